This design comes from an exercise in tuning for small area, a short achievable clock period and few clock cycles per item on the open sky130 flow, not from production work. The RTL was checked by simulation tests, not by an equivalence proof against the original design. The runs stand in the order in which they began. Some may have run side by side, so a run need not build on the results above it, and the first need not be the original design. Not every run is shown, and edits may drop behaviour that the tests do not exercise. Power figures rest on the tool's default switching activity, not on a simulated workload.

==> flow/design.v <==
package ias_pkg;
    localparam logic [7:0] OP_NOP      = 8'd0;
    localparam logic [7:0] OP_LOAD     = 8'd1;
    localparam logic [7:0] OP_STORE    = 8'd2;
    localparam logic [7:0] OP_ADD      = 8'd3;
    localparam logic [7:0] OP_SUB      = 8'd4;
    localparam logic [7:0] OP_JUMP     = 8'd5;
    localparam logic [7:0] OP_STORE_AC = 8'd6;
    localparam logic [7:0] OP_JUMP_POS = 8'd7;
    localparam logic [7:0] OP_LOAD_MQ  = 8'd8;
    localparam logic [7:0] OP_MUL      = 8'd9;
    typedef enum logic [2:0] {
        S_IDLE,
        S_FETCH,
        S_DECODE,
        S_EXECUTE,
        S_WRITE_BACK
    } state_t;
    function automatic logic is_mem_op(input logic [7:0] opc);
        is_mem_op = !(opc == OP_NOP || opc == OP_JUMP || opc == OP_JUMP_POS);
    endfunction
endpackage
module ias_ram_p #(
    parameter int DATA_W    = 8,
    parameter int ADDR_W    = 8,
    parameter int MEM_DEPTH = 256
) (
    input  logic              clk,
    input  logic              we_i,
    input  logic [ADDR_W-1:0] waddr_i,
    input  logic [DATA_W-1:0] wdata_i,
    input  logic [ADDR_W-1:0] raddr_i,
    output logic [DATA_W-1:0] rdata_o
);
    logic [DATA_W-1:0] mem [MEM_DEPTH];
    always_ff @(posedge clk) begin
        if (we_i) begin
            mem[waddr_i] <= wdata_i;
        end
        rdata_o <= mem[raddr_i];
    end
endmodule
module ias_core_p #(
    parameter int DATA_W    = 8,
    parameter int ADDR_W    = 8,
    parameter int MEM_DEPTH = 256,
    parameter int OPC_W     = 8
) (
    input  logic              clk,
    input  logic              reset,
    input  logic              instr_valid,
    output logic              instr_ready,
    input  logic [OPC_W-1:0]  opcode,
    input  logic [ADDR_W-1:0] address,
    input  logic [DATA_W-1:0] data_in,
    output logic [DATA_W-1:0] data_out,
    output logic [DATA_W-1:0] mq_out,
    output logic [ADDR_W-1:0] pc_out,
    output logic              done,
    output logic              carry,
    output logic              err
);
    localparam logic [7:0] OP_MAX = ias_pkg::OP_MUL;
    localparam logic [ADDR_W:0] DEPTH_L = (ADDR_W+1)'(MEM_DEPTH);
    ias_pkg::state_t            state_q;
    logic [OPC_W-1:0]  ir_opc_q;
    logic [ADDR_W-1:0] ir_addr_q;
    logic [DATA_W-1:0] ir_data_q;
    logic [DATA_W-1:0] ac_q, mq_q;
    logic [ADDR_W-1:0] pc_q;
    logic              carry_q, done_q, err_q, ready_q, illegal_q;
    logic [DATA_W-1:0] ac_d, mq_d, ram_wdata, ram_rdata;
    logic [ADDR_W-1:0] pc_d;
    logic              carry_d, exec_we, ram_we, addr_oob;
    logic [DATA_W:0]   sum, diff;
    logic [2*DATA_W-1:0] prod;
    ias_ram_p #(
        .DATA_W   (DATA_W),
        .ADDR_W   (ADDR_W),
        .MEM_DEPTH(MEM_DEPTH)
    ) u_ram (
        .clk    (clk),
        .we_i   (ram_we),
        .waddr_i(ir_addr_q),
        .wdata_i(ram_wdata),
        .raddr_i(ir_addr_q),
        .rdata_o(ram_rdata)
    );
    assign addr_oob = ({1'b0, ir_addr_q} >= DEPTH_L);
    assign ram_we   = exec_we && (state_q == ias_pkg::S_EXECUTE) && !reset;
    always_comb begin
        ac_d      = ac_q;
        mq_d      = mq_q;
        carry_d   = carry_q;
        pc_d      = pc_q + ADDR_W'(1);
        exec_we   = 1'b0;
        ram_wdata = ir_data_q;
        sum       = {1'b0, ac_q} + {1'b0, ram_rdata};
        diff      = {1'b0, ac_q} - {1'b0, ram_rdata};
        prod      = {{DATA_W{1'b0}}, mq_q} * {{DATA_W{1'b0}}, ram_rdata};
        if (!illegal_q) begin
            case (ir_opc_q)
                ias_pkg::OP_LOAD:     ac_d = ram_rdata;
                ias_pkg::OP_STORE:    exec_we = 1'b1;
                ias_pkg::OP_ADD:      {carry_d, ac_d} = sum;
                ias_pkg::OP_SUB:      {carry_d, ac_d} = diff;
                ias_pkg::OP_JUMP:     pc_d = ir_addr_q;
                ias_pkg::OP_STORE_AC: begin
                    exec_we   = 1'b1;
                    ram_wdata = ac_q;
                end
                ias_pkg::OP_JUMP_POS: if (!ac_q[DATA_W-1]) pc_d = ir_addr_q;
                ias_pkg::OP_LOAD_MQ:  mq_d = ram_rdata;
                ias_pkg::OP_MUL:      {ac_d, mq_d} = prod;
                default:     ;
            endcase
        end
    end
    always_ff @(posedge clk) begin
        if (reset) begin
            state_q   <= ias_pkg::S_IDLE;
            ir_opc_q  <= '0;
            ir_addr_q <= '0;
            ir_data_q <= '0;
            ac_q      <= '0;
            mq_q      <= '0;
            pc_q      <= '0;
            carry_q   <= 1'b0;
            done_q    <= 1'b0;
            err_q     <= 1'b0;
            ready_q   <= 1'b1;
            illegal_q <= 1'b0;
        end else begin
            case (state_q)
                ias_pkg::S_IDLE: begin
                    done_q <= 1'b0;
                    err_q  <= 1'b0;
                    if (instr_valid && ready_q) begin
                        ir_opc_q  <= opcode;
                        ir_addr_q <= address;
                        ir_data_q <= data_in;
                        ready_q   <= 1'b0;
                        state_q   <= ias_pkg::S_FETCH;
                    end
                end
                ias_pkg::S_FETCH: state_q <= ias_pkg::S_DECODE;
                ias_pkg::S_DECODE: begin
                    illegal_q <= (ir_opc_q > OP_MAX) || (ias_pkg::is_mem_op(ir_opc_q) && addr_oob);
                    state_q   <= ias_pkg::S_EXECUTE;
                end
                ias_pkg::S_EXECUTE: begin
                    ac_q    <= ac_d;
                    mq_q    <= mq_d;
                    carry_q <= carry_d;
                    pc_q    <= pc_d;
                    done_q  <= 1'b1;
                    err_q   <= illegal_q;
                    state_q <= ias_pkg::S_WRITE_BACK;
                end
                ias_pkg::S_WRITE_BACK: begin
                    done_q  <= 1'b0;
                    err_q   <= 1'b0;
                    ready_q <= 1'b1;
                    state_q <= ias_pkg::S_IDLE;
                end
                default: state_q <= ias_pkg::S_IDLE;
            endcase
        end
    end
    assign instr_ready = ready_q;
    assign data_out    = ac_q;
    assign mq_out      = mq_q;
    assign pc_out      = pc_q;
    assign done        = done_q;
    assign carry       = carry_q;
    assign err         = err_q;
endmodule
==> flow/run.sh <==
#!/bin/bash
# synth_recipe.tcl (not shown) runs the flow's synth.tcl, then flattens the netlist and writes it again
# the make line also repeats each setting of config.mk as NAME=value (left out here)
make -C /OpenROAD-flow-scripts/flow DESIGN_CONFIG=/design/flow/config.mk WORK_HOME=/design/flow/orfs CLKGATE_MAP_FILE= SYNTH_SCRIPT=/design/flow/synth_recipe.tcl finish
==> flow/config.mk <==
export PLATFORM = sky130hd
export DESIGN_NAME = ias_core_p
export DESIGN_NICKNAME = ias_core_p
export VERILOG_FILES = /design/flow/design.v
export SDC_FILE = /design/flow/constraint.sdc
export NUM_CORES = 4
export LEC_CHECK = 0
export CAP_MARGIN = 20
export CORE_MARGIN = 2
export CORE_UTILIZATION = 40
export SLEW_MARGIN = 20
==> flow/constraint.sdc <==
create_clock -name core_clock -period 6.0 [get_ports {clk}]
set_input_delay 1.2000 -clock core_clock [delete_from_list [all_inputs] [get_ports {clk}]]
set_output_delay 1.2000 -clock core_clock [all_outputs]
set_load 0.01 [all_outputs]
==> impl_metrics.toml, run 1 <==
[run_status]
status = "timing/DRC/antenna clean"

[global_routing]
grt_pass1_vias = 42400
busiest_layer = "met2"
grt_util_met2_pct = 31.9
met3_usage_pct = 3.63
grt.total_usage_pct = 20.5
antenna_found_initial = 10
grt_use_met1_pct = 29.2
grt_max_degree = 146
grt_pass1_wl_microns = 318000
overflow = 0

[placement]
post-place-ws_ns = 1.16
place.gp.congestion = 0.876
dp_cells = 6943
portBuffers = 54
place_hpwl_microns = 139000

[power_and_ir_drop]
seqPwrFrac_pct = 51.5
p_int_w = 0.0246
clockPowerShare_pct = 40.2
swShare_pct = 23.4
static-leakage-power_nw = 30.2
combinationalPowerShare_pct = 8.3
ir_drop_mv = 0.289
power.switching_w = 0.00752
cellPowerDensity_nw_per_um2 = 334

[yosys]
synth_cell_types = 74
ys_seq_elements = 2112
ys.flop_type = "edfxtp_1"
yosys.area.top_type = "edfxtp_1"
synthAdderAreaFrac_pct = 1.68
yosysWarnings = 2
synthSimpleGateAreaFrac_pct = 3.58
synth-xor-area-share_pct = 0.114
synth_area_sq_um = 84600
ys_seq_area_share_pct = 74.2
synth_edf_count = 2048
netlist_top_cells_count = "edfxtp_1 (2048), mux4_2 (579), nor2_1 (321)"
synthTopCellsByArea = "edfxtp_1 (73%), mux4_2 (15%), dfxtp_1 (1.5%)"
synth_nets = 4262
synth_comb_area_leader = "multiplexers"
synth.mux.area_fraction_pct = 16.3
syn_inst = 4144
synth_most_common_cell = "edfxtp_1"
ys_async_sr_fraction_pct = 0
avgSynthCellArea_sq_um = 20.4
synth_compound_area_share_pct = 2.37
yosysTopAreaCellShare_pct = 72.7

[floorplanning]
ioPinCount = 55
std_cell_rows = 168
die_width_microns = 464
start_util_pct = 40.3
die_h_microns = 464
dieArea_sq_um = 215000
core_area_sq_um = 210000

[timing]
hold_viol = 0
setup_viol = 0
slew_headroom_pct = 19.8
period_minus_slack_ns = 4.84
fin_crit_sh_pct = 80.6
rsz0062_at_grt = "no"
fmax_ghz = 0.207
skew_ns = 0.0341
drv_slew = 0
setup_ws_ns = 1.16
hold_slack_ns = 0.468
worstMarginPinSlew_ns = 1.19
setup_tns_ns = 0

[finish]
drive_above_1_share_pct = 24.1
final_cells = 7329
final_nets = 4469
n_fill_cell = 17400
final_util_pct = 45.7
syn2layout_area_growth_pct = 13.3

[cts]
clockRootBuffer = "clkbuf_16"
cts.repair.resized = 0
cts_made_buffers = 211
tritoncts = "built"
cts-htree-levels = 4
cts.path.max_buffers = 3
cts.reportedPaths.clkPinSlew_ns = 0.06
post-cts-setup-buffer-count = 0
holdBufCountCts = 0
clkSinkCount = 2112
clk_latency_ns = 0.86

[detailed_routing]
first_pass_iters = 5
drc = 0
wirelength_microns = 223000
vias = 42700
vias_per_cell = 5.83
ant_nets = 0
drt_first_iter_violations = 5509
wire_per_inst_microns = 30.4

[setup_path]
startpoint_type = "flip-flop"
worstSetupEndpointType = "flip-flop"
critPathKind = "flip-flop to flip-flop"
cp_max_fo = 12
cp.required_ns = 6.76
arrival_ns = 5.60

[run]
drv_cap = 0

[worst_hold_path]
min_path_type = "flip-flop to flip-flop"
final timing paths:
| check | startpoint | endpoint | slack [ns] | cells after the start |
|---|---|---|---|---|
| max reg2reg | u_ram.rdata_o[3]$_DFF_P_ | ac_q[7]$_SDFFE_PP0P_ | 1.16 | 16 |
| min reg2reg | ir_data_q[0]$_SDFFE_PP0P_ | ir_data_q[0]$_SDFFE_PP0P_ | 0.47 | 2 |
| max | u_ram.rdata_o[3]$_DFF_P_ | ac_q[7]$_SDFFE_PP0P_ | 1.16 | 16 |
| min | ir_data_q[0]$_SDFFE_PP0P_ | ir_data_q[0]$_SDFFE_PP0P_ | 0.47 | 2 |
registers in the layout, indices dropped and copies added (netlist names):
| name | cells |
|---|---|
| ac_q | 8 |
| carry_q | 1 |
| done_q | 1 |
| err_q | 1 |
| illegal_q | 1 |
| ir_addr_q | 8 |
| ir_data_q | 8 |
| ir_opc_q | 8 |
| mq_q | 8 |
| pc_q | 8 |
| ready_q | 1 |
| state_q | 3 |
| u_ram.mem | 2048 |
| u_ram.rdata_o | 8 |
kinds of logic after synthesis:
| kind of cell | Yosys count |
|---|---|
| DFF | 2112 |
| and+or+nand+nor | 683 |
| muxes | 657 |
| buffers and inverters | 300 |
| AOI/OAI and AO/OA | 290 |
| adders and majority gates | 91 |
| xor gates and xnor gates | 11 |
critical path: stages (launching register included):
cell	delay (ns)
dfxtp_1	0.66
nand2_1	0.15
fa_1	0.51
fa_1	0.55
inv_1	0.05
fa_1	0.47
inv_1	0.05
fa_1	0.47
inv_1	0.04
ha_1	0.33
o21a_1	0.13
o31a_1	0.13
o41a_1	0.37
a31oi_1	0.22
xnor2_1	0.10
o221a_2	0.25
o41ai_1	0.28
stage by stage:
step,cell area (sq um),power (W)
after floorplan,84600,0.0183
after global placement,89200,0.0195
after detailed placement,89200,0.0195
after CTS,95900,0.0323
after global routing,95900,0.0329
final,95900,0.0321
power groups by stage:
stage                     clock (W)  sequential (W)  combinational [W]
after global routing         0.0136          0.0165            0.00278
after CTS                    0.0131          0.0165            0.00266
after detailed placement          0          0.0168            0.00266
after floorplan                   0          0.0167            0.00160
after global placement            0          0.0168            0.00263
final                        0.0129          0.0165            0.00265
layer usage:
| layer | share of wire, % | vias up |
|---|---|---|
| met2 | 47 | 2000 |
| met4 | 3.5 | 2 |
| met3 | 8.3 | 362 |
| met1 | 41 | 22900 |
| li1 | - | 17400 |
| met5 | 0.0058 | - |
cell usage in the layout (no fill, tap or decap), types with 47 or more instances in the layout:
cell / instances
a21oi_1: 83
and2_1: 51
buf_4: 151
clkbuf_1: 47
clkbuf_16: 213
clkdlybuf4s50_1: 53
dfxtp_1: 60
edfxtp_1: 2048
ha_1: 53
inv_1: 69
mux2i_1: 67
mux4_2: 579
nand2_1: 155
nor2_1: 320
layout make-up:
type	count	area, sq um	area share (%)
Antenna cell	1	2.50	0.00261
Clock buffer	260	5510	5.74
Clock inverter	125	1210	1.26
Inverter	70	263	0.274
Multi-Input combinational cell	1732	20600	21.5
Sequential cell	2112	62800	65.5
Tap cell	2805	3510	3.66
Timing Repair Buffer	224	2040	2.13
Testbench counts, summed over its fixed seeds: cycles 120,000, items 24,000.
==> inputs of run 2 (changes only) <==
==> flow/design.v (replaced) <==
package ias_pkg;
    localparam logic [7:0] OP_NOP      = 8'd0;
    localparam logic [7:0] OP_LOAD     = 8'd1;
    localparam logic [7:0] OP_STORE    = 8'd2;
    localparam logic [7:0] OP_ADD      = 8'd3;
    localparam logic [7:0] OP_SUB      = 8'd4;
    localparam logic [7:0] OP_JUMP     = 8'd5;
    localparam logic [7:0] OP_STORE_AC = 8'd6;
    localparam logic [7:0] OP_JUMP_POS = 8'd7;
    localparam logic [7:0] OP_LOAD_MQ  = 8'd8;
    localparam logic [7:0] OP_MUL      = 8'd9;
    typedef enum logic [2:0] {
        S_IDLE,
        S_FETCH,
        S_DECODE,
        S_EXECUTE,
        S_WRITE_BACK
    } state_t;
    function automatic logic is_mem_op(input logic [7:0] opc);
        is_mem_op = !(opc == OP_NOP || opc == OP_JUMP || opc == OP_JUMP_POS);
    endfunction
endpackage
module ias_ram_p #(
    parameter int DATA_W    = 8,
    parameter int ADDR_W    = 8,
    parameter int MEM_DEPTH = 256
) (
    input  logic              clk,
    input  logic              we_i,
    input  logic [ADDR_W-1:0] waddr_i,
    input  logic [DATA_W-1:0] wdata_i,
    input  logic [ADDR_W-1:0] raddr_i,
    output logic [DATA_W-1:0] rdata_o
);
    logic [DATA_W-1:0] mem [MEM_DEPTH];
    always_ff @(posedge clk) begin
        if (we_i) begin
            mem[waddr_i] <= wdata_i;
        end
    end
    assign rdata_o = mem[raddr_i];
endmodule
module ias_core_p #(
    parameter int DATA_W    = 8,
    parameter int ADDR_W    = 8,
    parameter int MEM_DEPTH = 256,
    parameter int OPC_W     = 8
) (
    input  logic              clk,
    input  logic              reset,
    input  logic              instr_valid,
    output logic              instr_ready,
    input  logic [OPC_W-1:0]  opcode,
    input  logic [ADDR_W-1:0] address,
    input  logic [DATA_W-1:0] data_in,
    output logic [DATA_W-1:0] data_out,
    output logic [DATA_W-1:0] mq_out,
    output logic [ADDR_W-1:0] pc_out,
    output logic              done,
    output logic              carry,
    output logic              err
);
    typedef struct packed {
        logic load, store, add, sub, jump, stac, jpos, ldmq, mul, ill;
    } dec_t;
    function automatic dec_t decode(input logic [OPC_W-1:0] opc);
        dec_t d;
        d       = '0;
        d.load  = (opc == ias_pkg::OP_LOAD);
        d.store = (opc == ias_pkg::OP_STORE);
        d.add   = (opc == ias_pkg::OP_ADD);
        d.sub   = (opc == ias_pkg::OP_SUB);
        d.jump  = (opc == ias_pkg::OP_JUMP);
        d.stac  = (opc == ias_pkg::OP_STORE_AC);
        d.jpos  = (opc == ias_pkg::OP_JUMP_POS);
        d.ldmq  = (opc == ias_pkg::OP_LOAD_MQ);
        d.mul   = (opc == ias_pkg::OP_MUL);
        d.ill   = (opc > ias_pkg::OP_MUL);
        decode = d;
    endfunction
    logic              ready_q;
    logic              s1_v, s2_v;
    dec_t              s1_op, s2_op;
    logic [ADDR_W-1:0] s1_a, s2_a;
    logic [DATA_W-1:0] s1_d, s2_d, s2_m;
    logic [DATA_W-1:0] ac_q, mq_q;
    logic [ADDR_W-1:0] pc_q;
    logic              carry_q, done_q, err_q;
    logic [DATA_W-1:0] ram_rdata, wdata, m1;
    logic              we;
    logic [DATA_W:0]   sum, diff;
    logic [2*DATA_W-1:0] prod;
    assign we    = s2_v && (s2_op.store || s2_op.stac);
    assign wdata = s2_op.stac ? ac_q : s2_d;
    ias_ram_p #(
        .DATA_W   (DATA_W),
        .ADDR_W   (ADDR_W),
        .MEM_DEPTH(MEM_DEPTH)
    ) u_ram (
        .clk    (clk),
        .we_i   (we),
        .waddr_i(s2_a),
        .wdata_i(wdata),
        .raddr_i(s1_a),
        .rdata_o(ram_rdata)
    );
    assign m1 = (we && s2_a == s1_a) ? wdata : ram_rdata;
    assign sum  = {1'b0, ac_q} + {1'b0, s2_m};
    assign diff = {1'b0, ac_q} - {1'b0, s2_m};
    assign prod = {{DATA_W{1'b0}}, mq_q} * {{DATA_W{1'b0}}, s2_m};
    always_ff @(posedge clk) begin
        s1_a  <= address;
        s1_d  <= data_in;
        s1_op <= decode(opcode);
        s2_a  <= s1_a;
        s2_d  <= s1_d;
        s2_op <= s1_op;
        s2_m  <= m1;
    end
    always_ff @(posedge clk) begin
        if (reset) begin
            ready_q <= 1'b0;
            s1_v    <= 1'b0;
            s2_v    <= 1'b0;
            ac_q    <= '0;
            mq_q    <= '0;
            pc_q    <= '0;
            carry_q <= 1'b0;
            done_q  <= 1'b0;
            err_q   <= 1'b0;
        end else begin
            ready_q <= 1'b1;
            s1_v    <= instr_valid && ready_q;
            s2_v    <= s1_v;
            done_q  <= s2_v;
            err_q   <= s2_v && s2_op.ill;
            if (s2_v) begin
                pc_q <= pc_q + ADDR_W'(1);
                if (s2_op.jump || (s2_op.jpos && !ac_q[DATA_W-1])) pc_q <= s2_a;
                if (s2_op.load) ac_q <= s2_m;
                if (s2_op.add) {carry_q, ac_q} <= sum;
                if (s2_op.sub) {carry_q, ac_q} <= diff;
                if (s2_op.ldmq) mq_q <= s2_m;
                if (s2_op.mul) {ac_q, mq_q} <= prod;
            end
        end
    end
    assign instr_ready = ready_q;
    assign data_out    = ac_q;
    assign mq_out      = mq_q;
    assign pc_out      = pc_q;
    assign done        = done_q;
    assign carry       = carry_q;
    assign err         = err_q;
endmodule
==> impl_metrics.toml, run 2 <==
[run_status]
status = "complete, but fails checks"
so_faults = "negative setup slack"

[finish]
syn2layout_area_growth_pct = 19.7
drive_above_1_share_pct = 32.5
largest_registers = "u_ram.mem x2048, s1_op x10, s2_op x10"
seq_area_sq_um = 63200
largest_register_ffs = 2048
regMostFlops = "u_ram.mem"
n_fill_cell = 17200
layout_common_cells = "edfxtp_1 (2048), mux4_2 (541), buf_4 (495)"
final_common_cell = "edfxtp_1"
multi_input_area_sq_um = 20900
final_nets = 4919

[setup_path]
rrSetupSlack_ns = -0.87
critPathTopFamily = "adder cells"
slowest_stage = "fa_1"
path_buf_inv = 8
worstSetupEndpointType = "flip-flop"
slowest_delay_ns = 0.56
cp.required_ns = 6.76
arrival_ns = 7.63
critPathKind = "flip-flop to flip-flop"
cp_max_fo = 6
startpoint_type = "flip-flop"

[detailed_routing]
drt_first_iter_violations = 5655
drc = 0
ant_nets = 0
vias = 45000
wirelength_microns = 240000
first_pass_iters = 5
wire_per_inst_microns = 30.8
vias_per_cell = 5.77

[yosys]
yosysWarnings = 2
synth_cell_types = 84
ys_seq_elements = 2130
avgSynthCellArea_sq_um = 20.4
synthTopCellsByArea = "edfxtp_1 (72%), mux4_2 (14%), dfxtp_1 (1.9%)"
ys.flop_type = "edfxtp_1"
synth_most_common_cell = "edfxtp_1"
synth_area_sq_um = 85000
ys_async_sr_fraction_pct = 0
netlist_top_cells_count = "edfxtp_1 (2048), mux4_2 (541), nor2_1 (312)"
synth_nets = 4277
ys_seq_area_share_pct = 74.3
syn_inst = 4158
yosysTopAreaCellShare_pct = 72.4
yosys.area.top_type = "edfxtp_1"
synth_edf_count = 2048

[timing]
fin_crit_sh_pct = 114
skew_ns = 0.0462
drv_slew = 0
setup_viol = 10
worstMarginPinSlew_ns = 1.26
rsz0062_at_grt = "yes"
hold_slack_ns = 0.326
slew_headroom_pct = 14.8
setup_ws_ns = -0.868
hold_viol = 0
period_minus_slack_ns = 6.87
fmax_ghz = 0.146

[cts]
holdBufCountCts = 0
clk_latency_ns = 0.88
cts-htree-levels = 4
cts.path.max_buffers = 3
clkSinkCount = 2130
tritoncts = "built"
cts.reportedPaths.clkPinSlew_ns = 0.06
clockRootBuffer = "clkbuf_16"
cts_made_buffers = 212

[floorplanning]
die_h_microns = 465
start_util_pct = 40.1
ioPinCount = 55
dieArea_sq_um = 216000
die_width_microns = 465
std_cell_rows = 169
core_area_sq_um = 212000

[global_routing]
grt.total_usage_pct = 22.0
grt_pass1_vias = 44600
antenna_found_initial = 5
grt_pass1_wl_microns = 340000
overflow = 0
grt_max_degree = 221

[power_and_ir_drop]
static-leakage-power_nw = 33.2
cellPowerDensity_nw_per_um2 = 313
ir_drop_mv = 0.283

[worst_hold_path]
min_path_type = "flip-flop to flip-flop"

[placement]
place_hpwl_microns = 155000
post-place-ws_ns = -1.43
place.gp.congestion = 0.929
portBuffers = 54

[run]
drv_cap = 0
==> run 2: kinds of logic (layout without fill, tap and decap cells) <==
group / after synthesis / after routing / share of synthesized area, %
flip-flops: 2130 / 2130 / 74.3
multiplexers: 652 / 652 / 15.7
AND/OR/NAND/NOR: 642 / 642 / 3.53
buffers and inverters: 317 / 1137 / 1.98
AO/OA/AOI/OAI: 312 / 312 / 2.67
adder cells (fa/ha/maj): 92 / 92 / 1.69
XOR/XNOR: 13 / 13 / 0.134
other: 0 / 3 / 0
==> run 2: worst paths after layout <==
kind                            cells past startpoint             from                   end
worst min register to register                      0  s1_a[3]$_DFF_P_       s2_a[3]$_DFF_P_
worst min-delay path                                0  s1_a[3]$_DFF_P_       s2_a[3]$_DFF_P_
worst max register to register                     26  s2_a[0]$_DFF_P_  ac_q[7]$_SDFFE_PP0P_
worst max-delay path                               26  s2_a[0]$_DFF_P_  ac_q[7]$_SDFFE_PP0P_
==> run 2: worst reg2reg max path, cell delays in order (launching register included) <==
cell	delay [ns]
dfxtp_4	0.37
buf_12	0.16
buf_16	0.19
buf_12	0.18
buf_12	0.14
buf_4	0.12
mux4_2	0.47
mux4_2	0.53
a22oi_2	0.29
nand3_1	0.12
or3_4	0.43
buf_6	0.15
and2_1	0.17
fa_2	0.40
fa_1	0.51
fa_1	0.56
inv_2	0.04
fa_1	0.55
inv_2	0.05
ha_4	0.27
a21boi_4	0.17
o21ai_2	0.09
a211oi_2	0.27
o21ai_2	0.13
a21oi_2	0.16
xnor2_1	0.09
o211a_1	0.20
==> run 2: per-layer routing <==
layer  global-route usage (%)  wire, microns  vias to the layer above
li1                         -              -                    18400
met1                     31.0          98400                    24100
met2                     33.4         110000                     2104
met3                     5.20          21800                      411
met4                     8.22           9680                        0
met5                        0              0                        -
==> run 2: cell type report <==
| class | count | share of cell area, % |
|---|---|---|
| clock inverter | 132 | 1.46 |
| tap | 2821 | 3.47 |
| timing repair buffer | 669 | 6.53 |
| inverter | 76 | 0.288 |
| clock buffer | 260 | 5.54 |
| sequential | 2130 | 62.1 |
| antenna | 3 | 0.00738 |
| multi-input combinational | 1711 | 20.6 |
==> run 2: where the power goes <==
group          internal [W]  switching [W]  total (W)
combinational      0.000870        0.00115    0.00202
sequential           0.0163      0.0000203     0.0163
clock               0.00770        0.00578     0.0135
==> run 2: stage by stage <==
| stage | TNS (ns) | util (%) | total power, W | instances | area, sq um |
|---|---|---|---|---|---|
| 2_1_floorplan | -0.972 | - | 0.0176 | 4158 | 85300 |
| 3_3_place_gp | -12.59 | 43.9 | 0.0185 | 7321 | 92900 |
| 3_5_place_dp | -12.21 | 43.9 | 0.0185 | 7321 | 92900 |
| 4_1_cts | -5.92 | 47.8 | 0.0319 | 7765 | 101000 |
| 5_1_grt | -8.38 | 48.0 | 0.0327 | 7799 | 102000 |
| 6_report | -6.79 | 48.0 | 0.0318 | 7802 | 102000 |
==> run 2: what timing repair did <==
action / 4_1_cts / 5_1_grt
pin swaps: 35 / 26
setup buffers: 47 / 34
gates resized for setup: 113 / 37
endpoints found under the setup margin: 12 / 11
gates cloned: 6 / 1
Testbench counts for the RTL of run 2, summed over its fixed seeds: cycles 24,024, items 24,000.
==> inputs of run 3 (changes only) <==
--- a/flow/design.v
+++ b/flow/design.v
@@ -23,22 +23,31 @@
 module ias_ram_p #(
     parameter int DATA_W    = 8,
     parameter int ADDR_W    = 8,
-    parameter int MEM_DEPTH = 256
+    parameter int MEM_DEPTH = 256,
+    parameter int LO_W      = 4
 ) (
-    input  logic              clk,
-    input  logic              we_i,
-    input  logic [ADDR_W-1:0] waddr_i,
-    input  logic [DATA_W-1:0] wdata_i,
-    input  logic [ADDR_W-1:0] raddr_i,
-    output logic [DATA_W-1:0] rdata_o
+    input  logic                   clk,
+    input  logic                   we_i,
+    input  logic [ADDR_W-1:0]      waddr_i,
+    input  logic [DATA_W-1:0]      wdata_i,
+    input  logic [LO_W-1:0]        raddr_lo_i,
+    input  logic [ADDR_W-LO_W-1:0] raddr_hi_i,
+    output logic [DATA_W-1:0]      rdata_o
 );
-    logic [DATA_W-1:0] mem [MEM_DEPTH];
-    always_ff @(posedge clk) begin
-        if (we_i) begin
-            mem[waddr_i] <= wdata_i;
+    localparam int NGRP = MEM_DEPTH >> LO_W;
+    logic [DATA_W-1:0] mem_q [MEM_DEPTH];
+    logic [DATA_W-1:0] grp_q [NGRP];
+    for (genvar w = 0; w < MEM_DEPTH; w++) begin : g_word
+        always_ff @(posedge clk) begin
+            if (we_i && waddr_i == ADDR_W'(w)) mem_q[w] <= wdata_i;
         end
     end
-    assign rdata_o = mem[raddr_i];
+    for (genvar g = 0; g < NGRP; g++) begin : g_grp
+        always_ff @(posedge clk) begin
+            grp_q[g] <= mem_q[{g[ADDR_W-LO_W-1:0], raddr_lo_i}];
+        end
+    end
+    assign rdata_o = grp_q[raddr_hi_i];
 endmodule
 module ias_core_p #(
     parameter int DATA_W    = 8,
@@ -60,6 +69,8 @@
     output logic              carry,
     output logic              err
 );
+    localparam int TW   = DATA_W + 4;    
+    localparam int LO_W = 4;             
     typedef struct packed {
         logic load, store, add, sub, jump, stac, jpos, ldmq, mul, ill;
     } dec_t;
@@ -78,50 +89,118 @@
         d.ill   = (opc > ias_pkg::OP_MUL);
         decode = d;
     endfunction
+    function automatic logic [TW-1:0] mtab(input logic [3:0] k, input logic [DATA_W-1:0] m,
+                                           input logic [TW-1:0] m3, input logic [TW-1:0] m5,
+                                           input logic [TW-1:0] m7, input logic [TW-1:0] m9,
+                                           input logic [TW-1:0] m11, input logic [TW-1:0] m13,
+                                           input logic [TW-1:0] m15);
+        logic [TW-1:0] m1;
+        m1 = TW'(m);
+        case (k)
+            4'd0:  mtab = '0;
+            4'd1:  mtab = m1;
+            4'd2:  mtab = m1 << 1;
+            4'd3:  mtab = m3;
+            4'd4:  mtab = m1 << 2;
+            4'd5:  mtab = m5;
+            4'd6:  mtab = m3 << 1;
+            4'd7:  mtab = m7;
+            4'd8:  mtab = m1 << 3;
+            4'd9:  mtab = m9;
+            4'd10: mtab = m5 << 1;
+            4'd11: mtab = m11;
+            4'd12: mtab = m3 << 2;
+            4'd13: mtab = m13;
+            4'd14: mtab = m7 << 1;
+            default: mtab = m15;
+        endcase
+    endfunction
     logic              ready_q;
-    logic              s1_v, s2_v;
-    dec_t              s1_op, s2_op;
-    logic [ADDR_W-1:0] s1_a, s2_a;
-    logic [DATA_W-1:0] s1_d, s2_d, s2_m;
+    logic              s1_v, s2_v, s3_v;
+    dec_t              s1_op, s2_op, s3_op;
+    logic [ADDR_W-1:0] s1_a, s2_a, s3_a;
+    logic [DATA_W-1:0] s1_d, s2_d, s3_d;
+    logic              s1_wr, s2_wr, s3_wr;
+    logic              s1_hit3, s1_hitw, s2_hit3;
+    logic              w_v;              
+    logic [DATA_W-1:0] w_d;
+    logic [DATA_W-1:0] s2_m, s3_m;
+    logic [TW-1:0]     s3_m3, s3_m5, s3_m7, s3_m9, s3_m11, s3_m13, s3_m15;
     logic [DATA_W-1:0] ac_q, mq_q;
     logic [ADDR_W-1:0] pc_q;
     logic              carry_q, done_q, err_q;
-    logic [DATA_W-1:0] ram_rdata, wdata, m1;
+    dec_t              in_op;
+    logic              in_wr;
+    logic [DATA_W-1:0] ram_rdata, wdata, m1, m2;
     logic              we;
+    logic [TW-1:0]     m2x;
     logic [DATA_W:0]   sum, diff;
+    logic [TW-1:0]     pp_hi, pp_lo;
     logic [2*DATA_W-1:0] prod;
-    assign we    = s2_v && (s2_op.store || s2_op.stac);
-    assign wdata = s2_op.stac ? ac_q : s2_d;
+    assign in_op = decode(opcode);
+    assign in_wr = in_op.store || in_op.stac;
+    assign we    = s3_v && s3_wr;
+    assign wdata = s3_op.stac ? ac_q : s3_d;
     ias_ram_p #(
         .DATA_W   (DATA_W),
         .ADDR_W   (ADDR_W),
-        .MEM_DEPTH(MEM_DEPTH)
+        .MEM_DEPTH(MEM_DEPTH),
+        .LO_W     (LO_W)
     ) u_ram (
-        .clk    (clk),
-        .we_i   (we),
-        .waddr_i(s2_a),
-        .wdata_i(wdata),
-        .raddr_i(s1_a),
-        .rdata_o(ram_rdata)
+        .clk       (clk),
+        .we_i      (we),
+        .waddr_i   (s3_a),
+        .wdata_i   (wdata),
+        .raddr_lo_i(address[LO_W-1:0]),
+        .raddr_hi_i(s1_a[ADDR_W-1:LO_W]),
+        .rdata_o   (ram_rdata)
     );
-    assign m1 = (we && s2_a == s1_a) ? wdata : ram_rdata;
-    assign sum  = {1'b0, ac_q} + {1'b0, s2_m};
-    assign diff = {1'b0, ac_q} - {1'b0, s2_m};
-    assign prod = {{DATA_W{1'b0}}, mq_q} * {{DATA_W{1'b0}}, s2_m};
+    always_comb begin
+        m1 = ram_rdata;
+        if (s1_hitw && w_v) m1 = w_d;
+        if (s1_hit3 && we)  m1 = wdata;
+    end
+    assign m2  = (s2_hit3 && we) ? wdata : s2_m;
+    assign m2x = TW'(m2);
+    assign sum   = {1'b0, ac_q} + {1'b0, s3_m};
+    assign diff  = {1'b0, ac_q} - {1'b0, s3_m};
+    assign pp_hi = mtab(mq_q[7:4], s3_m, s3_m3, s3_m5, s3_m7, s3_m9, s3_m11, s3_m13, s3_m15);
+    assign pp_lo = mtab(mq_q[3:0], s3_m, s3_m3, s3_m5, s3_m7, s3_m9, s3_m11, s3_m13, s3_m15);
+    assign prod  = {pp_hi, 4'd0} + {4'd0, pp_lo};
     always_ff @(posedge clk) begin
-        s1_a  <= address;
-        s1_d  <= data_in;
-        s1_op <= decode(opcode);
-        s2_a  <= s1_a;
-        s2_d  <= s1_d;
-        s2_op <= s1_op;
-        s2_m  <= m1;
+        s1_a    <= address;
+        s1_d    <= data_in;
+        s1_op   <= in_op;
+        s1_wr   <= in_wr;
+        s1_hit3 <= s2_wr && (s2_a == address);
+        s1_hitw <= s3_wr && (s3_a == address);
+        w_v     <= we;
+        w_d     <= wdata;
+        s2_a    <= s1_a;
+        s2_d    <= s1_d;
+        s2_op   <= s1_op;
+        s2_wr   <= s1_wr;
+        s2_m    <= m1;
+        s2_hit3 <= s2_wr && (s2_a == s1_a);
+        s3_a    <= s2_a;
+        s3_d    <= s2_d;
+        s3_op   <= s2_op;
+        s3_wr   <= s2_wr;
+        s3_m    <= m2;
+        s3_m3   <= (m2x << 1) + m2x;
+        s3_m5   <= (m2x << 2) + m2x;
+        s3_m7   <= (m2x << 3) - m2x;
+        s3_m9   <= (m2x << 3) + m2x;
+        s3_m11  <= (m2x << 3) + (m2x << 1) + m2x;
+        s3_m13  <= (m2x << 3) + (m2x << 2) + m2x;
+        s3_m15  <= (m2x << 4) - m2x;
     end
     always_ff @(posedge clk) begin
         if (reset) begin
             ready_q <= 1'b0;
             s1_v    <= 1'b0;
             s2_v    <= 1'b0;
+            s3_v    <= 1'b0;
             ac_q    <= '0;
             mq_q    <= '0;
             pc_q    <= '0;
@@ -132,16 +211,17 @@
             ready_q <= 1'b1;
             s1_v    <= instr_valid && ready_q;
             s2_v    <= s1_v;
-            done_q  <= s2_v;
-            err_q   <= s2_v && s2_op.ill;
-            if (s2_v) begin
+            s3_v    <= s2_v;
+            done_q  <= s3_v;
+            err_q   <= s3_v && s3_op.ill;
+            if (s3_v) begin
                 pc_q <= pc_q + ADDR_W'(1);
-                if (s2_op.jump || (s2_op.jpos && !ac_q[DATA_W-1])) pc_q <= s2_a;
-                if (s2_op.load) ac_q <= s2_m;
-                if (s2_op.add) {carry_q, ac_q} <= sum;
-                if (s2_op.sub) {carry_q, ac_q} <= diff;
-                if (s2_op.ldmq) mq_q <= s2_m;
-                if (s2_op.mul) {ac_q, mq_q} <= prod;
+                if (s3_op.jump || (s3_op.jpos && !ac_q[DATA_W-1])) pc_q <= s3_a;
+                if (s3_op.load) ac_q <= s3_m;
+                if (s3_op.add) {carry_q, ac_q} <= sum;
+                if (s3_op.sub) {carry_q, ac_q} <= diff;
+                if (s3_op.ldmq) mq_q <= s3_m;
+                if (s3_op.mul) {ac_q, mq_q} <= prod;
             end
         end
     end
==> impl_metrics.toml, run 3 <==
[run_status]
status = "timing/DRC/antenna clean"

[yosys]
yosysTopAreaCellShare_pct = 68.0
syn_inst = 5865
synthTopCellsByArea = "edfxtp_1 (68%), dfxtp_1 (7.3%), a22oi_1 (4.2%)"
yosys.area.top_type = "edfxtp_1"
netlist_top_cells_count = "edfxtp_1 (2048), nor2_1 (520), a22oi_1 (505)"
yosysWarnings = 4
synth_most_common_cell = "edfxtp_1"
synth_cell_types = 89
synth_nets = 5985
ys_seq_elements = 2377
ys.flop_type = "edfxtp_1"
ys_seq_area_share_pct = 75.3
synth_edf_count = 2048
avgSynthCellArea_sq_um = 15.4
synth_area_sq_um = 90400
ys_async_sr_fraction_pct = 0

[floorplanning]
die_width_microns = 479
core_area_sq_um = 225000
ioPinCount = 55
start_util_pct = 40.2
std_cell_rows = 174
dieArea_sq_um = 230000
die_h_microns = 479

[finish]
final_cells = 9146
syn2layout_area_growth_pct = 13.7
final_area_sq_um = 103000
final_nets = 6070
layout_common_cells = "edfxtp_1 (2048), a22oi_1 (505), nor2_1 (477)"
drive_above_1_share_pct = 10.5
largest_registers = "u_ram.mem_q x2048, u_ram.grp_q x128, s3_m15 x12"
largest_register_ffs = 2048
final_common_cell = "edfxtp_1"
regMostFlops = "u_ram.mem_q"

[worst_hold_path]
min_path_type = "flip-flop to flip-flop"

[timing]
setup_tns_ns = 0
fmax_ghz = 0.220
period_minus_slack_ns = 4.55
fin_crit_sh_pct = 75.8
drv_slew = 0
slew_headroom_pct = 17.1
setup_viol = 0
worstMarginPinSlew_ns = 1.24
hold_viol = 0
rsz0062_at_grt = "no"
setup_ws_ns = 1.45
skew_ns = 0.0930

[global_routing]
overflow = 0
grt_max_degree = 172
grt.total_usage_pct = 26.3
grt_pass1_wl_microns = 429000
grt_pass1_vias = 54000
antenna_found_initial = 9

[detailed_routing]
drc = 0
first_pass_iters = 8
wire_per_inst_microns = 33.9
vias = 57700
ant_nets = 0
wirelength_microns = 310000
drt_first_iter_violations = 8967
vias_per_cell = 6.31

[cts]
clk_latency_ns = 0.91
holdBufCountCts = 0
cts-htree-levels = 4
cts_made_buffers = 224
post-cts-setup-buffer-count = 0
clkSinkCount = 2377
cts.reportedPaths.clkPinSlew_ns = 0.06
cts.path.max_buffers = 3
cts.repair.resized = 0
tritoncts = "built"
clockRootBuffer = "clkbuf_16"

[setup_path]
cp.required_ns = 6.71
arrival_ns = 5.26
cp_max_fo = 72
startpoint_type = "flip-flop"
critPathKind = "flip-flop to flip-flop"
worstSetupEndpointType = "flip-flop"

[placement]
place.gp.congestion = 0.979
portBuffers = 54
place_hpwl_microns = 189000
placed_cell_area_sq_um = 95100
post-place-ws_ns = 1.46
dp_cells = 8713

[run]
drv_cap = 0

[power_and_ir_drop]
fin_total_pwr_w = 0.0360
static-leakage-power_nw = 32.7
ir_drop_mv = 0.275
cellPowerDensity_nw_per_um2 = 350
==> run 3: stage by stage <==
stage	hold WS, ns	util, %
floorplan	0.310	-
global placement	0.310	42.3
detailed placement	0.312	42.3
CTS	0.291	45.7
global route	0.297	45.8
finish	0.285	45.8
==> run 3: worst max-delay path, cell delays in order, from the launching register on <==
cell      delay [ns]
dfxtp_1         0.69
mux2_8          0.62
mux2i_2         0.63
inv_1           0.39
fa_1            0.56
fa_1            0.41
a21o_1          0.18
a21oi_1         0.24
o21bai_1        0.10
a21oi_1         0.23
o21ai_0         0.16
xnor2_1         0.14
==> run 3: cell type report <==
class | instances | area (sq um)
Timing Repair Buffer | 234 | 2290
Antenna cell | 3 | 7.51
Fill cell | 19500 | 122000
Clock inverter | 108 | 1350
Clock buffer | 319 | 6250
Multi-Input combinational cell | 3031 | 20700
Sequential cell | 2377 | 68100
Inverter | 82 | 330
Tap cell | 2992 | 3740
==> run 3: final timing paths <==
kind	from	end	slack, ns	cells after the start
max	s3_op[4]$_DFF_P_	s3_m11[10]$_DFF_P_	1.45	11
min	s1_op[2]$_DFF_P_	s2_op[2]$_DFF_P_	0.29	0
max reg2reg	s3_op[4]$_DFF_P_	s3_m11[10]$_DFF_P_	1.45	11
min reg2reg	s1_op[2]$_DFF_P_	s2_op[2]$_DFF_P_	0.29	0
==> run 3: routing by layer <==
metal  vias up  GRT usage (%)  share of wire (%)
li1      23600              -                  -
met1     29600           36.2                 39
met2      3836           39.4                 44
met3       694           7.52                 12
met4        16           10.1                4.3
met5         -              0              0.031
==> run 3: cell families after synthesis <==
kind of cell | after synthesis | synth area share (%)
multiplexers | 122 | 1.51
buffers and inverters | 457 | 2.15
flip-flops | 2377 | 75.3
XOR/XNOR | 80 | 0.775
AO/OA/AOI/OAI | 1582 | 13.0
adder cells (fa/ha/maj) | 93 | 1.44
AND/OR/NAND/NOR | 1154 | 5.84
==> run 3: report_power, final <==
part | internal, W | switching (W)
Sequential | 0.0183 | 0.000602
Combinational | 0.000861 | 0.00167
Clock | 0.00818 | 0.00640
Testbench counts for the RTL of run 3, summed over its fixed seeds: cycles 24,032, items 24,000.
==> inputs of run 4 (changes only) <==
==> flow/design.v (replaced) <==
package ias_pkg;
    localparam logic [7:0] OP_NOP      = 8'd0;
    localparam logic [7:0] OP_LOAD     = 8'd1;
    localparam logic [7:0] OP_STORE    = 8'd2;
    localparam logic [7:0] OP_ADD      = 8'd3;
    localparam logic [7:0] OP_SUB      = 8'd4;
    localparam logic [7:0] OP_JUMP     = 8'd5;
    localparam logic [7:0] OP_STORE_AC = 8'd6;
    localparam logic [7:0] OP_JUMP_POS = 8'd7;
    localparam logic [7:0] OP_LOAD_MQ  = 8'd8;
    localparam logic [7:0] OP_MUL      = 8'd9;
    typedef enum logic [2:0] {
        S_IDLE,
        S_FETCH,
        S_DECODE,
        S_EXECUTE,
        S_WRITE_BACK
    } state_t;
    function automatic logic is_mem_op(input logic [7:0] opc);
        is_mem_op = !(opc == OP_NOP || opc == OP_JUMP || opc == OP_JUMP_POS);
    endfunction
endpackage
module ias_ram_p #(
    parameter int DATA_W    = 8,
    parameter int ADDR_W    = 8,
    parameter int MEM_DEPTH = 256,
    parameter int LO_W      = 4
) (
    input  logic                         clk,
    input  logic [(1<<LO_W)-1:0]         we_lo_i,
    input  logic [(MEM_DEPTH>>LO_W)-1:0] we_hi_i,
    input  logic [DATA_W-1:0]            wdata_i,
    input  logic [LO_W-1:0]              raddr_lo_i,
    input  logic [ADDR_W-LO_W-1:0]       raddr_hi_i,
    output logic [DATA_W-1:0]            rdata_o
);
    localparam int NGRP = MEM_DEPTH >> LO_W;
    logic [DATA_W-1:0] mem_q [MEM_DEPTH];
    logic [DATA_W-1:0] grp_q [NGRP];
    for (genvar w = 0; w < MEM_DEPTH; w++) begin : g_word
        always_ff @(posedge clk) begin
            if (we_hi_i[w >> LO_W] && we_lo_i[w % (1 << LO_W)]) mem_q[w] <= wdata_i;
        end
    end
    for (genvar g = 0; g < NGRP; g++) begin : g_grp
        always_ff @(posedge clk) begin
            grp_q[g] <= mem_q[{g[ADDR_W-LO_W-1:0], raddr_lo_i}];
        end
    end
    assign rdata_o = grp_q[raddr_hi_i];
endmodule
module ias_core_p #(
    parameter int DATA_W    = 8,
    parameter int ADDR_W    = 8,
    parameter int MEM_DEPTH = 256,
    parameter int OPC_W     = 8
) (
    input  logic              clk,
    input  logic              reset,
    input  logic              instr_valid,
    output logic              instr_ready,
    input  logic [OPC_W-1:0]  opcode,
    input  logic [ADDR_W-1:0] address,
    input  logic [DATA_W-1:0] data_in,
    output logic [DATA_W-1:0] data_out,
    output logic [DATA_W-1:0] mq_out,
    output logic [ADDR_W-1:0] pc_out,
    output logic              done,
    output logic              carry,
    output logic              err
);
    localparam int TW   = DATA_W + 4;    
    localparam int LO_W = 4;             
    localparam int NLO  = 1 << LO_W;
    localparam int NHI  = MEM_DEPTH >> LO_W;
    typedef struct packed {
        logic load, store, add, sub, jump, stac, jpos, ldmq, mul, ill;
    } dec_t;
    function automatic dec_t decode(input logic [OPC_W-1:0] opc);
        dec_t d;
        d       = '0;
        d.load  = (opc == ias_pkg::OP_LOAD);
        d.store = (opc == ias_pkg::OP_STORE);
        d.add   = (opc == ias_pkg::OP_ADD);
        d.sub   = (opc == ias_pkg::OP_SUB);
        d.jump  = (opc == ias_pkg::OP_JUMP);
        d.stac  = (opc == ias_pkg::OP_STORE_AC);
        d.jpos  = (opc == ias_pkg::OP_JUMP_POS);
        d.ldmq  = (opc == ias_pkg::OP_LOAD_MQ);
        d.mul   = (opc == ias_pkg::OP_MUL);
        d.ill   = (opc > ias_pkg::OP_MUL);
        decode = d;
    endfunction
    function automatic logic [15:0] onehot16(input logic [3:0] x);
        onehot16 = 16'd1 << x;
    endfunction
    function automatic logic [TW-1:0] mtab(input logic [15:0] k, input logic [DATA_W-1:0] m,
                                           input logic [TW-1:0] m3, input logic [TW-1:0] m5,
                                           input logic [TW-1:0] m7, input logic [TW-1:0] m9,
                                           input logic [TW-1:0] m11, input logic [TW-1:0] m13,
                                           input logic [TW-1:0] m15);
        logic [TW-1:0] m1;
        m1   = TW'(m);
        mtab = ({TW{k[1]}}  & m1)         | ({TW{k[2]}}  & (m1 << 1)) |
               ({TW{k[3]}}  & m3)         | ({TW{k[4]}}  & (m1 << 2)) |
               ({TW{k[5]}}  & m5)         | ({TW{k[6]}}  & (m3 << 1)) |
               ({TW{k[7]}}  & m7)         | ({TW{k[8]}}  & (m1 << 3)) |
               ({TW{k[9]}}  & m9)         | ({TW{k[10]}} & (m5 << 1)) |
               ({TW{k[11]}} & m11)        | ({TW{k[12]}} & (m3 << 2)) |
               ({TW{k[13]}} & m13)        | ({TW{k[14]}} & (m7 << 1)) |
               ({TW{k[15]}} & m15);
    endfunction
    logic              ready_q;
    logic              s1_v, s2_v, s3_v;
    dec_t              s1_op, s2_op, s3_op;
    logic [ADDR_W-1:0] s1_a, s2_a, s3_a;
    logic [DATA_W-1:0] s1_d, s2_d, s3_d;
    logic              s1_wr, s2_wr, s3_wr;
    logic              s1_hit2, s1_hit3, s1_hitw, s1_fac, s2_fac;
    logic [NLO-1:0]    s3_we_lo;          
    logic [NHI-1:0]    s3_we_hi;
    logic              w_v;               
    logic [DATA_W-1:0] w_d;
    logic [DATA_W-1:0] s2_m, s3_m;
    logic [TW-1:0]     s3_m3, s3_m5, s3_m7, s3_m9, s3_m11, s3_m13, s3_m15;
    logic [DATA_W-1:0] ac_q, mq_q;
    logic [15:0]       mq_hi_oh, mq_lo_oh;    
    logic [ADDR_W-1:0] pc_q;
    logic              carry_q, done_q, err_q;
    logic [DATA_W-1:0] o_ac_q, o_mq_q;
    logic [ADDR_W-1:0] o_pc_q;
    logic              o_carry_q, o_done_q, o_err_q;
    dec_t              in_op;
    logic              in_wr;
    logic [DATA_W-1:0] ram_rdata, wdata, m1, m2;
    logic              we;
    logic [TW-1:0]     m2x;
    logic [DATA_W:0]   sum, diff;
    logic [TW-1:0]     pp_hi, pp_lo;
    logic [2*DATA_W-1:0] prod;
    logic [DATA_W-1:0] ac_d, mq_d;
    logic [ADDR_W-1:0] pc_d;
    logic              carry_d;
    assign in_op = decode(opcode);
    assign in_wr = in_op.store || in_op.stac;
    assign we    = s3_v && s3_wr;
    assign wdata = s3_op.stac ? ac_q : s3_d;
    ias_ram_p #(
        .DATA_W   (DATA_W),
        .ADDR_W   (ADDR_W),
        .MEM_DEPTH(MEM_DEPTH),
        .LO_W     (LO_W)
    ) u_ram (
        .clk       (clk),
        .we_lo_i   (s3_we_lo),
        .we_hi_i   (s3_we_hi),
        .wdata_i   (wdata),
        .raddr_lo_i(address[LO_W-1:0]),
        .raddr_hi_i(s1_a[ADDR_W-1:LO_W]),
        .rdata_o   (ram_rdata)
    );
    always_comb begin
        m1 = ram_rdata;
        if (s1_hitw && w_v) m1 = w_d;
        if (s1_hit3 && we)  m1 = wdata;
        if (s1_hit2)        m1 = s2_d;
    end
    assign m2  = s2_fac ? ac_q : s2_m;
    assign m2x = TW'(m2);
    assign sum   = {1'b0, ac_q} + {1'b0, s3_m};
    assign diff  = {1'b0, ac_q} - {1'b0, s3_m};
    assign pp_hi = mtab(mq_hi_oh, s3_m, s3_m3, s3_m5, s3_m7, s3_m9, s3_m11, s3_m13, s3_m15);
    assign pp_lo = mtab(mq_lo_oh, s3_m, s3_m3, s3_m5, s3_m7, s3_m9, s3_m11, s3_m13, s3_m15);
    assign prod  = {pp_hi, 4'd0} + {4'd0, pp_lo};
    always_comb begin
        ac_d    = ac_q;
        mq_d    = mq_q;
        carry_d = carry_q;
        pc_d    = pc_q + ADDR_W'(1);
        if (s3_op.jump || (s3_op.jpos && !ac_q[DATA_W-1])) pc_d = s3_a;
        if (s3_op.load) ac_d = s3_m;
        if (s3_op.add)  {carry_d, ac_d} = sum;
        if (s3_op.sub)  {carry_d, ac_d} = diff;
        if (s3_op.ldmq) mq_d = s3_m;
        if (s3_op.mul)  {ac_d, mq_d} = prod;
    end
    always_ff @(posedge clk) begin
        s1_a    <= address;
        s1_d    <= data_in;
        s1_op   <= in_op;
        s1_wr   <= in_wr;
        s1_hit2 <= s1_v && s1_op.store && (s1_a == address);
        s1_fac  <= s1_v && s1_op.stac && (s1_a == address);
        s1_hit3 <= s2_wr && (s2_a == address);
        s1_hitw <= s3_wr && (s3_a == address);
        w_v     <= we;
        w_d     <= wdata;
        s2_a    <= s1_a;
        s2_d    <= s1_d;
        s2_op   <= s1_op;
        s2_wr   <= s1_wr;
        s2_m    <= m1;
        s2_fac  <= s1_fac;
        s3_a    <= s2_a;
        s3_d    <= s2_d;
        s3_op   <= s2_op;
        s3_wr   <= s2_wr;
        s3_we_hi <= onehot16(s2_a[ADDR_W-1:LO_W]);
        s3_m    <= m2;
        s3_m3   <= (m2x << 1) + m2x;
        s3_m5   <= (m2x << 2) + m2x;
        s3_m7   <= (m2x << 3) - m2x;
        s3_m9   <= (m2x << 3) + m2x;
        s3_m11  <= (m2x << 3) + (m2x << 1) + m2x;
        s3_m13  <= (m2x << 3) + (m2x << 2) + m2x;
        s3_m15  <= (m2x << 4) - m2x;
    end
    always_ff @(posedge clk) begin
        if (reset) begin
            ready_q   <= 1'b0;
            s1_v      <= 1'b0;
            s2_v      <= 1'b0;
            s3_v      <= 1'b0;
            s3_we_lo  <= '0;
            ac_q      <= '0;
            mq_q      <= '0;
            mq_hi_oh  <= 16'd1;
            mq_lo_oh  <= 16'd1;
            pc_q      <= '0;
            carry_q   <= 1'b0;
            done_q    <= 1'b0;
            err_q     <= 1'b0;
            o_ac_q    <= '0;
            o_mq_q    <= '0;
            o_pc_q    <= '0;
            o_carry_q <= 1'b0;
            o_done_q  <= 1'b0;
            o_err_q   <= 1'b0;
        end else begin
            ready_q   <= 1'b1;
            s1_v      <= instr_valid && ready_q;
            s2_v      <= s1_v;
            s3_v      <= s2_v;
            s3_we_lo  <= (s2_v && s2_wr) ? onehot16(s2_a[LO_W-1:0]) : '0;
            done_q    <= s3_v;
            err_q     <= s3_v && s3_op.ill;
            if (s3_v) begin
                ac_q     <= ac_d;
                mq_q     <= mq_d;
                mq_hi_oh <= onehot16(mq_d[7:4]);
                mq_lo_oh <= onehot16(mq_d[3:0]);
                pc_q     <= pc_d;
                carry_q  <= carry_d;
            end
            o_ac_q    <= ac_q;
            o_mq_q    <= mq_q;
            o_pc_q    <= pc_q;
            o_carry_q <= carry_q;
            o_done_q  <= done_q;
            o_err_q   <= err_q;
        end
    end
    assign instr_ready = ready_q;
    assign data_out    = o_ac_q;
    assign mq_out      = o_mq_q;
    assign pc_out      = o_pc_q;
    assign done        = o_done_q;
    assign carry       = o_carry_q;
    assign err         = o_err_q;
endmodule
--- a/flow/config.mk
+++ b/flow/config.mk
@@ -5,7 +5,9 @@
 export SDC_FILE = /design/flow/constraint.sdc
 export NUM_CORES = 4
 export LEC_CHECK = 0
+export ABC_CLOCK_PERIOD_IN_PS = 2500
 export CAP_MARGIN = 20
 export CORE_MARGIN = 2
-export CORE_UTILIZATION = 40
+export CORE_UTILIZATION = 60
+export SETUP_SLACK_MARGIN = 3.5
 export SLEW_MARGIN = 20
==> impl_metrics.toml, run 4 <==
[placement]
place.gp.congestion = 0.973
portBuffers = 54
place_hpwl_microns = 197000

[setup_path]
critPathKind = "flip-flop to flip-flop"
slowest_delay_ns = 0.58
cp.required_ns = 6.74
slowest_stage = "fa_1"
critPathTopFamily = "compound AO/OA/AOI/OAI gates"
worstSetupEndpointType = "flip-flop"
arrival_ns = 3.90
startpoint_type = "flip-flop"
cp_max_fo = 6
path_buf_inv = 3
crit_chain = "buf_12 > mux2i_4 > buf_12 > inv_4 > fa_1 > ha_4 > a21o_1 > a21oi_2 > nor2b_1 > o21a_1 > o41a_1 > xnor2_1"
path_common_cell = "buf_12"
rrSetupSlack_ns = 2.83

[yosys]
synth_edf_count = 2048
syn_inst = 5953
ys.flop_type = "edfxtp_1"
synthAdderAreaFrac_pct = 1.40
yosysWarnings = 4
synth_comb_area_leader = "compound AO/OA/AOI/OAI gates"
ys_async_sr_fraction_pct = 0
synth_most_common_cell = "edfxtp_1"
synth_compound_area_share_pct = 12.8
synthTopCellsByArea = "edfxtp_1 (66%), dfxtp_1 (9.0%), a22oi_1 (3.8%)"
yosysTopAreaCellShare_pct = 65.8
synth_area_sq_um = 93400
synth_cell_types = 97
synth.mux.area_fraction_pct = 1.82
ys_seq_elements = 2469
synthSimpleGateAreaFrac_pct = 6.28
yosys.area.top_type = "edfxtp_1"
synth_nets = 6073
avgSynthCellArea_sq_um = 15.7
synth-xor-area-share_pct = 0.722
netlist_top_cells_count = "edfxtp_1 (2048), a22oi_1 (476), dfxtp_1 (421)"
ys_seq_area_share_pct = 74.8

[power_and_ir_drop]
seqPwrFrac_pct = 52.5
combinationalPowerShare_pct = 8.2
clockPowerShare_pct = 39.3
power.switching_w = 0.00903
p_int_w = 0.0282
swShare_pct = 24.3
ir_drop_mv = 0.347
cellPowerDensity_nw_per_um2 = 343
static-leakage-power_nw = 36.1

[cts]
clk_latency_ns = 0.90
tritoncts = "built"
cts_made_buffers = 233
clockRootBuffer = "clkbuf_16"
cts.path.max_buffers = 3
cts.reportedPaths.clkPinSlew_ns = 0.06
clkSinkCount = 2469
cts-htree-levels = 4
holdBufCountCts = 0

[floorplanning]
start_util_pct = 60.5
die_h_microns = 399
ioPinCount = 55
std_cell_rows = 144
dieArea_sq_um = 159000
die_width_microns = 399
core_area_sq_um = 154000

[global_routing]
grt.total_usage_pct = 43.0
grt_pass1_vias = 57200
overflow = 0
grt_max_degree = 137
grt_pass1_wl_microns = 466000
antenna_found_initial = 38

[timing]
fin_crit_sh_pct = 52.8
slew_headroom_pct = 18.5
fmax_ghz = 0.316
setup_tns_ns = 0
hold_slack_ns = 0.325
rsz0062_at_grt = "yes"
setup_viol = 0
skew_ns = 0.0587
drv_slew = 0
period_minus_slack_ns = 3.17
worstMarginPinSlew_ns = 1.22
hold_viol = 0

[finish]
seq_area_sq_um = 70100
layout_common_cells = "edfxtp_1 (2048), a22oi_1 (469), dfxtp_1 (362)"
syn2layout_area_growth_pct = 16.1
n_fill_cell = 10100
largest_registers = "u_ram.mem_q x2048, u_ram.grp_q x128"
final_common_cell = "edfxtp_1"
multi_input_area_sq_um = 23100
final_util_pct = 70.2
final_nets = 6332
drive_above_1_share_pct = 16.6
largest_register_ffs = 2048
regMostFlops = "u_ram.mem_q"

[worst_hold_path]
min_path_type = "flip-flop to flip-flop"

[detailed_routing]
first_pass_iters = 9
ant_nets = 0
vias = 62900
drc = 0
wirelength_microns = 356000
drt_first_iter_violations = 12500
wire_per_inst_microns = 41.7
vias_per_cell = 7.38

[run]
drv_cap = 0

[run_status]
status = "timing/DRC/antenna clean"
==> run 4: what timing repair did <==
action | CTS | global route
cloned | 18 | 19
pin swaps | 39 | 73
gates resized for setup | 289 | 168
setup buffers | 86 | 78
endpoints found under the setup margin | 1241 | 726
endpoints found under the hold margin | 0 | 0
==> run 4: path summary, 6_finish.rpt <==
check / startpoint / end / depth (start not counted)
max: s2_fac$_DFF_P_ / s3_m11[10]$_DFF_P_ / 12
min: s2_op[4]$_DFF_P_ / s3_op[4]$_DFF_P_ / 0
max reg2reg: s2_fac$_DFF_P_ / s3_m11[10]$_DFF_P_ / 12
min reg2reg: s2_op[4]$_DFF_P_ / s3_op[4]$_DFF_P_ / 0
==> run 4: stage by stage <==
step           area, sq um  std cells  power, W  setup WS (ns)
2_1_floorplan        94800       5953    0.0211           2.98
3_3_place_gp         97100       7818    0.0223           1.70
3_5_place_dp         97200       7820    0.0223           1.66
4_1_cts             107000       8368    0.0367           2.87
5_1_grt             108000       8472    0.0379           2.76
6_report            108000       8525    0.0372           2.83
==> run 4: power by group through the flow <==
stage | Sequential (W) | Combinational, W | Clock [W]
final | 0.0195 | 0.00306 | 0.0146
after global routing | 0.0195 | 0.00316 | 0.0152
after CTS | 0.0195 | 0.00272 | 0.0146
after detailed placement | 0.0198 | 0.00246 | 0
after global placement | 0.0198 | 0.00242 | 0
after floorplan | 0.0195 | 0.00163 | 0
==> run 4: kinds of logic (layout without fill, tap and decap cells) <==
| family | Yosys count | after routing |
|---|---|---|
| DFF | 2469 | 2469 |
| adders and majority gates | 93 | 93 |
| xor gates and xnor gates | 77 | 77 |
| and+or+nand+nor | 1128 | 1131 |
| other | 0 | 60 |
| muxes | 160 | 165 |
| buffers and inverters | 451 | 911 |
| AOI/OAI and AO/OA | 1575 | 1575 |
==> run 4: layout make-up <==
cell class / instances / area share [%]
inverters: 72 / 0.287
repair buffers: 395 / 4.32
flip-flops and latches: 2469 / 64.6
clock buffers: 344 / 6.08
multi-input cells: 3041 / 21.3
well taps: 2044 / 2.36
diodes: 60 / 0.138
clock inverters: 100 / 0.880
==> run 4: routing by layer <==
layer  up-vias  share of wire [%]  track usage (%)  routed length [microns]
li1      24400                  -                -                        -
met1     31400                 35             58.1                   123000
met2      5968                 42             61.3                   151000
met3      1179                 16             14.4                    58200
met4        15                6.6             24.2                    23600
met5         -              0.061            0.757                      218
Testbench counts for the RTL of run 4, summed over its fixed seeds: cycles 24,040, items 24,000.
==> inputs of run 5 (changes only) <==
--- a/flow/design.v
+++ b/flow/design.v
@@ -91,6 +91,41 @@
         d.ill   = (opc > ias_pkg::OP_MUL);
         decode = d;
     endfunction
+    function automatic logic [15:0] pfx_add(input logic [15:0] a, input logic [15:0] b,
+                                            input logic cin);
+        logic [15:0] g, p, gg, pg;
+        g     = a & b;
+        p     = a ^ b;
+        gg    = g;
+        pg    = p;
+        gg[0] = g[0] | (p[0] & cin);
+        for (int l = 0; l < 4; l++) begin
+            for (int i = 15; i >= (1 << l); i--) begin
+                gg[i] = gg[i] | (pg[i] & gg[i - (1 << l)]);
+                pg[i] = pg[i] & pg[i - (1 << l)];
+            end
+        end
+        pfx_add = p ^ {gg[14:0], cin};
+    endfunction
+    function automatic logic [15:0] add3(input logic [15:0] a, input logic [15:0] b,
+                                         input logic [15:0] c);
+        add3 = pfx_add(a ^ b ^ c, {(a[14:0] & b[14:0]) | (a[14:0] & c[14:0]) |
+                                   (b[14:0] & c[14:0]), 1'b0}, 1'b0);
+    endfunction
+    function automatic logic [TW-1:0] odd_mult(input logic [DATA_W-1:0] m, input int k);
+        logic [15:0] x, r;
+        x = 16'(m);
+        case (k)
+            3:       r = pfx_add(x << 1, x, 1'b0);
+            5:       r = pfx_add(x << 2, x, 1'b0);
+            7:       r = pfx_add(x << 3, ~x, 1'b1);
+            9:       r = pfx_add(x << 3, x, 1'b0);
+            11:      r = add3(x << 3, x << 1, x);
+            13:      r = add3(x << 3, x << 2, x);
+            default: r = pfx_add(x << 4, ~x, 1'b1);
+        endcase
+        odd_mult = TW'(r);
+    endfunction
     function automatic logic [15:0] onehot16(input logic [3:0] x);
         onehot16 = 16'd1 << x;
     endfunction
@@ -134,7 +169,6 @@
     logic              in_wr;
     logic [DATA_W-1:0] ram_rdata, wdata, m1, m2;
     logic              we;
-    logic [TW-1:0]     m2x;
     logic [DATA_W:0]   sum, diff;
     logic [TW-1:0]     pp_hi, pp_lo;
     logic [2*DATA_W-1:0] prod;
@@ -166,12 +200,21 @@
         if (s1_hit2)        m1 = s2_d;
     end
     assign m2  = s2_fac ? ac_q : s2_m;
-    assign m2x = TW'(m2);
-    assign sum   = {1'b0, ac_q} + {1'b0, s3_m};
-    assign diff  = {1'b0, ac_q} - {1'b0, s3_m};
+    logic [TW-1:0] tab_m [7];
+    logic [TW-1:0] tab_ac [7];
+    for (genvar j = 0; j < 7; j++) begin : g_tab
+        assign tab_m[j]  = odd_mult(s2_m, 2 * j + 3);
+        assign tab_ac[j] = odd_mult(ac_q, 2 * j + 3);
+    end
+    logic [15:0] sum16, diff16, prod_hi;
+    assign sum16  = pfx_add(16'(ac_q), 16'(s3_m), 1'b0);
+    assign diff16 = pfx_add(16'(ac_q), {8'hFF, ~s3_m}, 1'b1);
+    assign sum    = sum16[DATA_W:0];
+    assign diff   = diff16[DATA_W:0];
     assign pp_hi = mtab(mq_hi_oh, s3_m, s3_m3, s3_m5, s3_m7, s3_m9, s3_m11, s3_m13, s3_m15);
     assign pp_lo = mtab(mq_lo_oh, s3_m, s3_m3, s3_m5, s3_m7, s3_m9, s3_m11, s3_m13, s3_m15);
-    assign prod  = {pp_hi, 4'd0} + {4'd0, pp_lo};
+    assign prod_hi = pfx_add(16'(pp_hi), 16'(pp_lo[TW-1:4]), 1'b0);
+    assign prod    = {prod_hi[TW-1:0], pp_lo[3:0]};
     always_comb begin
         ac_d    = ac_q;
         mq_d    = mq_q;
@@ -207,13 +250,13 @@
         s3_wr   <= s2_wr;
         s3_we_hi <= onehot16(s2_a[ADDR_W-1:LO_W]);
         s3_m    <= m2;
-        s3_m3   <= (m2x << 1) + m2x;
-        s3_m5   <= (m2x << 2) + m2x;
-        s3_m7   <= (m2x << 3) - m2x;
-        s3_m9   <= (m2x << 3) + m2x;
-        s3_m11  <= (m2x << 3) + (m2x << 1) + m2x;
-        s3_m13  <= (m2x << 3) + (m2x << 2) + m2x;
-        s3_m15  <= (m2x << 4) - m2x;
+        s3_m3   <= s2_fac ? tab_ac[0] : tab_m[0];
+        s3_m5   <= s2_fac ? tab_ac[1] : tab_m[1];
+        s3_m7   <= s2_fac ? tab_ac[2] : tab_m[2];
+        s3_m9   <= s2_fac ? tab_ac[3] : tab_m[3];
+        s3_m11  <= s2_fac ? tab_ac[4] : tab_m[4];
+        s3_m13  <= s2_fac ? tab_ac[5] : tab_m[5];
+        s3_m15  <= s2_fac ? tab_ac[6] : tab_m[6];
     end
     always_ff @(posedge clk) begin
         if (reset) begin
==> flow/config.mk (replaced) <==
export PLATFORM = sky130hd
export DESIGN_NAME = ias_core_p
export DESIGN_NICKNAME = ias_core_p
export VERILOG_FILES = /design/flow/design.v
export SDC_FILE = /design/flow/constraint.sdc
export NUM_CORES = 4
export LEC_CHECK = 0
export CAP_MARGIN = 20
export CORE_MARGIN = 2
export CORE_UTILIZATION = 60
export CTS_CLUSTER_DIAMETER = 60
export CTS_CLUSTER_SIZE = 24
export SETUP_SLACK_MARGIN = 3.3
export SLEW_MARGIN = 20
==> impl_metrics.toml, run 5 <==
[run_status]
status = "complete, but fails checks"
so_faults = "antenna violations"

[cts]
cts_made_buffers = 155
clk_latency_ns = 0.84
clkSinkCount = 2469
cts-htree-levels = 4
clockRootBuffer = "clkbuf_16"
cts.path.max_buffers = 3
cts.reportedPaths.clkPinSlew_ns = 0.08
tritoncts = "built"

[yosys]
yosys.area.top_type = "edfxtp_1"
ys_async_sr_fraction_pct = 0
synth_edf_count = 2048
syn_inst = 6273
avgSynthCellArea_sq_um = 15.3
yosysTopAreaCellShare_pct = 64.2
ys_seq_area_share_pct = 73.0
synth_cell_types = 87
ys_seq_elements = 2469
synthSimpleGateAreaFrac_pct = 6.51
synth_nets = 6460
synth_compound_area_share_pct = 13.2
synth-xor-area-share_pct = 1.06
yosysWarnings = 6
synthAdderAreaFrac_pct = 2.37
ys.flop_type = "edfxtp_1"
netlist_top_cells_count = "edfxtp_1 (2048), a22oi_1 (536), dfxtp_1 (421)"
synth_most_common_cell = "edfxtp_1"
synth_comb_area_leader = "compound AO/OA/AOI/OAI gates"
synth_area_sq_um = 95700
synthTopCellsByArea = "edfxtp_1 (64%), dfxtp_1 (8.8%), a22oi_1 (4.2%)"
synth.mux.area_fraction_pct = 1.58

[global_routing]
grt_max_degree = 188
grt_pass1_wl_microns = 471000
overflow = 0
grt_pass1_vias = 57900
antenna_found_initial = 33
grt.total_usage_pct = 42.2

[power_and_ir_drop]
fin_total_pwr_w = 0.0343
combinationalPowerShare_pct = 8.7
static-leakage-power_nw = 35.4
ir_drop_mv = 0.332
clockPowerShare_pct = 34.3
cellPowerDensity_nw_per_um2 = 320
seqPwrFrac_pct = 57.0
swShare_pct = 25.6
power.switching_w = 0.00877
p_int_w = 0.0256

[finish]
final_nets = 6610
syn2layout_area_growth_pct = 12.0
drive_above_1_share_pct = 13.7
final_common_cell = "edfxtp_1"
largest_register_ffs = 2048
largest_registers = "u_ram.mem_q x2048, u_ram.grp_q x128"
regMostFlops = "u_ram.mem_q"
final_area_sq_um = 107000
layout_common_cells = "edfxtp_1 (2048), a22oi_1 (532), dfxtp_1 (367)"

[placement]
place_hpwl_microns = 207000
portBuffers = 54
post-place-ws_ns = 1.57
placed_cell_area_sq_um = 98900
place.gp.congestion = 0.986

[setup_path]
slowest_stage = "or4_4"
arrival_ns = 3.60
slowest_delay_ns = 0.55
worstSetupEndpointType = "flip-flop"
crit_chain = "buf_6 > a22oi_2 > nand2_1 > a221oi_2 > nand4_1 > ha_4 > or4_4 > o21ai_4 > nor2_2 > xor2_1 > a211oi_1"
cp_max_fo = 3
cp.required_ns = 6.73
startpoint_type = "flip-flop"
critPathKind = "flip-flop to flip-flop"

[detailed_routing]
wire_per_inst_microns = 39.8
drc = 0
first_pass_iters = 19
drt_first_iter_violations = 11100
vias = 63600
wirelength_microns = 348000
ant_nets = 1
vias_per_cell = 7.28

[floorplanning]
die_h_microns = 403
dieArea_sq_um = 163000
std_cell_rows = 146
core_area_sq_um = 158000
die_width_microns = 403
start_util_pct = 60.4
ioPinCount = 55

[timing]
slew_headroom_pct = 14.5
skew_ns = 0.0342
setup_tns_ns = 0
fin_crit_sh_pct = 47.8
hold_viol = 0
worstMarginPinSlew_ns = 1.28
drv_slew = 0
rsz0062_at_grt = "yes"
setup_viol = 0
setup_ws_ns = 3.13
period_minus_slack_ns = 2.87
fmax_ghz = 0.348

[worst_hold_path]
min_path_type = "flip-flop to flip-flop"

[run]
drv_cap = 0
run 5: layout make-up:
class	instances	area [sq um]
Sequential cell	2469	70100
Fill cell	11000	51200
Multi-Input combinational cell	3336	24800
Inverter	88	364
Timing Repair Buffer	373	3770
Antenna cell	104	260
Clock buffer	191	4220
Tap cell	2072	2590
Clock inverter	95	1110
run 5: path summary, 6_finish.rpt:
path | slack, ns | start | cells after the start | to
max | 3.13 | mq_lo_oh[2]$_SDFFE_PP0P_ | 11 | ac_q[5]$_SDFFE_PP0P_
min | 0.33 | s1_d[7]$_DFF_P_ | 0 | s2_d[7]$_DFF_P_
max reg2reg | 3.13 | mq_lo_oh[2]$_SDFFE_PP0P_ | 11 | ac_q[5]$_SDFFE_PP0P_
min reg2reg | 0.33 | s1_d[7]$_DFF_P_ | 0 | s2_d[7]$_DFF_P_
run 5: routing by layer:
layer / global-route usage (%) / vias up / wire length, microns
met4: 24.1 / 14 / 23200
li1: - / 25300 / -
met5: 0 / - / 89
met1: 56.7 / 31800 / 124000
met3: 13.1 / 1054 / 49400
met2: 61.3 / 5428 / 151000
run 5: repair_timing:
action	CTS	global route
setup buffers	121	35
cloned	6	3
pin swaps	46	63
hold buffers	0	0
gates resized for setup	269	129
endpoints found under the setup margin	731	357
endpoints found under the hold margin	0	0
run 5: power by group through the flow:
| stage | Combinational [W] | Sequential [W] | Clock (W) |
|---|---|---|---|
| global route | 0.00315 | 0.0195 | 0.0123 |
| CTS | 0.00278 | 0.0195 | 0.0117 |
| finish | 0.00300 | 0.0196 | 0.0118 |
| global placement | 0.00253 | 0.0199 | 0 |
| detailed placement | 0.00258 | 0.0199 | 0 |
| floorplan | 0.00163 | 0.0195 | 0 |
run 5: kinds of logic (layout without fill, tap and decap cells):
kind of cell    Yosys count  in the layout
xor+xnor                116            116
fa+ha+maj               160            160
mux                     127            131
simple gates           1228           1230
buf+inv                 474            747
other cells               0            104
flops                  2469           2469
compound gates         1699           1699
run 5: critical path, delay by kind of cell (launching register included):
kind | cells | cell delay, ns
simple gates | 4 | 1.03
compound gates | 4 | 0.76
flops | 1 | 0.37
fa+ha+maj | 1 | 0.31
xor+xnor | 1 | 0.18
buf+inv | 1 | 0.13
run 5: metrics by stage:
stage | util [%] | hold slack (ns) | instances
2_1_floorplan | - | 0.310 | 6273
3_3_place_gp | 62.4 | 0.310 | 8173
3_5_place_dp | 62.4 | 0.312 | 8173
4_1_cts | 67.0 | 0.332 | 8586
5_1_grt | 67.6 | 0.338 | 8654
6_report | 67.7 | 0.331 | 8728
Testbench counts for the RTL of run 5, summed over its fixed seeds: cycles 24,040, items 24,000.
==> inputs of run 6 (changes only) <==
--- a/flow/design.v
+++ b/flow/design.v
@@ -27,8 +27,8 @@
     parameter int LO_W      = 4
 ) (
     input  logic                         clk,
-    input  logic [(1<<LO_W)-1:0]         we_lo_i,
-    input  logic [(MEM_DEPTH>>LO_W)-1:0] we_hi_i,
+    input  logic [(1<<LO_W)-1:0]         we_lo_n_i,
+    input  logic [(MEM_DEPTH>>LO_W)-1:0] we_hi_n_i,
     input  logic [DATA_W-1:0]            wdata_i,
     input  logic [LO_W-1:0]              raddr_lo_i,
     input  logic [ADDR_W-LO_W-1:0]       raddr_hi_i,
@@ -39,7 +39,7 @@
     logic [DATA_W-1:0] grp_q [NGRP];
     for (genvar w = 0; w < MEM_DEPTH; w++) begin : g_word
         always_ff @(posedge clk) begin
-            if (we_hi_i[w >> LO_W] && we_lo_i[w % (1 << LO_W)]) mem_q[w] <= wdata_i;
+            if (!(we_hi_n_i[w >> LO_W] || we_lo_n_i[w % (1 << LO_W)])) mem_q[w] <= wdata_i;
         end
     end
     for (genvar g = 0; g < NGRP; g++) begin : g_grp
@@ -152,8 +152,8 @@
     logic [DATA_W-1:0] s1_d, s2_d, s3_d;
     logic              s1_wr, s2_wr, s3_wr;
     logic              s1_hit2, s1_hit3, s1_hitw, s1_fac, s2_fac;
-    logic [NLO-1:0]    s3_we_lo;          
-    logic [NHI-1:0]    s3_we_hi;
+    logic [NLO-1:0]    s3_we_lo_n;        
+    logic [NHI-1:0]    s3_we_hi_n;
     logic              w_v;               
     logic [DATA_W-1:0] w_d;
     logic [DATA_W-1:0] s2_m, s3_m;
@@ -162,9 +162,6 @@
     logic [15:0]       mq_hi_oh, mq_lo_oh;    
     logic [ADDR_W-1:0] pc_q;
     logic              carry_q, done_q, err_q;
-    logic [DATA_W-1:0] o_ac_q, o_mq_q;
-    logic [ADDR_W-1:0] o_pc_q;
-    logic              o_carry_q, o_done_q, o_err_q;
     dec_t              in_op;
     logic              in_wr;
     logic [DATA_W-1:0] ram_rdata, wdata, m1, m2;
@@ -186,8 +183,8 @@
         .LO_W     (LO_W)
     ) u_ram (
         .clk       (clk),
-        .we_lo_i   (s3_we_lo),
-        .we_hi_i   (s3_we_hi),
+        .we_lo_n_i (s3_we_lo_n),
+        .we_hi_n_i (s3_we_hi_n),
         .wdata_i   (wdata),
         .raddr_lo_i(address[LO_W-1:0]),
         .raddr_hi_i(s1_a[ADDR_W-1:LO_W]),
@@ -248,7 +245,7 @@
         s3_d    <= s2_d;
         s3_op   <= s2_op;
         s3_wr   <= s2_wr;
-        s3_we_hi <= onehot16(s2_a[ADDR_W-1:LO_W]);
+        s3_we_hi_n <= ~onehot16(s2_a[ADDR_W-1:LO_W]);
         s3_m    <= m2;
         s3_m3   <= s2_fac ? tab_ac[0] : tab_m[0];
         s3_m5   <= s2_fac ? tab_ac[1] : tab_m[1];
@@ -264,7 +261,7 @@
             s1_v      <= 1'b0;
             s2_v      <= 1'b0;
             s3_v      <= 1'b0;
-            s3_we_lo  <= '0;
+            s3_we_lo_n <= '1;
             ac_q      <= '0;
             mq_q      <= '0;
             mq_hi_oh  <= 16'd1;
@@ -273,18 +270,12 @@
             carry_q   <= 1'b0;
             done_q    <= 1'b0;
             err_q     <= 1'b0;
-            o_ac_q    <= '0;
-            o_mq_q    <= '0;
-            o_pc_q    <= '0;
-            o_carry_q <= 1'b0;
-            o_done_q  <= 1'b0;
-            o_err_q   <= 1'b0;
         end else begin
             ready_q   <= 1'b1;
             s1_v      <= instr_valid && ready_q;
             s2_v      <= s1_v;
             s3_v      <= s2_v;
-            s3_we_lo  <= (s2_v && s2_wr) ? onehot16(s2_a[LO_W-1:0]) : '0;
+            s3_we_lo_n <= (s2_v && s2_wr) ? ~onehot16(s2_a[LO_W-1:0]) : '1;
             done_q    <= s3_v;
             err_q     <= s3_v && s3_op.ill;
             if (s3_v) begin
@@ -295,19 +286,13 @@
                 pc_q     <= pc_d;
                 carry_q  <= carry_d;
             end
-            o_ac_q    <= ac_q;
-            o_mq_q    <= mq_q;
-            o_pc_q    <= pc_q;
-            o_carry_q <= carry_q;
-            o_done_q  <= done_q;
-            o_err_q   <= err_q;
         end
     end
     assign instr_ready = ready_q;
-    assign data_out    = o_ac_q;
-    assign mq_out      = o_mq_q;
-    assign pc_out      = o_pc_q;
-    assign done        = o_done_q;
-    assign carry       = o_carry_q;
-    assign err         = o_err_q;
+    assign data_out    = ac_q;
+    assign mq_out      = mq_q;
+    assign pc_out      = pc_q;
+    assign done        = done_q;
+    assign carry       = carry_q;
+    assign err         = err_q;
 endmodule
--- a/flow/config.mk
+++ b/flow/config.mk
@@ -7,7 +7,7 @@
 export LEC_CHECK = 0
 export CAP_MARGIN = 20
 export CORE_MARGIN = 2
-export CORE_UTILIZATION = 60
+export CORE_UTILIZATION = 50
 export CTS_CLUSTER_DIAMETER = 60
 export CTS_CLUSTER_SIZE = 24
 export SETUP_SLACK_MARGIN = 3.3
==> impl_metrics.toml, run 6 <==
[run_status]
status = "timing/DRC/antenna clean"

[floorplanning]
die_h_microns = 438
ioPinCount = 55
dieArea_sq_um = 192000
std_cell_rows = 159
core_area_sq_um = 187000
die_width_microns = 438
start_util_pct = 50.2

[finish]
final_util_pct = 56.9
largest_register_ffs = 2048
drive_above_1_share_pct = 15.0
final_area_sq_um = 107000
layout_common_cells = "edfxtp_1 (2048), nor2_1 (510), a22oi_1 (510)"
syn2layout_area_growth_pct = 13.5
final_nets = 6586
final_common_cell = "edfxtp_1"
regMostFlops = "u_ram.mem_q"
largest_registers = "u_ram.mem_q x2048, u_ram.grp_q x128"
n_fill_cell = 14600

[yosys]
ys.flop_type = "edfxtp_1"
synthSimpleGateAreaFrac_pct = 5.59
synth_cell_types = 76
synth_comb_area_leader = "compound AO/OA/AOI/OAI gates"
yosysTopAreaCellShare_pct = 65.4
ys_async_sr_fraction_pct = 0
ys_seq_elements = 2442
yosysWarnings = 6
synthAdderAreaFrac_pct = 2.41
synth_nets = 6434
synth.mux.area_fraction_pct = 1.67
netlist_top_cells_count = "edfxtp_1 (2048), nor2_1 (570), a22oi_1 (513)"
syn_inst = 6247
synthTopCellsByArea = "edfxtp_1 (65%), dfxtp_1 (8.4%), a22oi_1 (4.1%)"
synth_area_sq_um = 94100
avgSynthCellArea_sq_um = 15.1
synth_compound_area_share_pct = 13.3
synth_most_common_cell = "edfxtp_1"
ys_seq_area_share_pct = 73.8
yosys.area.top_type = "edfxtp_1"
synth_edf_count = 2048
synth-xor-area-share_pct = 1.10

[timing]
rsz0062_at_grt = "yes"
period_minus_slack_ns = 2.99
fin_crit_sh_pct = 49.9
fmax_ghz = 0.334
hold_viol = 0
setup_tns_ns = 0
worstMarginPinSlew_ns = 1.34
skew_ns = 0.0426
setup_viol = 0
slew_headroom_pct = 10.4
setup_ws_ns = 3.01
drv_slew = 0

[run]
drv_cap = 0

[power_and_ir_drop]
seqPwrFrac_pct = 56.5
p_int_w = 0.0254
ir_drop_mv = 0.260
static-leakage-power_nw = 34.7
swShare_pct = 25.6
combinationalPowerShare_pct = 8.8
clockPowerShare_pct = 34.6
power.switching_w = 0.00876
cellPowerDensity_nw_per_um2 = 320

[worst_hold_path]
hold_path_end = "s2_op[1]$_DFF_P_"
whs_path_depth = 0
min_path_type = "flip-flop to flip-flop"
min_from = "s1_op[1]$_DFF_P_"

[cts]
tritoncts = "built"
cts_made_buffers = 153
clk_latency_ns = 0.86
holdBufCountCts = 0
cts.path.max_buffers = 3
cts.reportedPaths.clkPinSlew_ns = 0.08
clkSinkCount = 2442
clockRootBuffer = "clkbuf_16"
cts-htree-levels = 4

[detailed_routing]
wire_per_inst_microns = 38.9
wirelength_microns = 351000
drt_first_iter_violations = 12000
ant_nets = 0
vias = 63100
vias_per_cell = 6.98
drc = 0
first_pass_iters = 15

[setup_path]
cp.required_ns = 6.78
arrival_ns = 3.78
r2r_start = "s3_m3[5]$_DFF_P_"
startpoint_type = "flip-flop"
reg2reg_depth = 11
r2r_end = "ac_q[7]$_SDFFE_PP0P_"
critPathKind = "flip-flop to flip-flop"
rrSetupSlack_ns = 3.01
cp_max_fo = 6
worstSetupEndpointType = "flip-flop"

[global_routing]
grt.total_usage_pct = 35.5
grt_max_degree = 177
antenna_found_initial = 16
grt_pass1_vias = 57800
overflow = 0
grt_pass1_wl_microns = 473000

[placement]
post-place-ws_ns = 1.58
placed_cell_area_sq_um = 98200
place.gp.congestion = 0.999
place_hpwl_microns = 209000
portBuffers = 54
==> run 6: area by class of cell <==
type	instances	area, sq um	share of cell area [%]
flip-flops and latches	2442	69600	65.2
repair buffers	404	4370	4.10
clock buffers	185	4150	3.89
inverters	88	387	0.362
well taps	2495	3120	2.93
diodes	10	25.0	0.0234
clock inverters	100	1240	1.16
multi-input cells	3310	23800	22.3
==> run 6: per-layer routing <==
| metal | vias to the layer above | share of wire [%] | routed length (microns) | GRT usage [%] |
|---|---|---|---|---|
| met5 | - | 0.085 | 299 | 0.422 |
| met4 | 16 | 5.9 | 20700 | 16.6 |
| met3 | 1034 | 15 | 52600 | 11.7 |
| met2 | 5273 | 43 | 150000 | 51.8 |
| met1 | 31800 | 36 | 127000 | 48.4 |
| li1 | 25000 | - | - | - |
==> run 6: worst max-delay path, cell delays in order, from the launching register on <==
cell      delay (ns)
dfxtp_1         0.41
a22o_1          0.26
a221oi_1        0.20
nand4_1         0.26
ha_2            0.27
or4_4           0.50
or2_4           0.25
o221ai_4        0.16
nor4_2          0.07
xnor2_1         0.18
a221oi_2        0.23
o21a_1          0.14
==> run 6: logic make-up (layout without fill, tap and decap cells) <==
group                    Yosys count  after routing
AND/OR/NAND/NOR                 1193           1194
buffers and inverters            499            777
XOR/XNOR                         118            118
flip-flops                      2442           2442
AO/OA/AOI/OAI                   1688           1688
other                              0             10
multiplexers                     147            150
adder cells (fa/ha/maj)          160            160
==> run 6: how the worst max path moves through the flow <==
stage | startpoint | to | slack [ns] | cells past startpoint
floorplan | ac_q[0]$_SDFFE_PP0P_ | u_ram.mem_q[0][0]$_DFFE_PN_ | 2.85 | 1
global placement | address[3] | u_ram.grp_q[9][0]$_DFF_P_ | 1.53 | 7
detailed placement | address[0] | u_ram.grp_q[1][2]$_DFF_P_ | 1.58 | 7
CTS | mq_hi_oh[1]$_SDFFE_PP0P_ | ac_q[7]$_SDFFE_PP0P_ | 3.01 | 11
global route | mq_hi_oh[14]$_SDFFE_PP0P_ | ac_q[7]$_SDFFE_PP0P_ | 2.88 | 11
finish | s3_m3[5]$_DFF_P_ | ac_q[7]$_SDFFE_PP0P_ | 3.01 | 11
==> run 6: repair_timing <==
action,CTS,global route
setup buffers,108,45
resized for setup,359,153
pin swaps,64,61
setup endpoints to repair,758,564
cloned,10,7
==> run 6: through the flow <==
stage,total power (W),instances,hold WS (ns)
after floorplan,0.0209,6247,0.310
after global placement,0.0222,8562,0.310
after detailed placement,0.0223,8566,0.312
after CTS,0.0339,8969,0.331
after global routing,0.0349,9024,0.339
final,0.0342,9034,0.331
==> run 6: power groups by stage <==
stage | Sequential (W) | Combinational [W] | Clock (W)
after floorplan | 0.0193 | 0.00159 | 0
after global placement | 0.0197 | 0.00254 | 0
after detailed placement | 0.0197 | 0.00258 | 0
after CTS | 0.0193 | 0.00279 | 0.0119
after global routing | 0.0193 | 0.00316 | 0.0124
final | 0.0193 | 0.00301 | 0.0118
Testbench counts for the RTL of run 6, summed over its fixed seeds: cycles 24,032, items 24,000.
==> inputs of run 7 (changes only) <==
--- a/flow/design.v
+++ b/flow/design.v
@@ -162,6 +162,9 @@
     logic [15:0]       mq_hi_oh, mq_lo_oh;    
     logic [ADDR_W-1:0] pc_q;
     logic              carry_q, done_q, err_q;
+    logic [DATA_W-1:0] o_ac_q, o_mq_q;
+    logic [ADDR_W-1:0] o_pc_q;
+    logic              o_carry_q, o_done_q, o_err_q;
     dec_t              in_op;
     logic              in_wr;
     logic [DATA_W-1:0] ram_rdata, wdata, m1, m2;
@@ -270,6 +273,12 @@
             carry_q   <= 1'b0;
             done_q    <= 1'b0;
             err_q     <= 1'b0;
+            o_ac_q    <= '0;
+            o_mq_q    <= '0;
+            o_pc_q    <= '0;
+            o_carry_q <= 1'b0;
+            o_done_q  <= 1'b0;
+            o_err_q   <= 1'b0;
         end else begin
             ready_q   <= 1'b1;
             s1_v      <= instr_valid && ready_q;
@@ -286,13 +295,19 @@
                 pc_q     <= pc_d;
                 carry_q  <= carry_d;
             end
+            o_ac_q    <= ac_q;
+            o_mq_q    <= mq_q;
+            o_pc_q    <= pc_q;
+            o_carry_q <= carry_q;
+            o_done_q  <= done_q;
+            o_err_q   <= err_q;
         end
     end
     assign instr_ready = ready_q;
-    assign data_out    = ac_q;
-    assign mq_out      = mq_q;
-    assign pc_out      = pc_q;
-    assign done        = done_q;
-    assign carry       = carry_q;
-    assign err         = err_q;
+    assign data_out    = o_ac_q;
+    assign mq_out      = o_mq_q;
+    assign pc_out      = o_pc_q;
+    assign done        = o_done_q;
+    assign carry       = o_carry_q;
+    assign err         = o_err_q;
 endmodule
--- a/flow/config.mk
+++ b/flow/config.mk
@@ -7,8 +7,8 @@
 export LEC_CHECK = 0
 export CAP_MARGIN = 20
 export CORE_MARGIN = 2
-export CORE_UTILIZATION = 50
+export CORE_UTILIZATION = 55
 export CTS_CLUSTER_DIAMETER = 60
 export CTS_CLUSTER_SIZE = 24
-export SETUP_SLACK_MARGIN = 3.3
+export SETUP_SLACK_MARGIN = 3.4
 export SLEW_MARGIN = 20
==> impl_metrics.toml, run 7 <==
[cts]
tritoncts = "built"
cts-htree-levels = 4
clkSinkCount = 2469
cts.reportedPaths.clkPinSlew_ns = 0.08
cts.path.max_buffers = 3
cts_made_buffers = 154
holdBufCountCts = 0
clockRootBuffer = "clkbuf_16"
clk_latency_ns = 0.86

[detailed_routing]
vias = 64200
wirelength_microns = 360000
drc = 0
wire_per_inst_microns = 40.0
vias_per_cell = 7.14
drt_first_iter_violations = 11900
ant_nets = 0
first_pass_iters = 12

[yosys]
syn_inst = 6362
ys.flop_type = "edfxtp_1"
netlist_top_cells_count = "edfxtp_1 (2048), nor2_1 (543), a22oi_1 (539)"
synth_edf_count = 2048
synthTopCellsByArea = "edfxtp_1 (64%), dfxtp_1 (8.8%), a22oi_1 (4.2%)"
yosysTopAreaCellShare_pct = 64.3
ys_seq_elements = 2469
yosysWarnings = 6
synth_most_common_cell = "edfxtp_1"
ys_async_sr_fraction_pct = 0
synth_area_sq_um = 95700
yosys.area.top_type = "edfxtp_1"
synth_nets = 6549
avgSynthCellArea_sq_um = 15.0
ys_seq_area_share_pct = 73.1
synth_cell_types = 92

[finish]
largest_registers = "u_ram.mem_q x2048, u_ram.grp_q x128"
regMostFlops = "u_ram.mem_q"
syn2layout_area_growth_pct = 13.2
layout_common_cells = "edfxtp_1 (2048), a22oi_1 (533), nor2_1 (498)"
final_cells = 8993
largest_register_ffs = 2048
drive_above_1_share_pct = 16.2
final_nets = 6708
final_area_sq_um = 108000
final_common_cell = "edfxtp_1"

[setup_path]
rrSetupSlack_ns = 3.06
path_common_cell = "buf_6"
slowest_delay_ns = 0.39
cp.depth = 14
worstSetupEndpointType = "flip-flop"
critPathKind = "flip-flop to flip-flop"
startpoint_type = "flip-flop"
reg2reg_depth = 14
path_buf_inv = 6
crit_chain = "buf_6 > buf_4 > buf_4 > a22oi_1 > nand4_1 > ha_4 > buf_6 > buf_6 > a211oi_4 > o21ai_2 > o21ai_4 > buf_12 > nand3_4 > o21ai_2"
cp_max_fo = 5
r2r_start = "mq_lo_oh[8]$_SDFFE_PP0P_"
cp.required_ns = 6.76
critPathTopFamily = "compound AO/OA/AOI/OAI gates"
crit_start = "mq_lo_oh[8]$_SDFFE_PP0P_"
arrival_ns = 3.70
slowest_stage = "dfxtp_4"
r2r_end = "mq_hi_oh[2]$_SDFFE_PP0P_"

[timing]
worstMarginPinSlew_ns = 1.43
drv_slew = 0
hold_slack_ns = 0.328
period_minus_slack_ns = 2.94
fmax_ghz = 0.340
skew_ns = 0.0362
fin_crit_sh_pct = 49.0
setup_viol = 0
setup_tns_ns = 0
slew_headroom_pct = 4.68
rsz0062_at_grt = "yes"
hold_viol = 0

[floorplanning]
start_util_pct = 55.2
die_h_microns = 421
die_width_microns = 421
core_area_sq_um = 173000
std_cell_rows = 153
ioPinCount = 55
dieArea_sq_um = 177000

[power_and_ir_drop]
ir_drop_mv = 0.357
static-leakage-power_nw = 35.3
cellPowerDensity_nw_per_um2 = 322

[global_routing]
grt_pass1_wl_microns = 485000
grt_pass1_vias = 58700
grt_max_degree = 154
overflow = 0
grt_use_met1_pct = 53.4
antenna_found_initial = 39
busiest_layer = "met2"
grt.total_usage_pct = 39.6
met3_usage_pct = 12.6
grt_util_met2_pct = 57.8

[worst_hold_path]
min_path_type = "flip-flop to flip-flop"
whs_path_depth = 0
min_from = "s2_op[6]$_DFF_P_"
hold_path_end = "s3_op[6]$_DFF_P_"

[placement]
portBuffers = 54
place_hpwl_microns = 207000
place.gp.congestion = 0.952
dp_cells = 8475
placed_cell_area_sq_um = 99200

[run]
drv_cap = 0

[run_status]
status = "timing/DRC/antenna clean"
run 7: power breakdown:
part           switching, W  total (W)  internal, W
Sequential         0.000653     0.0195       0.0189
Clock               0.00625     0.0119      0.00570
Combinational       0.00221    0.00341      0.00121
run 7: worst max-delay path by stage:
stage | to | slack [ns]
after floorplan | u_ram.mem_q[0][0]$_DFFE_PN_ | 2.86
after global placement | u_ram.grp_q[3][1]$_DFF_P_ | 1.58
after detailed placement | u_ram.grp_q[2][4]$_DFF_P_ | 1.65
after CTS | ac_q[5]$_SDFFE_PP0P_ | 3.13
after global routing | ac_q[7]$_SDFFE_PP0P_ | 2.97
final | mq_hi_oh[2]$_SDFFE_PP0P_ | 3.06
run 7: cells by family (layout without fill, tap and decap cells):
family / Yosys count / count (layout) / synth area share [%]
DFF: 2469 / 2469 / 73.1
AOI/OAI and AO/OA: 1687 / 1687 / 13.2
and+or+nand+nor: 1244 / 1249 / 5.99
buffers and inverters: 521 / 801 / 2.39
muxes: 165 / 168 / 1.92
adders and majority gates: 160 / 160 / 2.37
xor gates and xnor gates: 116 / 116 / 1.06
other: 0 / 18 / 0
run 7: area by class of cell:
cell class                      count  area, sq um
Antenna cell                       18         45.0
Clock buffer                      190         4230
Clock inverter                     95         1180
Fill cell                       12700        64900
Inverter                           94          388
Multi-Input combinational cell   3380        25000
Sequential cell                  2469        70100
Tap cell                         2325         2910
Timing Repair Buffer              422         4440
run 7: routing by layer:
layer,up-vias,wire length [microns]
met1,32500,130000
met3,1059,51300
met2,5192,156000
met5,-,214
met4,34,22900
li1,25500,-
run 7: repair_timing:
action,4_1_cts,5_1_grt
gates resized for setup,375,150
setup endpoints to repair,1280,287
pin swaps,80,98
setup buffers,133,62
gates cloned,13,6
run 7: through the flow:
step	total power [W]	utilization (%)	worst slack [ns]
2_1_floorplan	0.0212	-	2.86
3_5_place_dp	0.0227	57.3	1.65
5_1_grt	0.0356	62.5	2.97
3_3_place_gp	0.0227	57.2	1.58
4_1_cts	0.0345	61.7	3.13
6_report	0.0349	62.5	3.06
Testbench counts for the RTL of run 7, summed over its fixed seeds: cycles 24,040, items 24,000.
==> inputs of run 8 (changes only) <==
--- a/flow/design.v
+++ b/flow/design.v
@@ -162,9 +162,6 @@
     logic [15:0]       mq_hi_oh, mq_lo_oh;    
     logic [ADDR_W-1:0] pc_q;
     logic              carry_q, done_q, err_q;
-    logic [DATA_W-1:0] o_ac_q, o_mq_q;
-    logic [ADDR_W-1:0] o_pc_q;
-    logic              o_carry_q, o_done_q, o_err_q;
     dec_t              in_op;
     logic              in_wr;
     logic [DATA_W-1:0] ram_rdata, wdata, m1, m2;
@@ -273,12 +270,6 @@
             carry_q   <= 1'b0;
             done_q    <= 1'b0;
             err_q     <= 1'b0;
-            o_ac_q    <= '0;
-            o_mq_q    <= '0;
-            o_pc_q    <= '0;
-            o_carry_q <= 1'b0;
-            o_done_q  <= 1'b0;
-            o_err_q   <= 1'b0;
         end else begin
             ready_q   <= 1'b1;
             s1_v      <= instr_valid && ready_q;
@@ -295,19 +286,13 @@
                 pc_q     <= pc_d;
                 carry_q  <= carry_d;
             end
-            o_ac_q    <= ac_q;
-            o_mq_q    <= mq_q;
-            o_pc_q    <= pc_q;
-            o_carry_q <= carry_q;
-            o_done_q  <= done_q;
-            o_err_q   <= err_q;
         end
     end
     assign instr_ready = ready_q;
-    assign data_out    = o_ac_q;
-    assign mq_out      = o_mq_q;
-    assign pc_out      = o_pc_q;
-    assign done        = o_done_q;
-    assign carry       = o_carry_q;
-    assign err         = o_err_q;
+    assign data_out    = ac_q;
+    assign mq_out      = mq_q;
+    assign pc_out      = pc_q;
+    assign done        = done_q;
+    assign carry       = carry_q;
+    assign err         = err_q;
 endmodule
--- a/flow/config.mk
+++ b/flow/config.mk
@@ -10,5 +10,5 @@
 export CORE_UTILIZATION = 55
 export CTS_CLUSTER_DIAMETER = 60
 export CTS_CLUSTER_SIZE = 24
-export SETUP_SLACK_MARGIN = 3.4
+export SETUP_SLACK_MARGIN = 3.45
 export SLEW_MARGIN = 20
==> impl_metrics.toml, run 8 <==
[timing]
skew_ns = 0.0518
setup_viol = 0
fmax_ghz = 0.339
drv_slew = 0
setup_tns_ns = 0
slew_headroom_pct = 9.26
rsz0062_at_grt = "yes"
period_minus_slack_ns = 2.95
hold_viol = 0
fin_crit_sh_pct = 49.2
worstMarginPinSlew_ns = 1.36

[finish]
layout_common_cells = "edfxtp_1 (2048), a22oi_1 (508), nor2_1 (505)"
final_util_pct = 63.7
largest_register_ffs = 2048
n_fill_cell = 12400
syn2layout_area_growth_pct = 14.9
final_nets = 6662
largest_registers = "u_ram.mem_q x2048, u_ram.grp_q x128"
drive_above_1_share_pct = 18.2
final_area_sq_um = 108000
final_common_cell = "edfxtp_1"
regMostFlops = "u_ram.mem_q"

[detailed_routing]
vias = 63800
drt_first_iter_violations = 12000
ant_nets = 0
vias_per_cell = 7.21
wirelength_microns = 362000
drc = 0
first_pass_iters = 8
wire_per_inst_microns = 40.9

[power_and_ir_drop]
static-leakage-power_nw = 35.5
cellPowerDensity_nw_per_um2 = 321
ir_drop_mv = 0.314

[cts]
tritoncts = "built"
holdBufCountCts = 0
clockRootBuffer = "clkbuf_16"
clkSinkCount = 2442
cts.reportedPaths.clkPinSlew_ns = 0.08
clk_latency_ns = 0.87
cts-htree-levels = 4
cts_made_buffers = 158
cts.path.max_buffers = 3

[global_routing]
antenna_found_initial = 28
grt_max_degree = 152
overflow = 0
grt_pass1_wl_microns = 486000
grt.total_usage_pct = 40.5
grt_pass1_vias = 58700

[yosys]
synthTopCellsByArea = "edfxtp_1 (65%), dfxtp_1 (8.4%), a22oi_1 (4.1%)"
synthSimpleGateAreaFrac_pct = 5.59
synth_nets = 6434
ys_seq_area_share_pct = 73.8
synth_compound_area_share_pct = 13.3
synth_comb_area_leader = "compound AO/OA/AOI/OAI gates"
ys_seq_elements = 2442
synth_cell_types = 76
yosysTopAreaCellShare_pct = 65.4
yosys.area.top_type = "edfxtp_1"
synth_edf_count = 2048
synth_area_sq_um = 94100
synthAdderAreaFrac_pct = 2.41
netlist_top_cells_count = "edfxtp_1 (2048), nor2_1 (570), a22oi_1 (513)"
ys.flop_type = "edfxtp_1"
yosysWarnings = 6
syn_inst = 6247
ys_async_sr_fraction_pct = 0
synth_most_common_cell = "edfxtp_1"
synth.mux.area_fraction_pct = 1.67
avgSynthCellArea_sq_um = 15.1
synth-xor-area-share_pct = 1.10

[setup_path]
cp_max_fo = 4
slowest_stage = "or4_4"
startpoint_type = "flip-flop"
worstSetupEndpointType = "flip-flop"
critPathKind = "flip-flop to flip-flop"
cp.required_ns = 6.77
crit_chain = "a22oi_2 > nand2_1 > a221oi_2 > nand4_1 > ha_2 > or4_4 > or2_4 > o221ai_4 > nor4_2 > xnor2_1 > a221oi_1 > o21a_1"
slowest_delay_ns = 0.48
arrival_ns = 3.73
reg2reg_depth = 12

[placement]
place.gp.congestion = 0.981
placed_cell_area_sq_um = 98000
place_hpwl_microns = 209000
portBuffers = 54

[floorplanning]
start_util_pct = 55.4
die_width_microns = 418
ioPinCount = 55
die_h_microns = 418
dieArea_sq_um = 174000
core_area_sq_um = 170000
std_cell_rows = 151

[run]
drv_cap = 0

[worst_hold_path]
whs_path_depth = 0
min_path_type = "flip-flop to flip-flop"

[run_status]
status = "timing/DRC/antenna clean"
run 8: area by class of cell:
class	count	area [sq um]	share of cell area, %
Antenna cell	18	45.0	0.0417
Clock buffer	189	4340	4.01
Clock inverter	107	1310	1.21
Inverter	88	370	0.343
Multi-Input combinational cell	3312	24500	22.7
Sequential cell	2442	69600	64.4
Tap cell	2218	2780	2.57
Timing Repair Buffer	473	5130	4.75
run 8: path summary, 6_finish.rpt:
path | start | end | slack (ns)
min reg2reg | s1_fac$_DFF_P_ | s2_fac$_DFF_P_ | 0.32
min | s1_fac$_DFF_P_ | s2_fac$_DFF_P_ | 0.32
max | s3_m3[6]$_DFF_P_ | ac_q[7]$_SDFFE_PP0P_ | 3.05
max reg2reg | s3_m3[6]$_DFF_P_ | ac_q[7]$_SDFFE_PP0P_ | 3.05
run 8: timing repair:
action	4_1_cts	5_1_grt
resized for setup	496	169
setup buffers	179	52
gates cloned	14	7
hold endpoints to repair	0	0
setup endpoints to repair	1309	827
pin swaps	93	81
run 8: kinds of logic (layout without fill, tap and decap cells):
kind of cell / after synthesis / count (layout)
fa+ha+maj: 160 / 160
other cells: 0 / 18
compound gates: 1688 / 1688
buf+inv: 499 / 857
xor+xnor: 118 / 118
simple gates: 1193 / 1193
flops: 2442 / 2442
mux: 147 / 153
run 8: routing by layer:
| metal | part of all wire [%] | routed length (microns) | global-route usage (%) | vias up |
|---|---|---|---|---|
| li1 | - | - | - | 25200 |
| met1 | 36 | 132000 | 55.7 | 32300 |
| met2 | 43 | 154000 | 58.1 | 5185 |
| met3 | 14 | 50600 | 12.1 | 1086 |
| met4 | 6.8 | 24600 | 21.8 | 28 |
| met5 | 0.10 | 372 | 0.472 | - |
run 8: per-stage QoR:
| step | worst slack [ns] | hold WS (ns) | std cells | total power (W) |
|---|---|---|---|---|
| 2_1_floorplan | 2.83 | 0.310 | 6247 | 0.0209 |
| 3_5_place_dp | 1.34 | 0.312 | 8280 | 0.0223 |
| 6_report | 3.05 | 0.322 | 8847 | 0.0347 |
| 5_1_grt | 2.95 | 0.336 | 8830 | 0.0354 |
| 3_3_place_gp | 1.32 | 0.310 | 8278 | 0.0223 |
| 4_1_cts | 3.11 | 0.327 | 8769 | 0.0344 |
run 8: where the power goes:
group,internal (W),switching [W]
clock network,0.00590,0.00634
logic,0.00112,0.00199
registers,0.0187,0.000626
total,0.0257,0.00896
run 8: worst max-delay path, delay by kind of cell (launching register included):
kind,cells,cell delay [ns]
XOR/XNOR,1,0.18
AND/OR/NAND/NOR,5,1.14
flip-flops,1,0.38
adder cells (fa/ha/maj),1,0.27
AO/OA/AOI/OAI,5,0.93
Testbench counts for the RTL of run 8, summed over its fixed seeds: cycles 24,032, items 24,000.

static timing again, ports no longer ideal:
The flow's constraints put no driver on any port. The routed layouts listed below were extracted and timed again, unchanged, in two steps. Step 1 assumes that a clkbuf_16 drives the clock port and a buf_2 every other input. Step 2 also shifts input and output timing later by t, the mid clock arrival at the registers, as if the neighbouring blocks saw the same clock. Slacks: no drivers / after step 1 / after step 2; pairs: no drivers / after step 1.
| run | t, ns | slack for setup (ns) | worst setup path after step 2 |
|---|---|---|---|
| run 1 | 0.927 | 1.162 / 1.162 / 1.162 | register to register |
| run 2 | 0.935 | -0.868 / -0.868 / -0.868 | register to register |
| run 3 | 0.960 | 1.454 / 1.454 / 1.454 | register to register |
| run 4 | 0.958 | 2.832 / 2.832 / 2.201 | input to register |
| run 5 | 0.915 | 3.130 / 3.130 / 2.254 | input to register |
| run 6 | 0.930 | 3.007 / 2.999 / 2.069 | input to register |
| run 7 | 0.932 | 3.061 / 3.061 / 2.316 | input to register |
| run 8 | 0.922 | 3.047 / 3.047 / 2.203 | input to register |
The setup slack of run 6, which loses most, moves by -0.008 ns with the drivers and by -0.938 ns with both steps.
